From an optimization exercise on the open Yosys and OpenROAD flow, aimed at a short achievable clock period and few clock cycles; shortcuts taken in it are not production practice. At most, simulation tests tie the RTL to the original design; equivalence was not proved. Runs are listed by start time; runs that overlapped did not see each other's results, and the first one shown may already differ from the original design. The series may have gaps, and a smaller design here may also do less where the tests do not look. For runs 1 to 3 and 5 to 7, only the layout was checked, not whether the RTL still works. Power and IR drop assume default switching activity.

<file path="flow/design.v">
module fetch_stage (
   input  logic        clk,
   input  logic        rst_n,
   input  logic        stall_i,
   input  logic        redirect_i,
   input  logic [29:0] redirect_pc_i,    
   input  logic        uncond_i,         
   input  logic [31:0] imem_data_i,
   output logic [31:0] imem_addr_o,
   output logic [29:0] tgt_o             
);
   logic [29:0] pc_q;
   assign imem_addr_o = {pc_q, 2'b00};
   assign tgt_o = pc_q + {{14{imem_data_i[15]}}, imem_data_i[15:0]} + 30'd1;
   always_ff @(posedge clk) begin
      if (!rst_n)          pc_q <= 30'h0;
      else if (redirect_i) pc_q <= redirect_pc_i;
      else if (stall_i)    pc_q <= pc_q;
      else if (uncond_i)   pc_q <= tgt_o;
      else                 pc_q <= pc_q + 30'd1;
   end
endmodule
module pipe_ctrl (
   input  logic [31:0] instr_i,
   output logic        is_alu_o,      
   output logic        is_lw_o,
   output logic        is_sw_o,
   output logic        is_beq_o,
   output logic        uncond_o,      
   output logic        use_imm_o,     
   output logic        reg_write_o,   
   output logic [4:0]  dest_o,
   output logic [4:0]  alu_op_o       
);
   localparam [5:0] OP_RTYPE = 6'h00;
   localparam [5:0] OP_BEQ   = 6'h04;
   localparam [5:0] OP_ADDI  = 6'h08;
   localparam [5:0] OP_LW    = 6'h23;
   localparam [5:0] OP_SW    = 6'h2b;
   localparam [5:0] F_ADD = 6'h20;
   localparam [5:0] F_SUB = 6'h22;
   localparam [5:0] F_AND = 6'h24;
   localparam [5:0] F_OR  = 6'h25;
   localparam [5:0] F_SLT = 6'h2a;
   logic [5:0] opcode, funct;
   logic [4:0] rs, rt, rd;
   logic       is_r, is_addi;
   assign opcode = instr_i[31:26];
   assign rs     = instr_i[25:21];
   assign rt     = instr_i[20:16];
   assign rd     = instr_i[15:11];
   assign funct  = instr_i[5:0];
   always_comb begin
      alu_op_o = 5'b00001;
      is_r     = 1'b0;
      if (opcode == OP_RTYPE) begin
         is_r = 1'b1;
         case (funct)
            F_ADD:   alu_op_o = 5'b00001;
            F_SUB:   alu_op_o = 5'b00010;
            F_AND:   alu_op_o = 5'b00100;
            F_OR:    alu_op_o = 5'b01000;
            F_SLT:   alu_op_o = 5'b10000;
            default: is_r = 1'b0;
         endcase
      end
   end
   assign is_addi     = opcode == OP_ADDI;
   assign is_lw_o     = opcode == OP_LW;
   assign is_sw_o     = opcode == OP_SW;
   assign is_beq_o    = opcode == OP_BEQ;
   assign uncond_o    = is_beq_o && (rs == rt);
   assign is_alu_o    = is_r || is_addi;
   assign use_imm_o   = is_addi;
   assign dest_o      = is_r ? rd : rt;
   assign reg_write_o = (is_r || is_addi || is_lw_o) && (dest_o != 5'd0);
endmodule
module reg_file (
   input  logic        clk,
   input  logic [4:0]  rs_i,
   input  logic [4:0]  rt_i,
   input  logic        we_i,
   input  logic [4:0]  wd_i,
   input  logic [31:0] wdata_i,
   output logic [31:0] rs_data_o,
   output logic [31:0] rt_data_o
);
   logic [31:0] regs [1:31];
   always_ff @(posedge clk) begin
      if (we_i) regs[wd_i] <= wdata_i;
   end
   assign rs_data_o = (rs_i == 5'd0) ? 32'h0 : regs[rs_i];
   assign rt_data_o = (rt_i == 5'd0) ? 32'h0 : regs[rt_i];
endmodule
module exec_stage (
   input  logic [31:0] a_i,
   input  logic [31:0] b_i,
   input  logic        fwd_a_i,
   input  logic        fwd_b_i,
   input  logic [31:0] res_q_i,         
   input  logic [4:0]  alu_op_i,        
   output logic [31:0] alu_y_o,
   output logic [31:0] op_b_o,
   output logic        eq_o
);
   logic [31:0] op_a, op_b;
   logic [31:0] sum, diff;
   logic        lt;
   assign op_a = fwd_a_i ? res_q_i : a_i;
   assign op_b = fwd_b_i ? res_q_i : b_i;
   assign sum  = op_a + op_b;
   assign diff = op_a - op_b;
   assign lt   = $signed(op_a) < $signed(op_b);
   assign alu_y_o = ({32{alu_op_i[0]}} & sum)
                  | ({32{alu_op_i[1]}} & diff)
                  | ({32{alu_op_i[2]}} & (op_a & op_b))
                  | ({32{alu_op_i[3]}} & (op_a | op_b))
                  | {31'h0, alu_op_i[4] & lt};
   assign op_b_o = op_b;
   assign eq_o   = op_a == op_b;
endmodule
module mem_wb_stage (
   input  logic        is_lw_i,
   input  logic        is_sw_i,
   input  logic [31:0] addr_i,
   input  logic [31:0] store_data_i,
   input  logic [31:0] alu_y_i,
   output logic        dmem_re_o,
   output logic        dmem_we_o,
   output logic [31:0] dmem_addr_o,
   output logic [31:0] dmem_wdata_o,
   input  logic [31:0] dmem_rdata_i,
   output logic [31:0] result_o
);
   assign dmem_re_o    = is_lw_i;
   assign dmem_we_o    = is_sw_i;
   assign dmem_addr_o  = addr_i;
   assign dmem_wdata_o = store_data_i;
   assign result_o     = is_lw_i ? dmem_rdata_i : alu_y_i;
endmodule
module mips_pipe (
   input  logic        clk,
   input  logic        rst_n,
   output logic [31:0] imem_addr_o,
   input  logic [31:0] imem_data_i,
   output logic        dmem_re_o,
   output logic        dmem_we_o,
   output logic [31:0] dmem_addr_o,
   output logic [31:0] dmem_wdata_o,
   input  logic [31:0] dmem_rdata_i
);
   logic        f_is_alu, f_is_lw, f_is_sw, f_is_beq, f_uncond, f_use_imm, f_reg_write;
   logic [4:0]  f_dest, f_alu_op;
   logic [29:0] f_tgt;
   logic [31:0] f_rs_data, f_rt_data;
   logic [4:0]  f_rs, f_rt;
   logic        stall, redirect, kill_d;
   logic [29:0] redirect_pc;
   logic        d_valid;
   logic        d_is_alu, d_is_lw, d_is_sw, d_is_beq, d_uncond, d_use_imm, d_reg_write;
   logic [4:0]  d_dest, d_alu_op, d_rs, d_rt;
   logic [31:0] d_imm;
   logic        d_imm1;
   logic [29:0] d_tgt;
   logic [31:0] d_a_raw, d_b_raw;
   logic        d_fa, d_fb;
   logic        e_alu, e_lw, e_sw, e_beq, e_reg_write, e_imm1;
   logic [4:0]  e_dest, e_alu_op;
   logic [31:0] e_a, e_b, e_addr;
   logic        e_fa, e_fb;
   logic [29:0] e_tgt;
   logic [31:0] res_q;
   logic [31:0] result;
   assign f_rs = imem_data_i[25:21];
   assign f_rt = imem_data_i[20:16];
   pipe_ctrl dec_i (
      .instr_i     (imem_data_i),
      .is_alu_o    (f_is_alu),
      .is_lw_o     (f_is_lw),
      .is_sw_o     (f_is_sw),
      .is_beq_o    (f_is_beq),
      .uncond_o    (f_uncond),
      .use_imm_o   (f_use_imm),
      .reg_write_o (f_reg_write),
      .dest_o      (f_dest),
      .alu_op_o    (f_alu_op)
   );
   fetch_stage fetch_i (
      .clk           (clk),
      .rst_n         (rst_n),
      .stall_i       (stall),
      .redirect_i    (redirect),
      .redirect_pc_i (redirect_pc),
      .uncond_i      (f_uncond),
      .imem_data_i   (imem_data_i),
      .imem_addr_o   (imem_addr_o),
      .tgt_o         (f_tgt)
   );
   reg_file regs_i (
      .clk       (clk),
      .rs_i      (f_rs),
      .rt_i      (f_rt),
      .we_i      (e_reg_write),
      .wd_i      (e_dest),
      .wdata_i   (result),
      .rs_data_o (f_rs_data),
      .rt_data_o (f_rt_data)
   );
   always_ff @(posedge clk) begin
      if (!rst_n) begin
         d_valid <= 1'b0;
      end else if (redirect) begin
         d_valid <= 1'b0;
      end else if (!stall) begin
         d_valid <= 1'b1;
      end
   end
   always_ff @(posedge clk) begin
      if (stall) begin
         d_a_raw <= d_fa ? res_q : d_a_raw;
         d_b_raw <= d_fb ? res_q : d_b_raw;
         d_fa    <= e_reg_write && e_dest == d_rs;
         d_fb    <= e_reg_write && e_dest == d_rt;
      end else begin
         d_is_alu    <= f_is_alu;
         d_is_lw     <= f_is_lw;
         d_is_sw     <= f_is_sw;
         d_is_beq    <= f_is_beq;
         d_uncond    <= f_uncond;
         d_use_imm   <= f_use_imm;
         d_reg_write <= f_reg_write;
         d_dest      <= f_dest;
         d_alu_op    <= f_alu_op;
         d_rs        <= f_rs;
         d_rt        <= f_rt;
         d_imm       <= {{16{imem_data_i[15]}}, imem_data_i[15:0]};
         d_imm1      <= imem_data_i[15:0] == 16'd1;
         d_tgt       <= f_tgt;
         d_a_raw     <= f_rs_data;
         d_b_raw     <= f_rt_data;
         d_fa        <= e_reg_write && e_dest == f_rs;
         d_fb        <= e_reg_write && e_dest == f_rt;
      end
   end
   logic [31:0] d_a, d_b;
   logic        d_ea, d_eb;
   assign d_a  = d_fa ? res_q : d_a_raw;
   assign d_b  = d_fb ? res_q : d_b_raw;
   assign d_ea = e_reg_write && e_dest == d_rs;
   assign d_eb = e_reg_write && e_dest == d_rt;
   assign stall = d_valid && (d_is_lw || d_is_sw) && d_ea;
   logic d_go;
   assign d_go = d_valid && !stall && !redirect && !kill_d;
   always_ff @(posedge clk) begin
      if (!rst_n) begin
         e_alu       <= 1'b0;
         e_lw        <= 1'b0;
         e_sw        <= 1'b0;
         e_beq       <= 1'b0;
         e_reg_write <= 1'b0;
      end else begin
         e_alu       <= d_go && d_is_alu;
         e_lw        <= d_go && d_is_lw;
         e_sw        <= d_go && d_is_sw;
         e_beq       <= d_go && d_is_beq && !d_uncond;
         e_reg_write <= d_go && d_reg_write;
      end
   end
   always_ff @(posedge clk) begin
      e_dest   <= d_dest;
      e_alu_op <= d_alu_op;
      e_imm1   <= d_imm1;
      e_tgt    <= d_tgt;
      e_a      <= d_a;
      e_b      <= d_use_imm ? d_imm : d_b;
      e_fa     <= d_ea;
      e_fb     <= d_eb && !d_use_imm;
      e_addr   <= d_a + d_imm;
   end
   logic [31:0] alu_y, op_b;
   logic        eq;
   exec_stage exec_i (
      .a_i      (e_a),
      .b_i      (e_b),
      .fwd_a_i  (e_fa),
      .fwd_b_i  (e_fb),
      .res_q_i  (res_q),
      .alu_op_i (e_alu_op),
      .alu_y_o  (alu_y),
      .op_b_o   (op_b),
      .eq_o     (eq)
   );
   mem_wb_stage mem_i (
      .is_lw_i      (e_lw),
      .is_sw_i      (e_sw),
      .addr_i       (e_addr),
      .store_data_i (op_b),
      .alu_y_i      (alu_y),
      .dmem_re_o    (dmem_re_o),
      .dmem_we_o    (dmem_we_o),
      .dmem_addr_o  (dmem_addr_o),
      .dmem_wdata_o (dmem_wdata_o),
      .dmem_rdata_i (dmem_rdata_i),
      .result_o     (result)
   );
   logic taken;
   assign taken       = e_beq && eq;
   assign kill_d      = taken && e_imm1 && d_valid && !d_uncond;
   assign redirect    = taken && !kill_d;
   assign redirect_pc = e_tgt;
   always_ff @(posedge clk) begin
      res_q <= result;
   end
endmodule
</file>
<file path="flow/run.sh">
#!/bin/bash
# synth_recipe.tcl (not shown) runs the flow's synth.tcl, then flattens the netlist and writes it again
# the make line also repeats each setting of config.mk as NAME=value (left out here)
make -C /OpenROAD-flow-scripts/flow DESIGN_CONFIG=/design/flow/config.mk WORK_HOME=/design/flow/orfs CLKGATE_MAP_FILE= SYNTH_SCRIPT=/design/flow/synth_recipe.tcl finish
</file>
<file path="flow/config.mk">
export PLATFORM = sky130hd
export DESIGN_NAME = mips_pipe
export DESIGN_NICKNAME = mips_pipe
export VERILOG_FILES = /design/flow/design.v
export SDC_FILE = /design/flow/constraint.sdc
export NUM_CORES = 4
export LEC_CHECK = 0
export CAP_MARGIN = 20
export CORE_MARGIN = 2
export CORE_UTILIZATION = 40
export SLEW_MARGIN = 20
</file>
<file path="flow/constraint.sdc">
create_clock -name core_clock -period 7.0 [get_ports {clk}]
set_input_delay 1.4000 -clock core_clock [delete_from_list [all_inputs] [get_ports {clk}]]
set_output_delay 1.4000 -clock core_clock [all_outputs]
set_load 0.01 [all_outputs]
</file>
==> results.tsv, run 1 <==
stage	metric	value	unit
run_status	status	complete, no violations	
cells_and_area	drive_gt1_frac	0.211	
synthesis	syn-cell-area	65500	um^2
worst_setup_path	cp.buffers_inverters	3	
timing	post-route-period-util	0.732	
worst_setup_path	cp-start-kind	flop	
timing	setup_viol	0	
drt	wl_per_cell	31.5	um
placement	dp_hpwl	138000	um
placement	io_buffers	161	
cells_and_area	areaGrowthSynthToFinish	14.3	%
cts	worst_setup_hold_path_clk_slew	0.06	ns
placement	gp_congestion	0.930	
timing	maxSlewHeadroom	0.184	
cts	numCtsBuffers	144	
cts	ctsResizeCount	0	
global_routing	antenna_found_initial	12	
synthesis	synth_edf_count	1065	
floorplanning	dieHeight	409	um
synthesis	async_flop_share	0	
power	p_leak	25.1	nW
worst_setup_path	path_cells	buf_4 > mux2i_1 > ha_1 > inv_1 > o31ai_1 > nor2_1 > a21o_1 > o21ai_0 > a21oi_1 > o21ai_0 > mux2i_1 > o21ai_0 > a32oi_2 > buf_4	
floorplanning	initial_core_util	0.403	
cts	h-tree-depth	4	
cts	cts_root_buf	clkbuf_16	
drt	viasPerCell	6.29	
cells_and_area	fin_area	74900	um^2
synthesis	synth_cell_types	79	
worst_setup_path	critical_path_arrival	5.69	ns
cells_and_area	final_nets	4848	
min_path	hold_class	reg2reg	
drt	vias	43500	
floorplanning	dieArea	167000	um^2
power	ir_drop	251	uV
cells_and_area	seqCellArea	37400	um^2
timing	clock.fmax	195	MHz
floorplanning	core	163000	um^2
cells_and_area	fillers	14163	
floorplanning	rows	148	
worst_setup_path	crit_fanout	32	
job	maxCapViolations	0	
drt	final_antenna_net_count	0	
drt	routed_wl	218000	um
cts	clk_path_buf_depth	3	
synthesis	synth_warnings	4	
worst_setup_path	critPathRequiredTime	7.57	ns
global_routing	grt_max_degree	68	
timing	hold_violations	0	
cts	postCtsSetupBuffers	0	
timing	worst_clock_skew	0.0490	ns
global_routing	grt_pass1_wl	309000	um
worst_setup_path	r2r_slack	1.88	ns
global_routing	grt_usage	0.256	
floorplanning	io_pins	164	
drt	drc	0	
worst_setup_path	cpMaxStageDelayCell	dfxtp_2	
worst_setup_path	slowest_delay	0.67	ns
cts	clkSinkCount	1337	
drt	dr.pass1.iters	7	
synthesis	synth_seq_cells	1337	
power	powerDensity	281	nW/um^2
synthesis	avgSynthCellArea	14.6	um^2
cells_and_area	multi_input_area	26800	um^2
worst_setup_path	crit_type	reg2reg	
timing	rsz0062_at_grt	false	
global_routing	first_global_vias	42843	
cts	cts_hold_buffers	0	
placement	dpl_cell_area	70200	um^2
timing	drv_slew	0	
worst_setup_path	cp_top_family	compound AO/OA/AOI/OAI gates	
worst_setup_path	cp-end-kind	flop	
synthesis	syn_inst	4497	
drt	first_iter_violations	5708	
timing	tns	0	ns
cts	clk_latency	0.81	ns
timing	worst_pin_slew	1.22	ns
global_routing	grt_overflow_total	0	
floorplanning	die_x	409	um
synthesis	seq_area_frac_synth	0.572	
cells_and_area	final_util	0.460	
timing	fin_crit	5.12	ns
synthesis	yosys_most_used_dff	edfxtp_1	
worst_setup_path	path_common_cell	o21ai_0	
cts	cts_tree	done	
[report_power, final]
part           total, mW  switching, mW  internal (mW)
logic               3.67           2.45           1.23
clock network       7.53           3.33           4.21
registers           9.87          0.286           9.58
[state kept, by name, indices dropped and copies added, names as in the netlist, 16 cells and up]
name / flops
e_tgt: 30
d_b_raw: 32
e_addr: 32
d_imm: 16
regs_i.regs: 992
fetch_i.pc_q: 30
d_a_raw: 32
e_a: 32
e_b: 32
d_tgt: 30
res_q: 32
[worst reg2reg max path: cells and delay by family, from the launching register on]
| family | cells | cell delay [ns] |
|---|---|---|
| AO/OA/AOI/OAI | 7 | 2.15 |
| multiplexers | 2 | 0.57 |
| adder cells (fa/ha/maj) | 1 | 0.39 |
| AND/OR/NAND/NOR | 1 | 0.12 |
| buffers and inverters | 3 | 0.96 |
| flip-flops | 1 | 0.67 |
[per-layer routing]
layer	wire length, um	GRT usage
met1	88100	0.350
met2	100000	0.403
met3	21200	0.0555
met4	7880	0.0931
met5	24	0
[layout make-up]
type / instances / share of cell area
Inverter: 146 / 0.00739
Tap cell: 2175 / 0.0364
Timing Repair Buffer: 290 / 0.0357
Multi-Input combinational cell: 2701 / 0.358
Sequential cell: 1337 / 0.500
Antenna cell: 2 / 0.0000669
Clock buffer: 186 / 0.0518
Clock inverter: 77 / 0.0108
[through the flow]
stage	setup slack (ns)	power, mW	cells	hold WS, ns
finish	1.88	21.1	6914	0.324
global route	1.50	21.7	6912	0.345
CTS	1.88	21.1	6912	0.327
detailed placement	1.55	13.6	6649	0.327
global placement	1.60	13.6	6648	0.323
floorplan	1.54	12.0	4498	0.323
[cells in the final DEF, fill, tap and decap left out, drive strengths merged, types with 22 or more instances in the layout]
cell              n
a211oi           27
nand3            53
edfxtp         1065
mux2i           252
o21ai           187
o31ai            52
nor2            231
clkdlybuf4s50   151
xor2             40
nor4             25
dfxtp           272
o32ai            35
a221oi          109
o221ai           42
a21o             31
buf             139
clkinv           55
clkbuf          186
xnor2            55
a21oi           289
ha              158
nand2           146
mux4            438
nor3             40
o211ai           22
nor2b            44
nand2b           23
inv             156
and3             23
mux2            134
o21bai           22
[path summary, 6_finish.rpt]
check | start | endpoint | cells after the start
setup / recovery | e_fb$_DFF_P_ | regs_i.regs[13][31]$_DFFE_PP_ | 14
hold / removal | d_tgt[15]$_DFFE_PN_ | e_tgt[15]$_DFF_P_ | 0
setup reg to reg | e_fb$_DFF_P_ | regs_i.regs[13][31]$_DFFE_PP_ | 14
hold reg to reg | d_tgt[15]$_DFFE_PN_ | e_tgt[15]$_DFF_P_ | 0
[synthesized netlist by cell type (8+ instances only)]
| library cell | instances | area share |
|---|---|---|
| edfxtp_1 | 1065 | 0.49 |
| mux4_2 | 438 | 0.15 |
| a21oi_1 | 287 | 0.022 |
| dfxtp_1 | 272 | 0.083 |
| mux2i_1 | 252 | 0.039 |
| nor2_1 | 231 | 0.013 |
| clkbuf_1 | 226 | 0.013 |
| o21ai_0 | 187 | 0.014 |
| ha_1 | 158 | 0.030 |
| nand2_1 | 146 | 0.0084 |
| inv_1 | 144 | 0.0083 |
| mux2_2 | 134 | 0.023 |
| a221oi_1 | 108 | 0.014 |
| buf_1 | 65 | 0.0037 |
| xnor2_1 | 55 | 0.0074 |
| nand3_1 | 53 | 0.0041 |
| o31ai_1 | 52 | 0.0060 |
| nor2b_1 | 44 | 0.0042 |
| o221ai_1 | 42 | 0.0056 |
| nor3_1 | 40 | 0.0031 |
| xor2_1 | 40 | 0.0054 |
| o32ai_1 | 35 | 0.0047 |
| a21o_1 | 31 | 0.0036 |
| a211oi_1 | 27 | 0.0031 |
| nor4_1 | 25 | 0.0024 |
| and3_1 | 23 | 0.0022 |
| nand2b_1 | 23 | 0.0022 |
| o21bai_1 | 22 | 0.0025 |
| a31oi_1 | 21 | 0.0020 |
| o211ai_1 | 21 | 0.0024 |
| buf_2 | 20 | 0.0015 |
| o21a_1 | 16 | 0.0018 |
| nand4_1 | 15 | 0.0014 |
| o22ai_1 | 12 | 0.0011 |
| nand3b_1 | 11 | 0.0013 |
| or3_1 | 11 | 0.0011 |
| a2111oi_0 | 9 | 0.0012 |
| o31a_1 | 9 | 0.0012 |
| a221o_1 | 8 | 0.0012 |
| and2_1 | 8 | 0.00076 |
[logic make-up after synthesis]
kind of cell               after synthesis  synth area share
muxes                                  824             0.212
adders and majority gates              162            0.0314
buffers and inverters                  460            0.0269
xor gates and xnor gates                95            0.0127
AOI/OAI and AO/OA                      962            0.0976
other                                    1         0.0000573
and+or+nand+nor                        656            0.0474
DFF                                   1337             0.572
==> inputs of run 2 (changes only) <==
--- a/flow/design.v
+++ b/flow/design.v
@@ -11,7 +11,8 @@
 );
    logic [29:0] pc_q;
    assign imem_addr_o = {pc_q, 2'b00};
-   assign tgt_o = pc_q + {{14{imem_data_i[15]}}, imem_data_i[15:0]} + 30'd1;
+   ks_add #(.W(30)) tgt_i (.a_i(pc_q), .b_i({{14{imem_data_i[15]}}, imem_data_i[15:0]}),
+                           .c_i(1'b1), .s_i(tgt_o));
    always_ff @(posedge clk) begin
       if (!rst_n)          pc_q <= 30'h0;
       else if (redirect_i) pc_q <= redirect_pc_i;
@@ -89,8 +90,10 @@
    always_ff @(posedge clk) begin
       if (we_i) regs[wd_i] <= wdata_i;
    end
-   assign rs_data_o = (rs_i == 5'd0) ? 32'h0 : regs[rs_i];
-   assign rt_data_o = (rt_i == 5'd0) ? 32'h0 : regs[rt_i];
+   assign rs_data_o = (rs_i == 5'd0) ? 32'h0 :
+                      (we_i && wd_i == rs_i) ? wdata_i : regs[rs_i];
+   assign rt_data_o = (rt_i == 5'd0) ? 32'h0 :
+                      (we_i && wd_i == rt_i) ? wdata_i : regs[rt_i];
 endmodule
 module exec_stage (
    input  logic [31:0] a_i,
@@ -108,9 +111,9 @@
    logic        lt;
    assign op_a = fwd_a_i ? res_q_i : a_i;
    assign op_b = fwd_b_i ? res_q_i : b_i;
-   assign sum  = op_a + op_b;
-   assign diff = op_a - op_b;
-   assign lt   = $signed(op_a) < $signed(op_b);
+   ks_add #(.W(32)) add_i (.a_i(op_a), .b_i(op_b),  .c_i(1'b0), .s_i(sum));
+   ks_add #(.W(32)) sub_i (.a_i(op_a), .b_i(~op_b), .c_i(1'b1), .s_i(diff));
+   assign lt = (op_a[31] ^ op_b[31]) ? op_a[31] : diff[31];
    assign alu_y_o = ({32{alu_op_i[0]}} & sum)
                   | ({32{alu_op_i[1]}} & diff)
                   | ({32{alu_op_i[2]}} & (op_a & op_b))
@@ -119,6 +122,34 @@
    assign op_b_o = op_b;
    assign eq_o   = op_a == op_b;
 endmodule
+module ks_add #(
+   parameter int W = 32
+) (
+   input  logic [W-1:0] a_i,
+   input  logic [W-1:0] b_i,
+   input  logic         c_i,
+   output logic [W-1:0] s_i
+);
+   localparam int L = $clog2(W);
+   logic [W-1:0] p0;
+   logic [W-1:0] g [0:L];
+   logic [W-1:0] p [0:L];
+   assign p0   = a_i ^ b_i;
+   assign g[0] = (a_i & b_i) | {{(W-1){1'b0}}, p0[0] & c_i};
+   assign p[0] = p0;
+   for (genvar l = 0; l < L; l++) begin : lvl
+      for (genvar i = 0; i < W; i++) begin : bit_
+         if (i >= (1 << l)) begin : comb
+            assign g[l+1][i] = g[l][i] | (p[l][i] & g[l][i-(1<<l)]);
+            assign p[l+1][i] = p[l][i] & p[l][i-(1<<l)];
+         end else begin : pass
+            assign g[l+1][i] = g[l][i];
+            assign p[l+1][i] = p[l][i];
+         end
+      end
+   end
+   assign s_i = p0 ^ {g[L][W-2:0], c_i};
+endmodule
 module mem_wb_stage (
    input  logic        is_lw_i,
    input  logic        is_sw_i,
@@ -171,6 +202,9 @@
    logic [29:0] e_tgt;
    logic [31:0] res_q;
    logic [31:0] result;
+   logic        w_we;
+   logic [4:0]  w_dest;
+   logic [31:0] w_data;
    assign f_rs = imem_data_i[25:21];
    assign f_rt = imem_data_i[20:16];
    pipe_ctrl dec_i (
@@ -200,9 +234,9 @@
       .clk       (clk),
       .rs_i      (f_rs),
       .rt_i      (f_rt),
-      .we_i      (e_reg_write),
-      .wd_i      (e_dest),
-      .wdata_i   (result),
+      .we_i      (w_we),
+      .wd_i      (w_dest),
+      .wdata_i   (w_data),
       .rs_data_o (f_rs_data),
       .rt_data_o (f_rt_data)
    );
@@ -249,6 +283,8 @@
    assign d_ea = e_reg_write && e_dest == d_rs;
    assign d_eb = e_reg_write && e_dest == d_rt;
    assign stall = d_valid && (d_is_lw || d_is_sw) && d_ea;
+   logic [31:0] addr_sum;
+   ks_add #(.W(32)) agu_i (.a_i(d_a), .b_i(d_imm), .c_i(1'b0), .s_i(addr_sum));
    logic d_go;
    assign d_go = d_valid && !stall && !redirect && !kill_d;
    always_ff @(posedge clk) begin
@@ -275,7 +311,7 @@
       e_b      <= d_use_imm ? d_imm : d_b;
       e_fa     <= d_ea;
       e_fb     <= d_eb && !d_use_imm;
-      e_addr   <= d_a + d_imm;
+      e_addr   <= addr_sum;
    end
    logic [31:0] alu_y, op_b;
    logic        eq;
@@ -311,4 +347,10 @@
    always_ff @(posedge clk) begin
       res_q <= result;
    end
+   always_ff @(posedge clk) begin
+      if (!rst_n) w_we <= 1'b0;
+      else        w_we <= e_reg_write;
+      w_dest <= e_dest;
+      if (e_reg_write) w_data <= result;
+   end
 endmodule
--- a/flow/config.mk
+++ b/flow/config.mk
@@ -8,4 +8,5 @@
 export CAP_MARGIN = 20
 export CORE_MARGIN = 2
 export CORE_UTILIZATION = 40
+export SETUP_SLACK_MARGIN = 4.0
 export SLEW_MARGIN = 20
==> run 2 against run 1 <==
  * Area after synthesis up 2.9%
  * Global-route usage up 1.4 points
  * Synthesized cell count up 2.4%
  * Combinational power up 5%
  * Highest routed layer unchanged
  * Wire length up 9.5%
  * Power up 0.48%
  * Flip-flop and latch count up 38
  * Critical path depth up 1
  * First-iteration DRC count down 0.46%
==> results.tsv, run 2 <==
stage	metric	value	unit
synthesis	synth_top_area_frac	0.489	
floorplanning	io_pins	164	
job	maxCapViolations	0	
cts	clkSinkCount	1375	
synthesis	avgSynthCellArea	14.6	um^2
timing	worst_clock_skew	0.0225	ns
synthesis	syn-cell-area	67400	um^2
timing	post-route-period-util	0.630	
worst_setup_path	cp.buffers_inverters	1	
placement	gp_congestion	0.889	
drt	first_iter_violations	5682	
global_routing	first_global_vias	46497	
timing	worst_pin_slew	1.16	ns
power	ir_drop	192	uV
drt	vias	46805	
synthesis	yosysMostFrequentCell	edfxtp_1	
synthesis	netlist_top_cells_count	edfxtp_1 (1,097), mux4_2 (482), a21oi_1 (369), dfxtp_1 (278), mux2i_1 (217)	
synthesis	synth_warnings	10	
synthesis	yosys_most_used_dff	edfxtp_1	
floorplanning	dieHeight	414	um
timing	drv_slew	0	
cells_and_area	final_nets	5333	
cts	h-tree-depth	4	
timing	hold_violations	0	
synthesis	synth_edf_count	1097	
drt	viasPerCell	6.30	
cells_and_area	final_cells	7431	
worst_setup_path	r2r_slack	2.59	ns
cts	numCtsBuffers	145	
worst_setup_path	cp_top_family	compound AO/OA/AOI/OAI gates	
drt	dr.pass1.iters	6	
timing	clock.fmax	227	MHz
drt	routed_wl	238000	um
floorplanning	dieArea	172000	um^2
drt	final_antenna_net_count	0	
cells_and_area	mostFrequentLayoutCells	edfxtp_1 (1,097), mux4_2 (482), buf_4 (302)	
min_path	hold_end	e_tgt[13]$_DFF_P_	
cts	cts_tree	done	
synthesis	syn_inst	4604	
global_routing	grt_pass1_wl	337000	um
power	p_leak	29.5	nW
worst_setup_path	reg2reg_depth	15	
min_path	hold_path_depth	0	
min_path	hold_class	reg2reg	
global_routing	grt_max_degree	60	
worst_setup_path	crit_type	reg2reg	
cts	clk_latency	0.79	ns
synthesis	seq_area_frac_synth	0.572	
timing	setup_viol	0	
placement	dp_hpwl	140000	um
cts	cts_root_buf	clkbuf_16	
worst_setup_path	path_cells	buf_12 > mux2i_2 > ha_2 > nor3_2 > nand2_1 > a21o_1 > o211ai_1 > a21oi_2 > o31a_1 > o21a_1 > o31a_1 > fa_2 > a22oi_2 > o211ai_1 > mux2_4	
worst_setup_path	rr_endpoint	w_data[0]$_DFFE_PP_	
placement	dp.cells	6774	
drt	drc	0	
timing	maxSlewHeadroom	0.224	
worst_setup_path	cp-end-kind	flop	
synthesis	async_flop_share	0	
synthesis	synth_seq_cells	1375	
cells_and_area	largest_reg_flops	992	
synthesis	synth_top_area_cell	edfxtp_1	
worst_setup_path	cp-start-kind	flop	
synthesis	synth_area_leaders	edfxtp_1 (49%), mux4_2 (16%), dfxtp_1 (8.3%)	
power	powerDensity	248	nW/um^2
floorplanning	initial_core_util	0.403	
worst_setup_path	timing.rr.start	e_fa$_DFF_P_	
floorplanning	rows	150	
worst_setup_path	critical_path_arrival	4.95	ns
timing	rsz0062_at_grt	true	
cells_and_area	top_register	regs_i.regs	
cts	clk_path_buf_depth	3	
cts	cts_hold_buffers	0	
worst_setup_path	slowest_delay	0.47	ns
worst_setup_path	cpMaxStageDelayCell	ha_2	
floorplanning	core	167000	um^2
min_path	hold_start	d_tgt[13]$_DFFE_PN_	
cells_and_area	drive_gt1_frac	0.380	
worst_setup_path	crit_fanout	10	
cells_and_area	final_common_cell	edfxtp_1	
cells_and_area	areaGrowthSynthToFinish	26.6	%
timing	fin_crit	4.41	ns
run_status	status	complete, no violations	
placement	io_buffers	161	
global_routing	grt_usage	0.270	
cells_and_area	final_util	0.510	
floorplanning	die_x	414	um
synthesis	synth_cell_types	93	
timing	tns	0	ns
global_routing	grt_overflow_total	0	
worst_setup_path	critPathRequiredTime	7.54	ns
drt	wl_per_cell	32.1	um
cts	worst_setup_hold_path_clk_slew	0.06	ns
global_routing	antenna_found_initial	6	
==> run 2: layout make-up <==
cell class / count / area, um^2
Fill cell: 13764 / 81900
Sequential cell: 1375 / 38600
Multi-Input combinational cell: 2773 / 31100
Timing Repair Buffer: 665 / 7380
Clock buffer: 197 / 4170
Tap cell: 2204 / 2760
Clock inverter: 68 / 708
Inverter: 146 / 598
Antenna cell: 3 / 7.51
==> run 2: power by group <==
group          internal (mW)  switching (mW)
logic                   1.75            2.11
registers               9.04           0.321
clock network           4.61            3.34
==> run 2: metal layers <==
layer  track usage  up-vias  routed length, um
met1         0.347    24312              90500
met4         0.140        2              13600
met2         0.440     2446             114000
li1              -    19466                  -
met3        0.0482      579              20100
met5             0        -                 14
==> run 2: worst register-to-register path: stages, from the launching register on <==
cell and delay (ns):
dfxtp_4 0.37, buf_12 0.18, mux2i_2 0.46, ha_2 0.47, nor3_2 0.25, nand2_1 0.13, a21o_1 0.19, o211ai_1 0.22
a21oi_2 0.14, o31a_1 0.33, o21a_1 0.20, o31a_1 0.32, fa_2 0.35, a22oi_2 0.15, o211ai_1 0.11, mux2_4 0.29
==> run 2: cell families (layout without fill, tap and decap cells) <==
group | Yosys count | in the layout | synth area share
adder cells (fa/ha/maj) | 161 | 161 | 0.0303
multiplexers | 806 | 806 | 0.211
buffers and inverters | 463 | 1076 | 0.0275
flip-flops | 1375 | 1375 | 0.572
other | 1 | 5 | 0.0000557
XOR/XNOR | 120 | 120 | 0.0156
AO/OA/AOI/OAI | 984 | 984 | 0.0928
AND/OR/NAND/NOR | 694 | 700 | 0.0509
==> run 2: worst max-delay path by stage <==
stage	end	cells after the start	slack [ns]	from
detailed placement	w_data[0]$_DFFE_PP_	14	1.84	e_fa$_DFF_P_
finish	w_data[0]$_DFFE_PP_	15	2.59	e_fa$_DFF_P_
global placement	fetch_i.pc_q[27]$_SDFFE_PN0P_	11	1.89	e_fa$_DFF_P_
CTS	w_data[0]$_DFFE_PP_	16	2.67	e_fa$_DFF_P_
global route	w_data[0]$_DFFE_PP_	16	2.47	e_fb$_DFF_P_
floorplan	w_data[0]$_DFFE_PP_	17	2.98	e_fb$_DFF_P_
==> run 2: what timing repair did <==
item	4_1_cts	5_1_grt
pin swaps	125	157
setup buffers	196	144
gates cloned	29	6
gates resized for setup	887	237
endpoints found under the setup margin	476	325
==> run 2: metrics by stage <==
| stage | area [um^2] | setup slack [ns] | hold WS, ns | power (mW) |
|---|---|---|---|---|
| 2_1_floorplan | 69300 | 2.98 | 0.323 | 11.3 |
| 4_1_cts | 82900 | 2.67 | 0.338 | 20.9 |
| 3_3_place_gp | 72900 | 1.89 | 0.324 | 12.4 |
| 3_5_place_dp | 73000 | 1.84 | 0.327 | 12.4 |
| 6_report | 85300 | 2.59 | 0.335 | 21.2 |
| 5_1_grt | 85300 | 2.47 | 0.336 | 21.8 |
==> inputs of run 3 (changes only) <==
==> flow/design.v (replaced) <==
module fetch_stage (
   input  logic        clk,
   input  logic        rst_n,
   input  logic        redirect_i,
   input  logic [29:0] redirect_pc_i,    
   input  logic        uncond_i,         
   input  logic [31:0] imem_data_i,
   output logic [31:0] imem_addr_o,
   output logic [29:0] pc_o,
   output logic [29:0] tgt_o             
);
   logic [29:0] pc_q;
   assign imem_addr_o = {pc_q, 2'b00};
   assign pc_o        = pc_q;
   ks_add #(.W(30)) tgt_i (.a_i(pc_q), .b_i({{14{imem_data_i[15]}}, imem_data_i[15:0]}),
                           .c_i(1'b1), .s_i(tgt_o));
   always_ff @(posedge clk) begin
      if (!rst_n)          pc_q <= 30'h0;
      else if (redirect_i) pc_q <= redirect_pc_i;
      else if (uncond_i)   pc_q <= tgt_o;
      else                 pc_q <= pc_q + 30'd1;
   end
endmodule
module pipe_ctrl (
   input  logic [31:0] instr_i,
   output logic        is_alu_o,      
   output logic        is_lw_o,
   output logic        is_sw_o,
   output logic        is_beq_o,
   output logic        uncond_o,      
   output logic        use_imm_o,     
   output logic        reg_write_o,   
   output logic [4:0]  dest_o,
   output logic [4:0]  alu_op_o       
);
   localparam [5:0] OP_RTYPE = 6'h00;
   localparam [5:0] OP_BEQ   = 6'h04;
   localparam [5:0] OP_ADDI  = 6'h08;
   localparam [5:0] OP_LW    = 6'h23;
   localparam [5:0] OP_SW    = 6'h2b;
   localparam [5:0] F_ADD = 6'h20;
   localparam [5:0] F_SUB = 6'h22;
   localparam [5:0] F_AND = 6'h24;
   localparam [5:0] F_OR  = 6'h25;
   localparam [5:0] F_SLT = 6'h2a;
   logic [5:0] opcode, funct;
   logic [4:0] rs, rt, rd;
   logic       is_r, is_addi;
   assign opcode = instr_i[31:26];
   assign rs     = instr_i[25:21];
   assign rt     = instr_i[20:16];
   assign rd     = instr_i[15:11];
   assign funct  = instr_i[5:0];
   always_comb begin
      alu_op_o = 5'b00001;
      is_r     = 1'b0;
      if (opcode == OP_RTYPE) begin
         is_r = 1'b1;
         case (funct)
            F_ADD:   alu_op_o = 5'b00001;
            F_SUB:   alu_op_o = 5'b00010;
            F_AND:   alu_op_o = 5'b00100;
            F_OR:    alu_op_o = 5'b01000;
            F_SLT:   alu_op_o = 5'b10000;
            default: is_r = 1'b0;
         endcase
      end
   end
   assign is_addi     = opcode == OP_ADDI;
   assign is_lw_o     = opcode == OP_LW;
   assign is_sw_o     = opcode == OP_SW;
   assign is_beq_o    = opcode == OP_BEQ;
   assign uncond_o    = is_beq_o && (rs == rt);
   assign is_alu_o    = is_r || is_addi;
   assign use_imm_o   = is_addi;
   assign dest_o      = is_r ? rd : rt;
   assign reg_write_o = (is_r || is_addi || is_lw_o) && (dest_o != 5'd0);
endmodule
module reg_file (
   input  logic        clk,
   input  logic [4:0]  rs_i,
   input  logic [4:0]  rt_i,
   input  logic        we_i,
   input  logic [4:0]  wd_i,
   input  logic [31:0] wdata_i,
   output logic [31:0] rs_data_o,
   output logic [31:0] rt_data_o
);
   logic [31:0] regs [1:31];
   always_ff @(posedge clk) begin
      if (we_i) regs[wd_i] <= wdata_i;
   end
   assign rs_data_o = (rs_i == 5'd0) ? 32'h0 :
                      (we_i && wd_i == rs_i) ? wdata_i : regs[rs_i];
   assign rt_data_o = (rt_i == 5'd0) ? 32'h0 :
                      (we_i && wd_i == rt_i) ? wdata_i : regs[rt_i];
endmodule
module exec_stage (
   input  logic [31:0] a_i,
   input  logic [31:0] b_i,
   input  logic [4:0]  alu_op_i,        
   output logic [31:0] y_o
);
   logic [31:0] sum, diff;
   logic        lt;
   assign sum = a_i + b_i;
   assign diff = a_i - b_i;
   assign lt = $signed(a_i) < $signed(b_i);
   assign y_o = ({32{alu_op_i[0]}} & sum)
              | ({32{alu_op_i[1]}} & diff)
              | ({32{alu_op_i[2]}} & (a_i & b_i))
              | ({32{alu_op_i[3]}} & (a_i | b_i))
              | {31'h0, alu_op_i[4] & lt};
endmodule
module ks_add #(
   parameter int W = 32
) (
   input  logic [W-1:0] a_i,
   input  logic [W-1:0] b_i,
   input  logic         c_i,
   output logic [W-1:0] s_i
);
   localparam int L = (W > 32) ? 6 : (W > 16) ? 5 : (W > 8) ? 4 : (W > 4) ? 3 : (W > 2) ? 2 : 1;
   logic [W-1:0] p0;
   logic [W-1:0] g [0:L];
   logic [W-1:0] p [0:L];
   assign p0   = a_i ^ b_i;
   assign g[0] = (a_i & b_i) | {{(W-1){1'b0}}, p0[0] & c_i};
   assign p[0] = p0;
   for (genvar l = 0; l < L; l++) begin : lvl
      for (genvar i = 0; i < W; i++) begin : bit_
         if (i >= (1 << l)) begin : comb
            assign g[l+1][i] = g[l][i] | (p[l][i] & g[l][i-(1<<l)]);
            assign p[l+1][i] = p[l][i] & p[l][i-(1<<l)];
         end else begin : pass
            assign g[l+1][i] = g[l][i];
            assign p[l+1][i] = p[l][i];
         end
      end
   end
   assign s_i = p0 ^ {g[L][W-2:0], c_i};
endmodule
module mem_wb_stage (
   input  logic        sel_ld_i,
   input  logic        sel_ra_i,
   input  logic        sel_ar_i,
   input  logic        sel_aa_i,
   input  logic [31:0] dmem_rdata_i,
   input  logic [31:0] alu_ra_i,
   input  logic [31:0] alu_ar_i,
   input  logic [31:0] alu_aa_i,
   output logic [31:0] result_o
);
   assign result_o = ({32{sel_ld_i}} & dmem_rdata_i)
                   | ({32{sel_ra_i}} & alu_ra_i)
                   | ({32{sel_ar_i}} & alu_ar_i)
                   | ({32{sel_aa_i}} & alu_aa_i);
endmodule
module mips_pipe (
   input  logic        clk,
   input  logic        rst_n,
   output logic [31:0] imem_addr_o,
   input  logic [31:0] imem_data_i,
   output logic        dmem_re_o,
   output logic        dmem_we_o,
   output logic [31:0] dmem_addr_o,
   output logic [31:0] dmem_wdata_o,
   input  logic [31:0] dmem_rdata_i
);
   logic        f_is_alu, f_is_lw, f_is_sw, f_is_beq, f_uncond, f_use_imm, f_reg_write;
   logic [4:0]  f_dest, f_alu_op;
   logic [29:0] f_tgt;
   logic [31:0] f_rs_data, f_rt_data;
   logic [4:0]  f_rs, f_rt;
   logic        replay, redirect, kill_d, f_redirect;
   logic [29:0] redirect_pc, f_redirect_pc;
   logic [29:0] f_pc, d_pc;
   logic        d_valid;
   logic        d_is_alu, d_is_lw, d_is_sw, d_is_beq, d_uncond, d_use_imm, d_reg_write;
   logic [4:0]  d_dest, d_alu_op, d_rs, d_rt;
   logic [31:0] d_imm;
   logic        d_imm1;
   logic [29:0] d_tgt;
   logic [31:0] d_a, d_b;          
   logic        e_lw, e_sw, e_beq, e_reg_write, e_imm1;
   logic        e_sel_ra, e_sel_ar, e_sel_rr, e_sel_aa;
   logic        e_rr_add, e_rr_pass;
   logic        e_fa, e_fb;
   logic [4:0]  e_dest, e_alu_op;
   logic [31:0] e_a, e_b, e_addr, e_sdata, e_alu_aa;
   logic        e_eq_aa;
   logic [29:0] e_tgt;
   logic [31:0] res_q;
   logic [31:0] result;
   logic        w_we;
   logic [4:0]  w_dest;
   logic [31:0] w_data;
   assign f_rs = imem_data_i[25:21];
   assign f_rt = imem_data_i[20:16];
   pipe_ctrl dec_i (
      .instr_i     (imem_data_i),
      .is_alu_o    (f_is_alu),
      .is_lw_o     (f_is_lw),
      .is_sw_o     (f_is_sw),
      .is_beq_o    (f_is_beq),
      .uncond_o    (f_uncond),
      .use_imm_o   (f_use_imm),
      .reg_write_o (f_reg_write),
      .dest_o      (f_dest),
      .alu_op_o    (f_alu_op)
   );
   fetch_stage fetch_i (
      .clk           (clk),
      .rst_n         (rst_n),
      .redirect_i    (f_redirect),
      .redirect_pc_i (f_redirect_pc),
      .pc_o          (f_pc),
      .uncond_i      (f_uncond),
      .imem_data_i   (imem_data_i),
      .imem_addr_o   (imem_addr_o),
      .tgt_o         (f_tgt)
   );
   reg_file regs_i (
      .clk       (clk),
      .rs_i      (f_rs),
      .rt_i      (f_rt),
      .we_i      (w_we),
      .wd_i      (w_dest),
      .wdata_i   (w_data),
      .rs_data_o (f_rs_data),
      .rt_data_o (f_rt_data)
   );
   always_ff @(posedge clk) begin
      if (!rst_n) d_valid <= 1'b0;
      else        d_valid <= !f_redirect;
   end
   logic f_ma, f_mb, d_ma, d_mb;
   assign f_ma = e_reg_write && e_dest == f_rs;
   assign f_mb = e_reg_write && e_dest == f_rt && !f_use_imm;
   assign d_ma = e_reg_write && e_dest == d_rs;
   assign d_mb = e_reg_write && e_dest == d_rt && !d_use_imm;
   always_ff @(posedge clk) begin
      d_pc        <= f_pc;
      d_is_alu    <= f_is_alu;
      d_is_lw     <= f_is_lw;
      d_is_sw     <= f_is_sw;
      d_is_beq    <= f_is_beq;
      d_uncond    <= f_uncond;
      d_use_imm   <= f_use_imm;
      d_reg_write <= f_reg_write;
      d_dest      <= f_dest;
      d_alu_op    <= f_alu_op;
      d_rs        <= f_rs;
      d_rt        <= f_rt;
      d_imm       <= {{16{imem_data_i[15]}}, imem_data_i[15:0]};
      d_imm1      <= imem_data_i[15:0] == 16'd1;
      d_tgt       <= f_tgt;
      d_a         <= f_ma ? result : f_rs_data;
      d_b         <= f_use_imm ? {{16{imem_data_i[15]}}, imem_data_i[15:0]} :
                     f_mb ? result : f_rt_data;
   end
   logic d_ea, d_eb_alu;
   assign d_ea     = d_ma;
   assign d_eb_alu = d_mb;
   assign replay = d_valid && (d_is_lw || d_is_sw) && d_ea;
   logic [31:0] addr_sum, alu_aa;
   ks_add #(.W(32)) agu_i (.a_i(d_a), .b_i(d_imm), .c_i(1'b0), .s_i(addr_sum));
   exec_stage alu_aa_i (.a_i(d_a), .b_i(d_b), .alu_op_i(d_alu_op), .y_o(alu_aa));
   logic d_go;
   assign d_go = d_valid && !replay && !redirect && !kill_d;
   always_ff @(posedge clk) begin
      if (!rst_n) begin
         e_lw        <= 1'b0;
         e_sw        <= 1'b0;
         e_beq       <= 1'b0;
         e_reg_write <= 1'b0;
         e_sel_ra    <= 1'b0;
         e_sel_ar    <= 1'b0;
         e_sel_rr    <= 1'b0;
         e_sel_aa    <= 1'b0;
      end else begin
         e_lw        <= d_go && d_is_lw;
         e_sw        <= d_go && d_is_sw;
         e_beq       <= d_go && d_is_beq && !d_uncond;
         e_reg_write <= d_go && d_reg_write;
         e_sel_ra    <= d_go && d_is_alu && d_ea && !d_eb_alu;
         e_sel_ar    <= d_go && d_is_alu && !d_ea && d_eb_alu;
         e_sel_rr    <= d_go && d_is_alu && d_ea && d_eb_alu;
         e_sel_aa    <= d_go && d_is_alu && !d_ea && !d_eb_alu;
      end
   end
   always_ff @(posedge clk) begin
      e_dest    <= d_dest;
      e_alu_op  <= d_alu_op;
      e_rr_add  <= d_alu_op[0];
      e_rr_pass <= d_alu_op[2] || d_alu_op[3];
      e_imm1    <= d_imm1;
      e_tgt     <= d_tgt;
      e_a       <= d_a;
      e_b       <= d_b;
      e_fa      <= d_ea;
      e_fb      <= d_eb_alu;
      e_addr    <= addr_sum;
      e_sdata   <= d_eb_alu ? result : d_b;
      e_alu_aa  <= alu_aa;
      e_eq_aa   <= d_a == d_b;
   end
   logic [31:0] alu_ra, alu_ar, alu_rr, result_sel;
   logic        eq;
   exec_stage alu_ra_i (.a_i(res_q), .b_i(e_b), .alu_op_i(e_alu_op), .y_o(alu_ra));
   exec_stage alu_ar_i (.a_i(e_a), .b_i(res_q), .alu_op_i(e_alu_op), .y_o(alu_ar));
   assign alu_rr = ({32{e_rr_add}} & {res_q[30:0], 1'b0}) | ({32{e_rr_pass}} & res_q);
   assign result = result_sel | ({32{e_sel_rr}} & alu_rr);
   mem_wb_stage res_i (
      .sel_ld_i     (e_lw),
      .sel_ra_i     (e_sel_ra),
      .sel_ar_i     (e_sel_ar),
      .sel_aa_i     (e_sel_aa),
      .dmem_rdata_i (dmem_rdata_i),
      .alu_ra_i     (alu_ra),
      .alu_ar_i     (alu_ar),
      .alu_aa_i     (e_alu_aa),
      .result_o     (result_sel)
   );
   assign dmem_re_o    = e_lw;
   assign dmem_we_o    = e_sw;
   assign dmem_addr_o  = e_addr;
   assign dmem_wdata_o = e_sdata;
   assign eq = e_fa ? (res_q == e_b) : e_fb ? (e_a == res_q) : e_eq_aa;
   logic taken;
   assign taken       = e_beq && eq;
   assign kill_d      = taken && e_imm1 && d_valid && !d_uncond;
   assign redirect    = taken && !kill_d;
   assign redirect_pc = e_tgt;
   assign f_redirect    = redirect || replay;
   assign f_redirect_pc = replay ? d_pc : redirect_pc;
   always_ff @(posedge clk) begin
      res_q <= result;
   end
   always_ff @(posedge clk) begin
      if (!rst_n) w_we <= 1'b0;
      else        w_we <= e_reg_write;
      w_dest <= e_dest;
      if (e_reg_write) w_data <= result;
   end
endmodule
--- a/flow/config.mk
+++ b/flow/config.mk
@@ -5,8 +5,8 @@
 export SDC_FILE = /design/flow/constraint.sdc
 export NUM_CORES = 4
 export LEC_CHECK = 0
-export CAP_MARGIN = 20
+export CAP_MARGIN = 40
 export CORE_MARGIN = 2
 export CORE_UTILIZATION = 40
 export SETUP_SLACK_MARGIN = 4.0
-export SLEW_MARGIN = 20
+export SLEW_MARGIN = 30
==> run 3 against run 2 <==
  * Worst hold slack worse by 0.011 ns
  * Sequential share of layout area is 4.8 points lower
  * Synthesized cell count is 33% higher
  * Via count is 27% higher
  * Clock power is 7.0% higher
  * Fmax is 17% higher
  * Setup slack better by 0.64 ns
  * Largest power group unchanged
==> results.tsv, run 3 <==
stage	metric	value	unit
placement	io_buffers	161	
placement	dpl_cell_area	83800	um^2
cells_and_area	fillers	16113	
placement	dp_hpwl	180000	um
worst_setup_path	cp-end-kind	flop	
cts	h-tree-depth	4	
timing	clock.fmax	266	MHz
cells_and_area	areaGrowthSynthToFinish	28.0	%
synthesis	seq_area_frac_synth	0.514	
drt	vias	59519	
drt	dr.pass1.iters	7	
cells_and_area	fin_area	99000	um^2
global_routing	first_global_vias	57962	
timing	post-route-period-util	0.538	
global_routing	grt_pass1_wl	414000	um
synthesis	synth_edf_count	1024	
worst_setup_path	rr_endpoint	w_data[28]$_DFFE_PP_	
floorplanning	die_x	444	um
floorplanning	initial_core_util	0.402	
synthesis	syn_inst	6143	
timing	drv_slew	0	
timing	timing.hold.ws	0.323	ns
cells_and_area	mostFrequentLayoutCells	edfxtp_1 (1,024), mux4_2 (424), buf_4 (422)	
cells_and_area	largest_reg_flops	992	
cells_and_area	final_common_cell	edfxtp_1	
cts	cts_root_buf	clkbuf_16	
synthesis	async_flop_share	0	
floorplanning	core	192000	um^2
timing	worst_pin_slew	1.02	ns
drt	first_iter_violations	7396	
cts	clk_path_buf_depth	3	
min_path	hold_end	e_imm1$_DFF_P_	
cells_and_area	final_util	0.515	
synthesis	synth_cell_types	105	
power	ir_drop	279	uV
cts	numCtsBuffers	158	
global_routing	grt_usage	0.289	
timing	hold_violations	0	
job	maxCapViolations	0	
power	powerDensity	233	nW/um^2
timing	maxSlewHeadroom	0.320	
placement	gp_congestion	0.951	
timing	worst_clock_skew	0.0368	ns
floorplanning	rows	161	
synthesis	yosysMostFrequentCell	edfxtp_1	
synthesis	yosys_most_used_dff	edfxtp_1	
global_routing	grt_max_degree	71	
worst_setup_path	timing.rr.start	res_q[0]$_DFF_P_	
min_path	hold_class	reg2reg	
synthesis	synth_top_area_cell	edfxtp_1	
power	p_leak	35.8	nW
cts	cts_hold_buffers	0	
worst_setup_path	cp-start-kind	flop	
placement	dp.cells	8600	
min_path	hold_path_depth	0	
floorplanning	io_pins	164	
floorplanning	dieArea	197000	um^2
cells_and_area	final_nets	7163	
worst_setup_path	crit_type	reg2reg	
drt	drc	0	
floorplanning	dieHeight	444	um
drt	final_antenna_net_count	0	
synthesis	synth_area_leaders	edfxtp_1 (40%), mux4_2 (12%), dfxtp_1 (12%)	
global_routing	antenna_found_initial	16	
cts	clkSinkCount	1474	
timing	fin_crit	3.76	ns
synthesis	synth_seq_cells	1474	
cells_and_area	top_register	regs_i.regs	
timing	rsz0062_at_grt	true	
drt	wl_per_cell	31.7	um
worst_setup_path	crit_fanout	5	
cts	worst_setup_hold_path_clk_slew	0.06	ns
timing	tns	0	ns
synthesis	avgSynthCellArea	12.6	um^2
timing	setup_viol	0	
placement	pre_cts_ws	2.12	ns
timing	worst_slack	3.24	ns
cts	clk_latency	0.84	ns
drt	routed_wl	298000	um
worst_setup_path	reg2reg_depth	15	
cells_and_area	drive_gt1_frac	0.354	
synthesis	netlist_top_cells_count	edfxtp_1 (1,024), a21oi_1 (459), dfxtp_1 (450), mux4_2 (424), ha_1 (372)	
global_routing	grt_overflow_total	0	
min_path	hold_start	d_imm1$_DFF_P_	
worst_setup_path	critical_path_arrival	4.35	ns
run_status	status	complete, no violations	
cts	cts_tree	done	
worst_setup_path	r2r_slack	3.24	ns
synthesis	synth_warnings	10	
drt	viasPerCell	6.34	
cells_and_area	final_cells	9383	
synthesis	synth_top_area_frac	0.398	
synthesis	syn-cell-area	77300	um^2
power	power.total	23.1	mW
worst_setup_path	critPathRequiredTime	7.58	ns
run 3: per-layer routing:
layer | GRT usage | vias up | part of all wire
li1 | - | 25074 | -
met1 | 0.376 | 30296 | 0.38
met2 | 0.462 | 3389 | 0.46
met3 | 0.0508 | 752 | 0.090
met4 | 0.151 | 8 | 0.060
met5 | 0 | - | 0.00016
run 3: worst max-delay path by stage:
stage / startpoint / endpoint / cells past startpoint
detailed placement: imem_data_i[16] / d_b[13]$_DFF_P_ / 10
finish: res_q[0]$_DFF_P_ / w_data[28]$_DFFE_PP_ / 15
global placement: imem_data_i[16] / d_b[14]$_DFF_P_ / 9
global route: res_q[4]$_DFF_P_ / d_b[21]$_DFF_P_ / 15
floorplan: imem_data_i[0] / fetch_i.pc_q[16]$_SDFF_PN0_ / 15
CTS: res_q[0]$_DFF_P_ / e_sdata[30]$_DFF_P_ / 16
run 3: area by class of cell:
cell class                      count  area [um^2]  area share
Multi-Input combinational cell   3969        40700       0.411
Sequential cell                  1474        40100       0.405
Timing Repair Buffer              809         8540      0.0863
Clock buffer                      199         4250      0.0430
Tap cell                         2526         3160      0.0319
Inverter                          305         1260      0.0127
Clock inverter                     94         1000      0.0101
Antenna cell                        7         17.5    0.000177
run 3: worst max-delay path, cell delays in order, from the launching register on:
cell and delay, ns:
dfxtp_4 0.39, ha_4 0.15, inv_2 0.04, fa_2 0.35, nand3b_1 0.24, a21oi_4 0.24, o2111ai_4 0.17, o211ai_1 0.25
buf_4 0.22, a41oi_4 0.15, o31ai_4 0.23, mux2i_1 0.23, o2111ai_1 0.17, a31oi_1 0.21, o221a_2 0.33, inv_2 0.12
run 3: logic make-up after synthesis:
logic type,Yosys count,synth area share
DFF,1474,0.514
xor gates and xnor gates,172,0.0195
and+or+nand+nor,1115,0.0682
buffers and inverters,705,0.0354
other,1,0.0000485
muxes,710,0.162
adders and majority gates,380,0.0623
AOI/OAI and AO/OA,1586,0.138
run 3: what timing repair did:
action,CTS,global route
pin swaps,285,275
endpoints found under the setup margin,336,226
setup buffers,277,164
gates resized for setup,1063,375
gates cloned,26,9
run 3: where the power goes:
group          total [mW]  internal (mW)  switching (mW)
Sequential           9.84           9.53           0.309
Clock                8.52           4.84            3.68
Combinational        4.71           2.08            2.62
==> inputs of run 4 (changes only) <==
--- a/flow/design.v
+++ b/flow/design.v
@@ -141,20 +141,32 @@
    assign s_i = p0 ^ {g[L][W-2:0], c_i};
 endmodule
 module mem_wb_stage (
-   input  logic        sel_ld_i,
-   input  logic        sel_ra_i,
-   input  logic        sel_ar_i,
-   input  logic        sel_aa_i,
+   input  logic [31:0] r_i,             
+   input  logic [31:0] x_i,             
+   input  logic [10:0] sel_i,           
    input  logic [31:0] dmem_rdata_i,
-   input  logic [31:0] alu_ra_i,
-   input  logic [31:0] alu_ar_i,
    input  logic [31:0] alu_aa_i,
-   output logic [31:0] result_o
+   output logic [31:0] result_o,
+   output logic        eq_o             
 );
-   assign result_o = ({32{sel_ld_i}} & dmem_rdata_i)
-                   | ({32{sel_ra_i}} & alu_ra_i)
-                   | ({32{sel_ar_i}} & alu_ar_i)
-                   | ({32{sel_aa_i}} & alu_aa_i);
+   logic [31:0] add, sub_rx, sub_xr;
+   logic        lt_rx, lt_xr;
+   assign add    = r_i + x_i;
+   assign sub_rx = r_i - x_i;
+   assign sub_xr = x_i - r_i;
+   assign lt_rx  = $signed(r_i) < $signed(x_i);
+   assign lt_xr  = $signed(x_i) < $signed(r_i);
+   assign result_o = ({32{sel_i[0]}}  & add)
+                   | ({32{sel_i[1]}}  & sub_rx)
+                   | ({32{sel_i[2]}}  & sub_xr)
+                   | ({32{sel_i[3]}}  & (r_i & x_i))
+                   | ({32{sel_i[4]}}  & (r_i | x_i))
+                   | {31'h0, (sel_i[5] & lt_rx) | (sel_i[6] & lt_xr)}
+                   | ({32{sel_i[7]}}  & alu_aa_i)
+                   | ({32{sel_i[8]}}  & dmem_rdata_i)
+                   | ({32{sel_i[9]}}  & {r_i[30:0], 1'b0})
+                   | ({32{sel_i[10]}} & r_i);
+   assign eq_o = r_i == x_i;
 endmodule
 module mips_pipe (
    input  logic        clk,
@@ -183,11 +195,10 @@
    logic [29:0] d_tgt;
    logic [31:0] d_a, d_b;          
    logic        e_lw, e_sw, e_beq, e_reg_write, e_imm1;
-   logic        e_sel_ra, e_sel_ar, e_sel_rr, e_sel_aa;
-   logic        e_rr_add, e_rr_pass;
-   logic        e_fa, e_fb;
-   logic [4:0]  e_dest, e_alu_op;
-   logic [31:0] e_a, e_b, e_addr, e_sdata, e_alu_aa;
+   logic [10:0] e_sel;
+   logic        e_fwd;
+   logic [4:0]  e_dest;
+   logic [31:0] e_x, e_addr, e_sdata, e_alu_aa;
    logic        e_eq_aa;
    logic [29:0] e_tgt;
    logic [31:0] res_q;
@@ -268,66 +279,66 @@
    exec_stage alu_aa_i (.a_i(d_a), .b_i(d_b), .alu_op_i(d_alu_op), .y_o(alu_aa));
    logic d_go;
    assign d_go = d_valid && !replay && !redirect && !kill_d;
+   logic d_x_r;       
+   logic d_op_add, d_op_sub, d_op_and, d_op_or, d_op_slt;
+   assign d_x_r    = d_ea ^ d_eb_alu;
+   assign d_op_add = d_alu_op[0];
+   assign d_op_sub = d_alu_op[1];
+   assign d_op_and = d_alu_op[2];
+   assign d_op_or  = d_alu_op[3];
+   assign d_op_slt = d_alu_op[4];
    always_ff @(posedge clk) begin
       if (!rst_n) begin
          e_lw        <= 1'b0;
          e_sw        <= 1'b0;
          e_beq       <= 1'b0;
          e_reg_write <= 1'b0;
-         e_sel_ra    <= 1'b0;
-         e_sel_ar    <= 1'b0;
-         e_sel_rr    <= 1'b0;
-         e_sel_aa    <= 1'b0;
+         e_sel       <= 11'h0;
       end else begin
          e_lw        <= d_go && d_is_lw;
          e_sw        <= d_go && d_is_sw;
          e_beq       <= d_go && d_is_beq && !d_uncond;
          e_reg_write <= d_go && d_reg_write;
-         e_sel_ra    <= d_go && d_is_alu && d_ea && !d_eb_alu;
-         e_sel_ar    <= d_go && d_is_alu && !d_ea && d_eb_alu;
-         e_sel_rr    <= d_go && d_is_alu && d_ea && d_eb_alu;
-         e_sel_aa    <= d_go && d_is_alu && !d_ea && !d_eb_alu;
+         e_sel[0]    <= d_go && d_is_alu && d_x_r && d_op_add;
+         e_sel[1]    <= d_go && d_is_alu && d_ea && !d_eb_alu && d_op_sub;
+         e_sel[2]    <= d_go && d_is_alu && !d_ea && d_eb_alu && d_op_sub;
+         e_sel[3]    <= d_go && d_is_alu && d_x_r && d_op_and;
+         e_sel[4]    <= d_go && d_is_alu && d_x_r && d_op_or;
+         e_sel[5]    <= d_go && d_is_alu && d_ea && !d_eb_alu && d_op_slt;
+         e_sel[6]    <= d_go && d_is_alu && !d_ea && d_eb_alu && d_op_slt;
+         e_sel[7]    <= d_go && d_is_alu && !d_ea && !d_eb_alu;
+         e_sel[8]    <= d_go && d_is_lw;
+         e_sel[9]    <= d_go && d_is_alu && d_ea && d_eb_alu && d_op_add;
+         e_sel[10]   <= d_go && d_is_alu && d_ea && d_eb_alu && (d_op_and || d_op_or);
       end
    end
    always_ff @(posedge clk) begin
-      e_dest    <= d_dest;
-      e_alu_op  <= d_alu_op;
-      e_rr_add  <= d_alu_op[0];
-      e_rr_pass <= d_alu_op[2] || d_alu_op[3];
       e_imm1    <= d_imm1;
       e_tgt     <= d_tgt;
-      e_a       <= d_a;
-      e_b       <= d_b;
-      e_fa      <= d_ea;
-      e_fb      <= d_eb_alu;
+      e_dest    <= d_dest;
+      e_x       <= d_ea ? d_b : d_a;
+      e_fwd     <= d_ea || d_eb_alu;
       e_addr    <= addr_sum;
       e_sdata   <= d_eb_alu ? result : d_b;
       e_alu_aa  <= alu_aa;
       e_eq_aa   <= d_a == d_b;
    end
-   logic [31:0] alu_ra, alu_ar, alu_rr, result_sel;
-   logic        eq;
-   exec_stage alu_ra_i (.a_i(res_q), .b_i(e_b), .alu_op_i(e_alu_op), .y_o(alu_ra));
-   exec_stage alu_ar_i (.a_i(e_a), .b_i(res_q), .alu_op_i(e_alu_op), .y_o(alu_ar));
-   assign alu_rr = ({32{e_rr_add}} & {res_q[30:0], 1'b0}) | ({32{e_rr_pass}} & res_q);
-   assign result = result_sel | ({32{e_sel_rr}} & alu_rr);
+   logic eq_r;
    mem_wb_stage res_i (
-      .sel_ld_i     (e_lw),
-      .sel_ra_i     (e_sel_ra),
-      .sel_ar_i     (e_sel_ar),
-      .sel_aa_i     (e_sel_aa),
+      .r_i          (res_q),
+      .x_i          (e_x),
+      .sel_i        (e_sel),
       .dmem_rdata_i (dmem_rdata_i),
-      .alu_ra_i     (alu_ra),
-      .alu_ar_i     (alu_ar),
       .alu_aa_i     (e_alu_aa),
-      .result_o     (result_sel)
+      .result_o     (result),
+      .eq_o         (eq_r)
    );
    assign dmem_re_o    = e_lw;
    assign dmem_we_o    = e_sw;
    assign dmem_addr_o  = e_addr;
    assign dmem_wdata_o = e_sdata;
-   assign eq = e_fa ? (res_q == e_b) : e_fb ? (e_a == res_q) : e_eq_aa;
-   logic taken;
+   assign eq = e_fwd ? eq_r : e_eq_aa;
+   logic eq, taken;
    assign taken       = e_beq && eq;
    assign kill_d      = taken && e_imm1 && d_valid && !d_uncond;
    assign redirect    = taken && !kill_d;
==> run 4 against run 3 <==
  * Still clean on timing, DRC and antenna
  * Wire length down 8.1%
  * Die area down 4.2%
  * Sequential power decreased by 0.6%
  * Global-route usage fell by 0.81 points
  * Design area down 5.5%
  * Setup slack gained 0.27 ns
  * Critical path depth stayed put
  * Register-to-register slack gained 0.27 ns
==> results.tsv, run 4 <==
stage	metric	value	unit
timing	tns	0	ns
timing	clock.fmax	286	MHz
floorplanning	io_pins	164	
timing	post-route-period-util	0.499	
timing	setup_viol	0	
synthesis	synth_seq_cells	1441	
synthesis	syn-cell-area	74100	um^2
global_routing	grt_pass1_wl	385000	um
floorplanning	initial_core_util	0.404	
drt	viasPerCell	6.30	
cts	clk_path_buf_depth	3	
cells_and_area	final_common_cell	edfxtp_1	
timing	drv_slew	0	
cts	cts_root_buf	clkbuf_16	
worst_setup_path	r2r_slack	3.51	ns
timing	fin_crit	3.49	ns
drt	dr.pass1.iters	6	
cts	cts_tree	done	
cells_and_area	final_nets	6638	
cts	clk_latency	0.82	ns
cells_and_area	top_register	regs_i.regs	
global_routing	grt_usage	0.281	
power	p_leak	33.2	nW
job	maxCapViolations	0	
min_path	hold_class	reg2reg	
cells_and_area	fillers	15473	
cts	cts_hold_buffers	0	
synthesis	netlist_top_cells_count	edfxtp_1 (1,024), a21oi_1 (430), mux4_2 (422), dfxtp_1 (417), nor2_1 (335)	
drt	drc	0	
global_routing	grt_overflow_total	0	
synthesis	synth_cell_types	97	
worst_setup_path	rr_endpoint	d_a[24]$_DFF_P_	
cells_and_area	mostFrequentLayoutCells	edfxtp_1 (1,024), mux4_2 (422), a21oi_1 (342)	
drt	wl_per_cell	30.9	um
synthesis	synth_top_area_frac	0.415	
synthesis	synth_top_area_cell	edfxtp_1	
worst_setup_path	cp-start-kind	flop	
worst_setup_path	timing.rr.start	e_x[0]$_DFF_P_	
floorplanning	dieHeight	434	um
worst_setup_path	critical_path_arrival	4.16	ns
worst_setup_path	crit_type	reg2reg	
synthesis	synth_warnings	10	
global_routing	grtUsageMet2	0.447	
cts	h-tree-depth	4	
power	ir_drop	276	uV
floorplanning	die_x	434	um
timing	worst_clock_skew	0.0439	ns
synthesis	avgSynthCellArea	12.8	um^2
timing	rsz0062_at_grt	true	
global_routing	busiest_layer	met2	
global_routing	first_global_vias	54185	
placement	gp_congestion	0.920	
power	powerDensity	273	nW/um^2
synthesis	yosysMostFrequentCell	edfxtp_1	
cts	numCtsBuffers	153	
cts	worst_setup_hold_path_clk_slew	0.06	ns
run_status	status	complete, no violations	
placement	dp_hpwl	170000	um
synthesis	synth_edf_count	1024	
worst_setup_path	critPathRequiredTime	7.67	ns
drt	vias	55826	
worst_setup_path	reg2reg_depth	15	
timing	maxSlewHeadroom	0.394	
cells_and_area	largest_reg_flops	992	
synthesis	yosys_most_used_dff	edfxtp_1	
timing	timing.hold.ws	0.324	ns
global_routing	met3_usage	0.0500	
timing	worst_pin_slew	0.903	ns
synthesis	seq_area_frac_synth	0.528	
cells_and_area	fin_area	93500	um^2
floorplanning	dieArea	189000	um^2
cts	clkSinkCount	1441	
cells_and_area	areaGrowthSynthToFinish	26.3	%
synthesis	syn_inst	5777	
placement	io_buffers	161	
drt	final_antenna_net_count	0	
worst_setup_path	crit_start	e_x[0]$_DFF_P_	
worst_setup_path	cp-end-kind	flop	
floorplanning	core	183000	um^2
synthesis	async_flop_share	0	
global_routing	use_met1	0.378	
worst_setup_path	crit_fanout	3	
placement	dpl_cell_area	80400	um^2
worst_setup_path	crit_end	d_a[24]$_DFF_P_	
synthesis	synth_area_leaders	edfxtp_1 (42%), mux4_2 (13%), dfxtp_1 (11%)	
global_routing	grt_max_degree	65	
drt	routed_wl	274000	um
cells_and_area	drive_gt1_frac	0.343	
timing	hold_violations	0	
drt	first_iter_violations	7231	
floorplanning	rows	157	
global_routing	antenna_found_initial	11	
==> run 4: changes by cell type after synthesis, sizes merged, moves of 26 or more <==
| cell | before | now |
|---|---|---|
| ha | 372 | 293 |
| nand2 | 340 | 258 |
| nand3 | 80 | 54 |
| o221ai | 100 | 66 |
| nor2 | 288 | 336 |
| a222oi | 28 | 0 |
| a22oi | 7 | 47 |
| o21bai | 56 | 28 |
| dfxtp | 450 | 417 |
| a21oi | 460 | 432 |
| inv | 301 | 253 |
==> run 4: worst min path at each step <==
stage                 startpoint           endpoint  slack (ns)  cells past startpoint
2_1_floorplan  d_dest[0]$_DFF_P_  e_dest[0]$_DFF_P_        0.31                      0
3_3_place_gp   d_tgt[21]$_DFF_P_  e_tgt[21]$_DFF_P_        0.31                      0
3_5_place_dp   d_tgt[16]$_DFF_P_  e_tgt[16]$_DFF_P_        0.31                      0
4_1_cts        d_tgt[16]$_DFF_P_  e_tgt[16]$_DFF_P_        0.33                      0
5_1_grt         d_tgt[8]$_DFF_P_   e_tgt[8]$_DFF_P_        0.33                      0
6_report       d_tgt[11]$_DFF_P_  e_tgt[11]$_DFF_P_        0.32                      0
==> run 4: area by class of cell <==
type / instances / area (um^2) / area share
clock inverters: 78 / 997 / 0.0107
clock buffers: 199 / 4160 / 0.0444
repair buffers: 708 / 7480 / 0.0799
multi-input cells: 3709 / 37400 / 0.400
flip-flops and latches: 1441 / 39400 / 0.421
well taps: 2464 / 3080 / 0.0330
diodes: 2 / 5.00 / 0.0000535
inverters: 259 / 1090 / 0.0116
==> run 4: timing repair <==
item / CTS / global route
endpoints found under the setup margin: 358 / 242
setup buffers: 218 / 123
cloned: 22 / 7
gates resized for setup: 963 / 383
hold endpoints to repair: 0 / 0
pin swaps: 176 / 215
==> run 4: critical path: stages (launching register included) <==
cell and delay, ns:
dfxtp_4 0.38, buf_4 0.12, ha_4 0.13, fa_2 0.25, nor2_4 0.05, o311a_4 0.33, o211ai_1 0.30, a21bo_2 0.30
a31oi_4 0.14, a21o_1 0.24, buf_4 0.15, a2111o_1 0.36, a22oi_2 0.20, buf_6 0.17, buf_6 0.13, o22ai_1 0.08
==> run 4: through the flow <==
step	util	setup slack, ns	instances	total power, mW
2_1_floorplan	-	3.32	5778	13.1
3_3_place_gp	0.435	1.56	8163	14.8
3_5_place_dp	0.438	2.17	8209	14.8
4_1_cts	0.495	3.53	8726	24.7
5_1_grt	0.510	3.46	8859	26.3
6_report	0.510	3.51	8860	25.5
==> run 4: cell families (layout without fill, tap and decap cells) <==
kind of cell,count (synthesis),in the layout,share of synthesized area
multiplexers,708,708,0.169
other,1,4,0.0000506
buffers and inverters,636,1244,0.0338
adder cells (fa/ha/maj),300,300,0.0514
AND/OR/NAND/NOR,1064,1071,0.0684
XOR/XNOR,176,176,0.0208
AO/OA/AOI/OAI,1451,1452,0.129
flip-flops,1441,1441,0.528
==> run 4: where the power goes <==
part           total, mW  internal, mW  switching [mW]
Combinational       7.33          3.21            4.12
Sequential          9.78          9.43           0.347
Clock               8.42          4.88            3.54
Total               25.5          17.5            8.01
==> run 4: metal layers <==
layer	wire length, um	vias up
met5	153	-
met4	13000	4
met3	24500	624
met2	128000	3058
met1	108000	28621
li1	-	23519
Testbench counts for the RTL of run 4, summed over its fixed seeds: cycles 12,630.
==> inputs of run 5 (changes only) <==
--- a/flow/design.v
+++ b/flow/design.v
@@ -273,7 +273,7 @@
    logic d_ea, d_eb_alu;
    assign d_ea     = d_ma;
    assign d_eb_alu = d_mb;
-   assign replay = d_valid && (d_is_lw || d_is_sw) && d_ea;
+   assign replay = d_valid && (((d_is_lw || d_is_sw) && d_ea) || (d_is_sw && d_eb_alu && !e_lw));
    logic [31:0] addr_sum, alu_aa;
    ks_add #(.W(32)) agu_i (.a_i(d_a), .b_i(d_imm), .c_i(1'b0), .s_i(addr_sum));
    exec_stage alu_aa_i (.a_i(d_a), .b_i(d_b), .alu_op_i(d_alu_op), .y_o(alu_aa));
@@ -319,7 +319,7 @@
       e_x       <= d_ea ? d_b : d_a;
       e_fwd     <= d_ea || d_eb_alu;
       e_addr    <= addr_sum;
-      e_sdata   <= d_eb_alu ? result : d_b;
+      e_sdata   <= (d_eb_alu && e_lw) ? dmem_rdata_i : d_b;
       e_alu_aa  <= alu_aa;
       e_eq_aa   <= d_a == d_b;
    end
==> run 5 against run 4 <==
  * Still clean
  * Critical path depth fell by 1
  * Flip-flop and latch count is the same
  * Synthesized cell count about the same
  * Clock skew decreased by 0.0041 ns
  * Area after synthesis up 0.61%
  * Highest routed layer unchanged
==> results.tsv, run 5 <==
stage	metric	value	unit
worst_setup_path	path_cells	ha_4 > inv_2 > fa_2 > and2b_1 > o211ai_1 > buf_4 > a31oi_4 > o211ai_1 > buf_4 > a211o_4 > a211oi_4 > o21a_1 > o211ai_1 > or2_4	
timing	worst_pin_slew	0.924	ns
synthesis	netlist_top_cells_count	edfxtp_1 (1,024), a21oi_1 (468), mux4_2 (430), dfxtp_1 (417)	
worst_setup_path	slowest_delay	0.37	ns
power	powerDensity	261	nW/um^2
worst_setup_path	cp_top_family	compound AO/OA/AOI/OAI gates	
drt	wl_per_cell	30.2	um
floorplanning	dieHeight	436	um
timing	post-route-period-util	0.510	
cts	clk_path_buf_depth	3	
global_routing	antenna_found_initial	4	
timing	clock.fmax	280	MHz
cells_and_area	final_nets	6602	
placement	dp_hpwl	165000	um
cts	cts_tree	done	
cts	clk_latency	0.83	ns
synthesis	syn-cell-area	74500	um^2
synthesis	synth_top_area_cell	edfxtp_1	
cells_and_area	mostFrequentLayoutCells	edfxtp_1 (1,024), mux4_2 (430), a21oi_1 (384)	
timing	fin_crit	3.57	ns
global_routing	grt_max_degree	68	
cells_and_area	areaGrowthSynthToFinish	24.4	%
cts	cts_root_buf	clkbuf_16	
synthesis	avgSynthCellArea	12.9	um^2
cells_and_area	top_register	regs_i.regs	
cts	h-tree-depth	4	
cts	worst_setup_hold_path_clk_slew	0.06	ns
global_routing	grt_usage	0.268	
cells_and_area	final_cells	8844	
floorplanning	rows	158	
synthesis	synth_seq_cells	1441	
placement	pre_cts_ws	2.07	ns
global_routing	first_global_vias	54190	
drt	viasPerCell	6.25	
timing	setup_viol	0	
timing	maxSlewHeadroom	0.378	
floorplanning	io_pins	164	
synthesis	synth_edf_count	1024	
drt	vias	55271	
worst_setup_path	r2r_slack	3.43	ns
drt	final_antenna_net_count	0	
synthesis	synth_cell_types	115	
timing	rsz0062_at_grt	true	
cells_and_area	final_common_cell	edfxtp_1	
timing	hold_violations	0	
global_routing	grt_overflow_total	0	
run_status	status	complete, no violations	
synthesis	synth_area_leaders	edfxtp_1 (41%), mux4_2 (13%), dfxtp_1 (11%)	
worst_setup_path	path_common_cell	o211ai_1	
drt	drc	0	
synthesis	seq_area_frac_synth	0.525	
worst_setup_path	critical_path_arrival	4.14	ns
timing	worst_clock_skew	0.0398	ns
drt	dr.pass1.iters	5	
timing	drv_slew	0	
timing	tns	0	ns
floorplanning	die_x	436	um
power	ir_drop	285	uV
floorplanning	initial_core_util	0.402	
synthesis	synth_top_area_frac	0.413	
timing	worst_slack	3.43	ns
worst_setup_path	cp-end-kind	flop	
floorplanning	core	185000	um^2
placement	gp_congestion	0.965	
power	p_leak	33.2	nW
cts	numCtsBuffers	153	
placement	io_buffers	161	
synthesis	syn_inst	5772	
placement	dp.cells	8216	
synthesis	synth_warnings	10	
global_routing	grt_pass1_wl	375000	um
synthesis	async_flop_share	0	
worst_setup_path	crit_type	reg2reg	
drt	routed_wl	267000	um
job	maxCapViolations	0	
worst_setup_path	cp.buffers_inverters	3	
synthesis	yosys_most_used_dff	edfxtp_1	
min_path	hold_class	reg2reg	
worst_setup_path	cp-start-kind	flop	
synthesis	yosysMostFrequentCell	edfxtp_1	
floorplanning	dieArea	190000	um^2
worst_setup_path	cpMaxStageDelayCell	dfxtp_4	
cells_and_area	largest_reg_flops	992	
cts	clkSinkCount	1441	
worst_setup_path	critPathRequiredTime	7.57	ns
cells_and_area	drive_gt1_frac	0.333	
worst_setup_path	crit_fanout	4	
drt	first_iter_violations	6608	
run 5: power breakdown:
part | total (mW) | switching (mW) | leakage (nW) | internal (mW)
sequential | 9.73 | 0.321 | 12.8 | 9.41
clock | 8.26 | 3.55 | 2.46 | 4.71
combinational | 6.23 | 3.52 | 17.9 | 2.71
run 5: cell type report:
type	instances	area, um^2
Antenna cell	3	7.51
Clock buffer	201	4170
Clock inverter	79	845
Fill cell	15618	92500
Inverter	261	1060
Multi-Input combinational cell	3698	37100
Sequential cell	1441	39400
Tap cell	2480	3100
Timing Repair Buffer	681	7100
run 5: what timing repair did:
item                                    CTS  global route
hold buffers                              0             0
pin swaps                               157           196
setup buffers                           195           123
resized for setup                       875           373
endpoints found under the setup margin  314           178
cloned                                   17            10
endpoints found under the hold margin     0             0
run 5: final timing paths:
check / start / endpoint / cells past startpoint
setup reg to reg: res_q[0]$_DFF_P_ / w_data[30]$_DFFE_PP_ / 14
setup / recovery: res_q[0]$_DFF_P_ / w_data[30]$_DFFE_PP_ / 14
hold reg to reg: d_tgt[25]$_DFF_P_ / e_tgt[25]$_DFF_P_ / 0
hold / removal: d_tgt[25]$_DFF_P_ / e_tgt[25]$_DFF_P_ / 0
run 5: per-stage QoR:
stage	cell area [um^2]	util	total power, mW	hold WS (ns)
after floorplan	75800	-	12.8	0.310
after global placement	79500	0.429	14.3	0.310
after detailed placement	80100	0.432	14.3	0.312
after CTS	90000	0.486	23.6	0.324
after global routing	92700	0.501	25.0	0.330
final	92700	0.501	24.2	0.325
run 5: per-layer routing:
metal	global-route usage	part of all wire	wire, um
met5	0	0.000097	26
met4	0.120	0.050	13500
met3	0.0474	0.088	23600
met2	0.428	0.46	124000
met1	0.359	0.40	106000
run 5: kinds of logic (layout without fill, tap and decap cells):
| kind of cell | count (synthesis) | count (layout) | synth area share |
|---|---|---|---|
| AO/OA/AOI/OAI | 1468 | 1469 | 0.129 |
| XOR/XNOR | 187 | 187 | 0.0220 |
| adder cells (fa/ha/maj) | 300 | 300 | 0.0511 |
| buffers and inverters | 636 | 1222 | 0.0372 |
| flip-flops | 1441 | 1441 | 0.525 |
| multiplexers | 730 | 730 | 0.172 |
| other | 1 | 5 | 0.0000503 |
| AND/OR/NAND/NOR | 1009 | 1010 | 0.0643 |
==> inputs of run 6 (changes only) <==
--- a/flow/config.mk
+++ b/flow/config.mk
@@ -7,6 +7,6 @@
 export LEC_CHECK = 0
 export CAP_MARGIN = 40
 export CORE_MARGIN = 2
-export CORE_UTILIZATION = 40
+export CORE_UTILIZATION = 55
 export SETUP_SLACK_MARGIN = 4.0
 export SLEW_MARGIN = 30
==> run 6 against run 5 <==
  * Design area down 1.4%
  * Non-clock buffer count down 13
  * Largest cell class unchanged
  * Die area down 27%
  * Worst hold slack worse by 0.0023 ns
  * Sequential power about the same
  * Clock skew up 0.0013 ns
  * Utilization up 18 points
  * Flip-flop and latch count unchanged
==> results.tsv, run 6 <==
stage	metric	value	unit
run_status	status	complete, no violations	
timing	worst_clock_skew	0.0411	ns
synthesis	synth_seq_cells	1441	
timing	setup_viol	0	
cts	clkSinkCount	1441	
min_path	hold_path_depth	0	
synthesis	syn-cell-area	74500	um^2
timing	post-route-period-util	0.522	
cts	cts_root_buf	clkbuf_16	
global_routing	grt_max_degree	80	
placement	gp_congestion	0.984	
synthesis	seq_area_frac_synth	0.525	
worst_setup_path	crit_end	d_a[24]$_DFF_P_	
floorplanning	rows	135	
synthesis	synth_warnings	10	
worst_setup_path	cp-end-kind	flop	
worst_setup_path	cp-start-kind	flop	
drt	drc	0	
drt	dr.pass1.iters	8	
cells_and_area	largest_reg_flops	992	
timing	timing.hold.ws	0.322	ns
synthesis	yosysMostFrequentCell	edfxtp_1	
drt	viasPerCell	6.77	
timing	fin_crit	3.65	ns
cts	numCtsBuffers	155	
placement	dp_hpwl	162000	um
synthesis	avgSynthCellArea	12.9	um^2
worst_setup_path	crit_fanout	4	
floorplanning	dieArea	138000	um^2
drt	vias	55040	
synthesis	netlist_top_cells_count	edfxtp_1 (1,024), a21oi_1 (468), mux4_2 (430), dfxtp_1 (417)	
floorplanning	core	135000	um^2
synthesis	synth_area_leaders	edfxtp_1 (41%), mux4_2 (13%), dfxtp_1 (11%)	
power	powerDensity	263	nW/um^2
worst_setup_path	crit_start	res_q[0]$_DFF_P_	
drt	final_antenna_net_count	0	
worst_setup_path	critical_path_arrival	4.29	ns
job	maxCapViolations	0	
floorplanning	io_pins	164	
global_routing	grt_overflow_total	0	
global_routing	grt_usage	0.367	
synthesis	synth_edf_count	1024	
cells_and_area	fillers	9621	
worst_setup_path	crit_type	reg2reg	
cts	h-tree-depth	4	
power	p_leak	33.2	nW
timing	worst_pin_slew	0.967	ns
cells_and_area	final_util	0.677	
synthesis	yosys_most_used_dff	edfxtp_1	
cts	cts_tree	done	
cells_and_area	drive_gt1_frac	0.327	
floorplanning	initial_core_util	0.552	
timing	maxSlewHeadroom	0.354	
synthesis	async_flop_share	0	
cells_and_area	top_register	regs_i.regs	
drt	routed_wl	259000	um
timing	tns	0	ns
cells_and_area	areaGrowthSynthToFinish	22.7	%
synthesis	synth_top_area_cell	edfxtp_1	
cts	clk_path_buf_depth	3	
placement	io_buffers	161	
cells_and_area	multi_input_area	36800	um^2
timing	hold_violations	0	
drt	first_iter_violations	6177	
synthesis	syn_inst	5772	
synthesis	synth_cell_types	115	
floorplanning	die_x	372	um
global_routing	first_global_vias	53277	
global_routing	grt_pass1_wl	367000	um
worst_setup_path	rr_endpoint	d_a[24]$_DFF_P_	
power	ir_drop	230	uV
cts	clk_latency	0.79	ns
cells_and_area	seqCellArea	39400	um^2
worst_setup_path	timing.rr.start	res_q[0]$_DFF_P_	
synthesis	synth_top_area_frac	0.413	
min_path	hold_class	reg2reg	
cts	cts_hold_buffers	0	
cells_and_area	mostFrequentLayoutCells	edfxtp_1 (1,024), mux4_2 (430), a21oi_1 (389)	
worst_setup_path	r2r_slack	3.35	ns
drt	wl_per_cell	31.9	um
cts	worst_setup_hold_path_clk_slew	0.06	ns
timing	drv_slew	0	
timing	clock.fmax	274	MHz
floorplanning	dieHeight	372	um
global_routing	antenna_found_initial	9	
cells_and_area	final_nets	6591	
cells_and_area	final_common_cell	edfxtp_1	
worst_setup_path	reg2reg_depth	15	
timing	rsz0062_at_grt	true	
worst_setup_path	critPathRequiredTime	7.64	ns
[run 6: cell types whose count changed in the layout (fill, tap and decap cells not counted), moves of 8 or more]
| cell | previous run | this run |
|---|---|---|
| o21ai_1 | 49 | 37 |
| ha_1 | 204 | 213 |
| buf_4 | 331 | 322 |
| clkbuf_8 | 8 | 21 |
| inv_1 | 197 | 208 |
| dlygate4sd2_1 | 87 | 95 |
| o21ai_2 | 10 | 22 |
| ha_4 | 73 | 52 |
| dfxtp_4 | 55 | 45 |
| clkinv_2 | 31 | 21 |
| ha_2 | 16 | 28 |
[run 6: what timing repair did]
item	4_1_cts	5_1_grt
pin swaps	135	196
setup buffers	192	115
endpoints found under the hold margin	0	0
gates resized for setup	774	372
cloned	15	8
endpoints found under the setup margin	316	186
[run 6: how the worst min path moves through the flow]
| stage | startpoint | end | slack [ns] |
|---|---|---|---|
| after floorplan | d_dest[0]$_DFF_P_ | e_dest[0]$_DFF_P_ | 0.31 |
| after global placement | d_tgt[10]$_DFF_P_ | e_tgt[10]$_DFF_P_ | 0.31 |
| after detailed placement | d_tgt[21]$_DFF_P_ | e_tgt[21]$_DFF_P_ | 0.31 |
| after CTS | d_tgt[22]$_DFF_P_ | e_tgt[22]$_DFF_P_ | 0.32 |
| after global routing | d_tgt[22]$_DFF_P_ | e_tgt[22]$_DFF_P_ | 0.33 |
| final | d_tgt[22]$_DFF_P_ | e_tgt[22]$_DFF_P_ | 0.32 |
[run 6: cell type report]
| type | count | share of cell area |
|---|---|---|
| Sequential cell | 1441 | 0.431 |
| Multi-Input combinational cell | 3698 | 0.403 |
| Timing Repair Buffer | 668 | 0.0753 |
| Clock buffer | 219 | 0.0490 |
| Tap cell | 1781 | 0.0244 |
| Inverter | 261 | 0.0115 |
| Clock inverter | 62 | 0.00661 |
| Antenna cell | 2 | 0.0000548 |
[run 6: report_power, final]
part	leakage (nW)	switching, mW	total (mW)	internal, mW
combinational	17.9	3.47	6.15	2.67
sequential	12.8	0.309	9.72	9.41
clock	2.48	3.46	8.17	4.70
[run 6: through the flow]
stage          instance area [um^2]  power (mW)  setup slack (ns)  instances
3_3_place_gp                  78700        14.2              2.04       7477
4_1_cts                       88700        23.3              3.49       8007
5_1_grt                       91400        24.8              3.35       8131
6_report                      91400        24.0              3.35       8132
3_5_place_dp                  79300        14.3              2.09       7519
2_1_floorplan                 75800        12.8              3.25       5773
[run 6: per-layer routing]
metal,up-vias,GRT usage,wire [um]
met3,617,0.0715,24600
met1,28028,0.501,102000
met4,0,0.155,11900
li1,23410,-,-
met2,2985,0.576,121000
met5,-,0,0
[run 6: logic make-up (layout without fill, tap and decap cells)]
kind of cell               after synthesis  count (layout)  synth area share
xor gates and xnor gates               187             187            0.0220
AOI/OAI and AO/OA                     1468            1469             0.129
DFF                                   1441            1441             0.525
and+or+nand+nor                       1009            1010            0.0643
other                                    1               4         0.0000503
buffers and inverters                  636            1210            0.0372
muxes                                  730             730             0.172
adders and majority gates              300             300            0.0511
[run 6: worst max-delay path, stage by stage (launching register included)]
cell      delay (ns)
dfxtp_4         0.38
buf_4           0.15
buf_4           0.13
buf_6           0.11
ha_4            0.16
fa_2            0.37
o21bai_4        0.22
a211oi_4        0.11
o21ai_2         0.23
nand3_1         0.23
a31oi_4         0.30
xnor2_1         0.15
nor2_1          0.06
or4b_4          0.67
nand2_4         0.11
o21ai_4         0.10
==> inputs of run 7 (changes only) <==
==> flow/design.v (replaced) <==
module fetch_stage (
   input  logic        clk,
   input  logic        rst_n,
   input  logic        stall_i,
   input  logic        redirect_i,
   input  logic [29:0] redirect_pc_i,    
   input  logic        uncond_i,         
   input  logic [31:0] imem_data_i,
   output logic [31:0] imem_addr_o,
   output logic [29:0] tgt_o             
);
   logic [29:0] pc_q;
   assign imem_addr_o = {pc_q, 2'b00};
   assign tgt_o = pc_q + {{14{imem_data_i[15]}}, imem_data_i[15:0]} + 30'd1;
   always_ff @(posedge clk) begin
      if (!rst_n)          pc_q <= 30'h0;
      else if (redirect_i) pc_q <= redirect_pc_i;
      else if (stall_i)    pc_q <= pc_q;
      else if (uncond_i)   pc_q <= tgt_o;
      else                 pc_q <= pc_q + 30'd1;
   end
endmodule
module pipe_ctrl (
   input  logic [31:0] instr_i,
   output logic        is_alu_o,      
   output logic        is_lw_o,
   output logic        is_sw_o,
   output logic        is_beq_o,
   output logic        uncond_o,      
   output logic        use_imm_o,     
   output logic        reg_write_o,   
   output logic [4:0]  dest_o,
   output logic [4:0]  alu_op_o       
);
   localparam [5:0] OP_RTYPE = 6'h00;
   localparam [5:0] OP_BEQ   = 6'h04;
   localparam [5:0] OP_ADDI  = 6'h08;
   localparam [5:0] OP_LW    = 6'h23;
   localparam [5:0] OP_SW    = 6'h2b;
   localparam [5:0] F_ADD = 6'h20;
   localparam [5:0] F_SUB = 6'h22;
   localparam [5:0] F_AND = 6'h24;
   localparam [5:0] F_OR  = 6'h25;
   localparam [5:0] F_SLT = 6'h2a;
   logic [5:0] opcode, funct;
   logic [4:0] rs, rt, rd;
   logic       is_r, is_addi;
   assign opcode = instr_i[31:26];
   assign rs     = instr_i[25:21];
   assign rt     = instr_i[20:16];
   assign rd     = instr_i[15:11];
   assign funct  = instr_i[5:0];
   always_comb begin
      alu_op_o = 5'b00001;
      is_r     = 1'b0;
      if (opcode == OP_RTYPE) begin
         is_r = 1'b1;
         case (funct)
            F_ADD:   alu_op_o = 5'b00001;
            F_SUB:   alu_op_o = 5'b00010;
            F_AND:   alu_op_o = 5'b00100;
            F_OR:    alu_op_o = 5'b01000;
            F_SLT:   alu_op_o = 5'b10000;
            default: is_r = 1'b0;
         endcase
      end
   end
   assign is_addi     = opcode == OP_ADDI;
   assign is_lw_o     = opcode == OP_LW;
   assign is_sw_o     = opcode == OP_SW;
   assign is_beq_o    = opcode == OP_BEQ;
   assign uncond_o    = is_beq_o && (rs == rt);
   assign is_alu_o    = is_r || is_addi;
   assign use_imm_o   = is_addi;
   assign dest_o      = is_r ? rd : rt;
   assign reg_write_o = (is_r || is_addi || is_lw_o) && (dest_o != 5'd0);
endmodule
module reg_file (
   input  logic        clk,
   input  logic [4:0]  rs_i,
   input  logic [4:0]  rt_i,
   input  logic        we_i,
   input  logic [4:0]  wd_i,
   input  logic [31:0] wdata_i,
   output logic [31:0] rs_data_o,
   output logic [31:0] rt_data_o
);
   logic [31:0] regs [1:31];
   always_ff @(posedge clk) begin
      if (we_i) regs[wd_i] <= wdata_i;
   end
   assign rs_data_o = (rs_i == 5'd0) ? 32'h0 :
                      (we_i && wd_i == rs_i) ? wdata_i : regs[rs_i];
   assign rt_data_o = (rt_i == 5'd0) ? 32'h0 :
                      (we_i && wd_i == rt_i) ? wdata_i : regs[rt_i];
endmodule
module exec_stage (
   input  logic [31:0] a_i,
   input  logic [31:0] b_i,
   input  logic [4:0]  alu_op_i,        
   output logic [31:0] y_o
);
   logic [31:0] sum, diff;
   logic        lt;
   assign sum  = a_i + b_i;
   assign diff = a_i - b_i;
   assign lt   = $signed(a_i) < $signed(b_i);
   assign y_o = ({32{alu_op_i[0]}} & sum)
              | ({32{alu_op_i[1]}} & diff)
              | ({32{alu_op_i[2]}} & (a_i & b_i))
              | ({32{alu_op_i[3]}} & (a_i | b_i))
              | {31'h0, alu_op_i[4] & lt};
endmodule
module mem_wb_stage (
   input  logic        is_lw_i,
   input  logic        is_sw_i,
   input  logic [31:0] addr_i,
   input  logic [31:0] store_data_i,
   input  logic [31:0] alu_i,
   output logic        dmem_re_o,
   output logic        dmem_we_o,
   output logic [31:0] dmem_addr_o,
   output logic [31:0] dmem_wdata_o,
   input  logic [31:0] dmem_rdata_i,
   output logic [31:0] result_o
);
   assign dmem_re_o    = is_lw_i;
   assign dmem_we_o    = is_sw_i;
   assign dmem_addr_o  = addr_i;
   assign dmem_wdata_o = store_data_i;
   assign result_o     = is_lw_i ? dmem_rdata_i : alu_i;
endmodule
module mips_pipe (
   input  logic        clk,
   input  logic        rst_n,
   output logic [31:0] imem_addr_o,
   input  logic [31:0] imem_data_i,
   output logic        dmem_re_o,
   output logic        dmem_we_o,
   output logic [31:0] dmem_addr_o,
   output logic [31:0] dmem_wdata_o,
   input  logic [31:0] dmem_rdata_i
);
   logic        f_is_alu, f_is_lw, f_is_sw, f_is_beq, f_uncond, f_use_imm, f_reg_write;
   logic [4:0]  f_dest, f_alu_op;
   logic [29:0] f_tgt;
   logic [31:0] f_rs_data, f_rt_data;
   logic [4:0]  f_rs, f_rt;
   logic [31:0] f_imm;
   logic        stall, redirect, kill_d;
   logic [29:0] redirect_pc;
   logic        d_valid;
   logic        d_is_alu, d_is_lw, d_is_sw, d_is_beq, d_uncond, d_use_imm, d_reg_write;
   logic [4:0]  d_dest, d_alu_op, d_rs, d_rt;
   logic [31:0] d_imm;
   logic        d_imm1;
   logic [29:0] d_tgt;
   logic [31:0] d_a, d_b;          
   logic        d_fa_x, d_fb_x, d_fa_c, d_fb_c;
   logic        m_lw, m_sw, m_beq, m_reg_write, m_imm1, m_eq;
   logic [4:0]  m_dest;
   logic [31:0] m_alu, m_addr, m_sdata;
   logic [29:0] m_tgt;
   logic [31:0] m_result;
   logic        w_we;
   logic [4:0]  w_dest;
   logic [31:0] w_data;
   assign f_rs  = imem_data_i[25:21];
   assign f_rt  = imem_data_i[20:16];
   assign f_imm = {{16{imem_data_i[15]}}, imem_data_i[15:0]};
   pipe_ctrl dec_i (
      .instr_i     (imem_data_i),
      .is_alu_o    (f_is_alu),
      .is_lw_o     (f_is_lw),
      .is_sw_o     (f_is_sw),
      .is_beq_o    (f_is_beq),
      .uncond_o    (f_uncond),
      .use_imm_o   (f_use_imm),
      .reg_write_o (f_reg_write),
      .dest_o      (f_dest),
      .alu_op_o    (f_alu_op)
   );
   fetch_stage fetch_i (
      .clk           (clk),
      .rst_n         (rst_n),
      .stall_i       (stall),
      .redirect_i    (redirect),
      .redirect_pc_i (redirect_pc),
      .uncond_i      (f_uncond),
      .imem_data_i   (imem_data_i),
      .imem_addr_o   (imem_addr_o),
      .tgt_o         (f_tgt)
   );
   reg_file regs_i (
      .clk       (clk),
      .rs_i      (f_rs),
      .rt_i      (f_rt),
      .we_i      (w_we),
      .wd_i      (w_dest),
      .wdata_i   (w_data),
      .rs_data_o (f_rs_data),
      .rt_data_o (f_rt_data)
   );
   logic d_go;
   assign d_go = d_valid && !stall && !redirect && !kill_d;
   logic f_ma, f_mb, f_da, f_db;
   assign f_ma = m_reg_write && m_dest == f_rs;
   assign f_mb = m_reg_write && m_dest == f_rt && !f_use_imm;
   assign f_da = d_go && d_reg_write && d_dest == f_rs;
   assign f_db = d_go && d_reg_write && d_dest == f_rt && !f_use_imm;
   always_ff @(posedge clk) begin
      if (!rst_n) d_valid <= 1'b0;
      else if (redirect) d_valid <= 1'b0;
      else if (!stall) d_valid <= 1'b1;
   end
   always_ff @(posedge clk) begin
      if (stall) begin
         d_a    <= (d_fa_x || d_fa_c) ? m_result : d_a;
         d_b    <= (d_fb_x || d_fb_c) ? m_result : d_b;
         d_fa_x <= 1'b0;
         d_fb_x <= 1'b0;
         d_fa_c <= 1'b0;
         d_fb_c <= 1'b0;
      end else begin
         d_is_alu    <= f_is_alu;
         d_is_lw     <= f_is_lw;
         d_is_sw     <= f_is_sw;
         d_is_beq    <= f_is_beq;
         d_uncond    <= f_uncond;
         d_use_imm   <= f_use_imm;
         d_reg_write <= f_reg_write;
         d_dest      <= f_dest;
         d_alu_op    <= f_alu_op;
         d_rs        <= f_rs;
         d_rt        <= f_rt;
         d_imm       <= f_imm;
         d_imm1      <= imem_data_i[15:0] == 16'd1;
         d_tgt       <= f_tgt;
         d_a         <= f_ma ? m_result : f_rs_data;
         d_b         <= f_use_imm ? f_imm : f_mb ? m_result : f_rt_data;
         d_fa_x      <= f_da && (f_is_alu || f_is_lw || f_is_sw);
         d_fb_x      <= f_db && f_is_alu;
         d_fa_c      <= f_da && f_is_beq;
         d_fb_c      <= f_db && (f_is_beq || f_is_sw);
      end
   end
   logic [31:0] alu_a, alu_b, cmp_a, cmp_b, alu_y, addr_sum;
   assign alu_a = d_fa_x ? m_alu : d_a;
   assign alu_b = d_fb_x ? m_alu : d_b;
   assign cmp_a = d_fa_c ? m_result : d_a;
   assign cmp_b = d_fb_c ? m_result : d_b;
   assign stall = d_valid && m_lw && (d_fa_x || d_fb_x);
   exec_stage alu_i (.a_i(alu_a), .b_i(alu_b), .alu_op_i(d_alu_op), .y_o(alu_y));
   assign addr_sum = alu_a + d_imm;
   always_ff @(posedge clk) begin
      if (!rst_n) begin
         m_lw        <= 1'b0;
         m_sw        <= 1'b0;
         m_beq       <= 1'b0;
         m_reg_write <= 1'b0;
      end else begin
         m_lw        <= d_go && d_is_lw;
         m_sw        <= d_go && d_is_sw;
         m_beq       <= d_go && d_is_beq && !d_uncond;
         m_reg_write <= d_go && d_reg_write;
      end
   end
   always_ff @(posedge clk) begin
      m_dest  <= d_dest;
      m_imm1  <= d_imm1;
      m_tgt   <= d_tgt;
      m_alu   <= alu_y;
      m_addr  <= addr_sum;
      m_sdata <= cmp_b;
      m_eq    <= cmp_a == cmp_b;
   end
   mem_wb_stage mem_i (
      .is_lw_i      (m_lw),
      .is_sw_i      (m_sw),
      .addr_i       (m_addr),
      .store_data_i (m_sdata),
      .alu_i        (m_alu),
      .dmem_re_o    (dmem_re_o),
      .dmem_we_o    (dmem_we_o),
      .dmem_addr_o  (dmem_addr_o),
      .dmem_wdata_o (dmem_wdata_o),
      .dmem_rdata_i (dmem_rdata_i),
      .result_o     (m_result)
   );
   logic taken;
   assign taken       = m_beq && m_eq;
   assign kill_d      = taken && m_imm1 && d_valid && !d_uncond;
   assign redirect    = taken && !kill_d;
   assign redirect_pc = m_tgt;
   always_ff @(posedge clk) begin
      if (!rst_n) w_we <= 1'b0;
      else        w_we <= m_reg_write;
      w_dest <= m_dest;
      if (m_reg_write) w_data <= m_result;
   end
endmodule
--- a/flow/config.mk
+++ b/flow/config.mk
@@ -7,6 +7,6 @@
 export LEC_CHECK = 0
 export CAP_MARGIN = 40
 export CORE_MARGIN = 2
-export CORE_UTILIZATION = 55
+export CORE_UTILIZATION = 40
 export SETUP_SLACK_MARGIN = 4.0
 export SLEW_MARGIN = 30
==> run 7 against run 6 <==
  * Sequential share of layout area is 2.2 points higher
  * Still clean on timing, DRC and antenna
  * Die area is 23% higher
  * First-iteration DRC count is 4.1% lower
  * Power is 13% lower
  * Setup slack worse by 0.041 ns
  * Fmax is 1.1% lower
  * Critical endpoint is now m_alu[24]$_DFF_P_
  * Synthesized cell count is 19% lower
==> results.tsv, run 7 <==
stage	metric	value	unit
cells_and_area	areaGrowthSynthToFinish	26.2	%
drt	dr.pass1.iters	6	
worst_setup_path	reg2reg_depth	17	
worst_setup_path	r2r_slack	3.31	ns
cells_and_area	multi_input_area	30700	um^2
drt	final_antenna_net_count	0	
global_routing	grt_max_degree	66	
worst_setup_path	critPathRequiredTime	7.71	ns
cells_and_area	top_register	regs_i.regs	
synthesis	synth_warnings	4	
drt	drc	0	
placement	gp_congestion	0.908	
synthesis	avgSynthCellArea	14.3	um^2
job	maxCapViolations	0	
cells_and_area	largest_reg_flops	992	
global_routing	grt_overflow_total	0	
timing	fin_crit	3.69	ns
floorplanning	rows	150	
cts	numCtsBuffers	147	
worst_setup_path	crit_type	reg2reg	
cts	clk_latency	0.81	ns
cells_and_area	final_util	0.506	
global_routing	antenna_found_initial	3	
timing	worst_slack	3.31	ns
drt	first_iter_violations	5923	
timing	tns	0	ns
power	power.total	20.9	mW
synthesis	synth_edf_count	1150	
timing	drv_slew	0	
cts	clk_path_buf_depth	3	
timing	post-route-period-util	0.528	
global_routing	grt_pass1_wl	331000	um
synthesis	synth_area_leaders	edfxtp_1 (52%), mux4_2 (14%), dfxtp_1 (5.3%)	
cells_and_area	final_nets	5332	
drt	wl_per_cell	31.7	um
placement	pre_cts_ws	2.04	ns
timing	setup_viol	0	
cells_and_area	fillers	13746	
worst_setup_path	rr_endpoint	m_alu[24]$_DFF_P_	
min_path	hold_path_depth	0	
synthesis	seq_area_frac_synth	0.570	
floorplanning	dieArea	170000	um^2
cells_and_area	seqCellArea	38200	um^2
power	ir_drop	171	uV
placement	dp.cells	6871	
floorplanning	die_x	413	um
cells_and_area	final_common_cell	edfxtp_1	
worst_setup_path	critical_path_arrival	4.40	ns
run_status	status	complete, no violations	
synthesis	synth_top_area_frac	0.516	
placement	dp_hpwl	139000	um
worst_setup_path	timing.rr.start	d_fa_x$_SDFF_PP0_	
worst_setup_path	crit_fanout	4	
synthesis	syn_inst	4666	
timing	clock.fmax	271	MHz
timing	maxSlewHeadroom	0.419	
synthesis	async_flop_share	0	
cts	worst_setup_hold_path_clk_slew	0.06	ns
synthesis	synth_top_area_cell	edfxtp_1	
global_routing	grt_usage	0.269	
cells_and_area	final_cells	7431	
floorplanning	io_pins	164	
synthesis	yosysMostFrequentCell	edfxtp_1	
cells_and_area	drive_gt1_frac	0.343	
worst_setup_path	cp-start-kind	flop	
timing	hold_violations	0	
power	p_leak	29.2	nW
worst_setup_path	cp-end-kind	flop	
global_routing	first_global_vias	46011	
cts	cts_root_buf	clkbuf_16	
min_path	hold_end	m_tgt[0]$_DFF_P_	
min_path	hold_class	reg2reg	
drt	vias	47352	
worst_setup_path	path_cells	buf_12 > mux2i_4 > buf_6 > inv_4 > ha_4 > inv_2 > fa_2 > nand2b_4 > a21oi_4 > o31ai_4 > o311ai_4 > o41a_1 > a31o_4 > a21o_1 > a21oi_2 > a221oi_1 > o21ai_2	
drt	routed_wl	236000	um
cts	h-tree-depth	4	
drt	viasPerCell	6.37	
timing	worst_clock_skew	0.0468	ns
cts	cts_tree	done	
cts	cts_hold_buffers	0	
power	powerDensity	248	nW/um^2
worst_setup_path	cpMaxStageDelayCell	o41a_1	
synthesis	synth_cell_types	88	
timing	rsz0062_at_grt	true	
floorplanning	core	167000	um^2
min_path	hold_start	d_tgt[0]$_DFFE_PN_	
cts	clkSinkCount	1328	
cells_and_area	mostFrequentLayoutCells	edfxtp_1 (1,150), mux4_2 (430), a21oi_1 (308)	
synthesis	syn-cell-area	66900	um^2
floorplanning	initial_core_util	0.401	
synthesis	netlist_top_cells_count	edfxtp_1 (1,150), mux4_2 (430), a21oi_1 (355), nor2_1 (264), mux2i_1 (236)	
synthesis	synth_seq_cells	1328	
floorplanning	dieHeight	413	um
worst_setup_path	slowest_delay	0.51	ns
placement	io_buffers	161	
timing	worst_pin_slew	0.870	ns
synthesis	yosys_most_used_dff	edfxtp_1	
run 7: cell count changes after synthesis, sizes merged, moves of 113 or more:
cell    delta
ha       -135
nand2    -113
dfxtp    -239
a21oi    -113
o21ai    -155
edfxtp   +126
run 7: layer usage:
| layer | wire length, um | GRT usage | up-vias | share of wire |
|---|---|---|---|---|
| met1 | 91600 | 0.359 | 24463 | 0.39 |
| met3 | 24800 | 0.0618 | 501 | 0.10 |
| li1 | - | - | 19580 | - |
| met5 | 47 | 0 | - | 0.00020 |
| met4 | 9590 | 0.106 | 6 | 0.041 |
| met2 | 110000 | 0.426 | 2802 | 0.47 |
run 7: critical path, delay by kind of cell (launching register included):
kind | cells | cell delay (ns)
AOI/OAI and AO/OA | 9 | 2.05
DFF | 1 | 0.41
buffers and inverters | 4 | 0.37
adders and majority gates | 2 | 0.36
muxes | 1 | 0.25
and+or+nand+nor | 1 | 0.14
run 7: area by class of cell:
type                    count  share of cell area
clock buffers             183              0.0464
repair buffers            606              0.0839
well taps                2204              0.0327
inverters                 167             0.00780
multi-input cells        2854               0.364
flip-flops and latches   1328               0.452
diodes                      1           0.0000297
clock inverters            88              0.0124
run 7: worst max-delay path by stage:
stage                                 start             endpoint  slack, ns  cells after the start
final                     d_fa_x$_SDFF_PP0_    m_alu[24]$_DFF_P_       3.31                     17
after global routing      d_fa_x$_SDFF_PP0_    m_alu[30]$_DFF_P_       3.23                     16
after CTS                 d_fa_x$_SDFF_PP0_    m_alu[26]$_DFF_P_       3.35                     15
after detailed placement    imem_data_i[19]    d_b[14]$_DFFE_PP_       2.04                     10
after global placement      imem_data_i[19]    d_b[14]$_DFFE_PP_       1.55                     10
after floorplan              imem_data_i[0]  d_tgt[28]$_DFFE_PN_       3.27                     13
run 7: cell families after synthesis:
| logic type | share of synthesized area |
|---|---|
| DFF | 0.570 |
| AOI/OAI and AO/OA | 0.100 |
| muxes | 0.201 |
| and+or+nand+nor | 0.0491 |
| buffers and inverters | 0.0293 |
| adders and majority gates | 0.0308 |
| xor gates and xnor gates | 0.0198 |
| other | 0.0000561 |
run 7: metrics by stage:
stage	hold slack [ns]	cell area [um^2]
2_1_floorplan	0.323	68600
3_3_place_gp	0.323	72100
3_5_place_dp	0.327	72800
4_1_cts	0.321	82200
5_1_grt	0.328	84400
6_report	0.326	84400
run 7: timing repair:
item | CTS | global route
pin swaps | 144 | 168
gates resized for setup | 671 | 241
setup buffers | 153 | 87
endpoints found under the setup margin | 317 | 257
gates cloned | 32 | 13
run 7: power by group:
part / total [mW] / internal [mW] / switching [mW]
sequential: 9.06 / 8.80 / 0.265
combinational: 3.80 / 1.68 / 2.12
clock: 8.03 / 4.67 / 3.35
==> inputs of run 8 (changes only) <==
==> flow/design.v: back to that of run 4 <==
--- a/flow/config.mk
+++ b/flow/config.mk
@@ -8,5 +8,6 @@
 export CAP_MARGIN = 40
 export CORE_MARGIN = 2
 export CORE_UTILIZATION = 40
+export PLACE_DENSITY = 0.8
 export SETUP_SLACK_MARGIN = 4.0
 export SLEW_MARGIN = 30
==> run 8 against run 7 <==
  * Fmax grew 7.1%
  * Synthesized cell count rose by 24%
  * Still clean on timing, DRC and antenna
  * Clock-buffer cell count down 13
  * Combinational power up 91%
  * Via count up 26%
  * Register-to-register slack better by 0.32 ns
  * Global-route usage grew 1.6 points
  * Worst hold slack worse by 0.011 ns
  * Power grew 20%
  * Flip-flop and latch count is 113 higher
==> results.tsv, run 8 <==
stage	metric	value	unit
run_status	status	complete, no violations	
synthesis	async_flop_share	0	
placement	pre_cts_ws	2.12	ns
synthesis	synth_edf_count	1024	
global_routing	first_global_vias	57503	
timing	worst_clock_skew	0.0502	ns
cells_and_area	multi_input_area	37400	um^2
drt	vias	59457	
synthesis	yosysMostFrequentCell	edfxtp_1	
floorplanning	dieArea	189000	um^2
floorplanning	core	183000	um^2
cts	clk_path_buf_depth	3	
placement	dp_hpwl	166000	um
power	p_switching	7.99	mW
power	ir_drop	196	uV
cts	cts_tree	done	
synthesis	synth_top_area_frac	0.415	
timing	maxSlewHeadroom	0.361	
global_routing	antenna_found_initial	6	
cells_and_area	final_common_cell	edfxtp_1	
synthesis	synth_warnings	10	
floorplanning	die_x	434	um
cts	cts_root_buf	clkbuf_16	
power	p_int	17.1	mW
worst_setup_path	crit_fanout	23	
synthesis	syn-cell-area	74100	um^2
cells_and_area	drive_gt1_frac	0.341	
worst_setup_path	crit_type	in2reg	
timing	timing.hold.ws	0.315	ns
cts	numCtsBuffers	138	
power	p_leak	33.1	nW
worst_setup_path	cp_top_family	compound AO/OA/AOI/OAI gates	
worst_setup_path	reg2reg_depth	16	
power	switching_share	0.319	
min_path	hold_class	reg2reg	
worst_setup_path	r2r_slack	3.63	ns
worst_setup_path	slowest_delay	0.54	ns
synthesis	synth_top_area_cell	edfxtp_1	
drt	viasPerCell	6.74	
power	powerDensity	269	nW/um^2
min_path	hold_path_depth	0	
power	power.total	25.1	mW
global_routing	grt_max_degree	67	
cts	worst_setup_hold_path_clk_slew	0.07	ns
cts	cts_hold_buffers	0	
drt	first_iter_violations	9868	
synthesis	syn_inst	5777	
cells_and_area	largest_reg_flops	992	
global_routing	grt_pass1_wl	394000	um
cells_and_area	areaGrowthSynthToFinish	25.7	%
timing	tns	0	ns
timing	fin_crit	3.45	ns
power	p_seq_frac	0.389	
global_routing	grt_usage	0.285	
job	maxCapViolations	0	
worst_setup_path	critPathRequiredTime	7.64	ns
cts	clkSinkCount	1441	
floorplanning	initial_core_util	0.404	
synthesis	netlist_top_cells_count	edfxtp_1 (1,024), a21oi_1 (430), mux4_2 (422), dfxtp_1 (417), nor2_1 (335)	
global_routing	grt_overflow_total	0	
min_path	hold_start	d_tgt[24]$_DFF_P_	
power	combPwrFrac	0.289	
cts	h-tree-depth	4	
timing	hold_violations	0	
power	p_clk_frac	0.322	
cts	clk_latency	0.82	ns
synthesis	synth_cell_types	97	
worst_setup_path	cpMaxStageDelayCell	a21oi_1	
timing	clock.fmax	290	MHz
cells_and_area	top_register	regs_i.regs	
synthesis	synth_seq_cells	1441	
cells_and_area	seqCellArea	39400	um^2
timing	worst_slack	3.55	ns
worst_setup_path	rr_endpoint	d_a[24]$_DFF_P_	
synthesis	seq_area_frac_synth	0.528	
drt	drc	0	
min_path	hold_end	e_tgt[24]$_DFF_P_	
cells_and_area	mostFrequentLayoutCells	edfxtp_1 (1,024), mux4_2 (422), buf_4 (350)	
drt	routed_wl	286000	um
placement	gp_congestion	0.986	
floorplanning	rows	157	
timing	post-route-period-util	0.493	
timing	drv_slew	0	
timing	worst_pin_slew	0.957	ns
worst_setup_path	cp-start-kind	input port	
cells_and_area	final_nets	6616	
drt	wl_per_cell	32.3	um
synthesis	avgSynthCellArea	12.8	um^2
worst_setup_path	critical_path_arrival	4.09	ns
drt	dr.pass1.iters	9	
worst_setup_path	timing.rr.start	e_x[0]$_DFF_P_	
synthesis	yosys_most_used_dff	edfxtp_1	
synthesis	synth_area_leaders	edfxtp_1 (42%), mux4_2 (13%), dfxtp_1 (11%)	
timing	rsz0062_at_grt	true	
drt	final_antenna_net_count	0	
timing	setup_viol	0	
worst_setup_path	path_cells	clkbuf_8 > buf_16 > or3_4 > buf_8 > o221ai_1 > a221oi_2 > nor3_1 > a21oi_1 > o22ai_2	
floorplanning	io_pins	164	
worst_setup_path	cp.buffers_inverters	3	
cells_and_area	fillers	14669	
floorplanning	dieHeight	434	um
worst_setup_path	cp-end-kind	flop	
placement	io_buffers	161	
[run 8: logic make-up after synthesis]
kind of cell | Yosys count | share of synthesized area
flip-flops | 1441 | 0.528
XOR/XNOR | 176 | 0.0208
multiplexers | 708 | 0.169
buffers and inverters | 636 | 0.0338
other | 1 | 0.0000506
AO/OA/AOI/OAI | 1451 | 0.129
AND/OR/NAND/NOR | 1064 | 0.0684
adder cells (fa/ha/maj) | 300 | 0.0514
[run 8: layout make-up]
cell class,instances,share of cell area
Antenna cell,4,0.000108
Clock buffer,170,0.0399
Clock inverter,79,0.0115
Inverter,259,0.0115
Multi-Input combinational cell,3708,0.402
Sequential cell,1441,0.423
Tap cell,2464,0.0331
Timing Repair Buffer,702,0.0792
[run 8: per-layer routing]
| layer | GRT usage | up-vias | wire (um) |
|---|---|---|---|
| li1 | - | 23473 | - |
| met1 | 0.339 | 28954 | 94000 |
| met2 | 0.442 | 5443 | 127000 |
| met3 | 0.0806 | 1571 | 37200 |
| met4 | 0.208 | 16 | 27000 |
| met5 | 0.00384 | - | 197 |
[run 8: how the worst max path moves through the flow]
stage | start | endpoint | slack [ns] | cells past startpoint
after global placement | imem_data_i[15] | fetch_i.pc_q[26]$_SDFF_PN0_ | 2.13 | 12
after global routing | e_x[13]$_DFF_P_ | d_a[24]$_DFF_P_ | 3.55 | 16
after detailed placement | imem_data_i[1] | fetch_i.pc_q[19]$_SDFF_PN0_ | 2.12 | 12
after floorplan | imem_data_i[1] | fetch_i.pc_q[19]$_SDFF_PN0_ | 3.32 | 11
final | imem_data_i[23] | d_a[17]$_DFF_P_ | 3.55 | 9
after CTS | e_x[0]$_DFF_P_ | d_a[0]$_DFF_P_ | 3.65 | 14
[run 8: per-stage QoR]
| step | cell area, um^2 | utilization | cells |
|---|---|---|---|
| floorplan | 75900 | - | 5778 |
| global placement | 79600 | 0.434 | 8146 |
| detailed placement | 80200 | 0.437 | 8191 |
| CTS | 90400 | 0.493 | 8685 |
| global route | 93100 | 0.507 | 8823 |
| finish | 93100 | 0.507 | 8827 |
[run 8: repair_timing]
item,in CTS,in global routing
gates resized for setup,962,336
pin swaps,178,184
endpoints found under the setup margin,345,205
gates cloned,24,11
setup buffers,221,120
[run 8: power by group through the flow]
| stage | Clock (mW) | Combinational [mW] | Sequential [mW] |
|---|---|---|---|
| after floorplan | 0 | 3.30 | 9.81 |
| after global placement | 0 | 4.85 | 9.90 |
| after detailed placement | 0 | 4.90 | 9.91 |
| after CTS | 8.04 | 6.43 | 9.74 |
| after global routing | 8.37 | 7.52 | 9.78 |
| final | 8.09 | 7.25 | 9.76 |
[run 8: worst register-to-register path: stages, from the launching register on]
cell and delay [ns]:
dfxtp_4 0.38, inv_4 0.04, ha_4 0.16, fa_2 0.38
o21bai_4 0.20, a2111oi_4 0.10, o21a_1 0.25, or3b_4 0.43
a21oi_4 0.22, buf_12 0.15, o21ai_4 0.05, a211oi_2 0.19
o21ai_1 0.10, a22oi_2 0.21, buf_6 0.18, buf_6 0.12
o22ai_1 0.06
Testbench counts for the RTL of run 8, summed over its fixed seeds: cycles 12,630.
==> inputs of run 9 (changes only) <==
--- a/flow/config.mk
+++ b/flow/config.mk
@@ -11,3 +11,4 @@
 export PLACE_DENSITY = 0.8
 export SETUP_SLACK_MARGIN = 4.0
 export SLEW_MARGIN = 30
+export TNS_END_PERCENT = 10
==> run 9 against run 8 <==
  * Power down 3.2%
  * Sequential share of layout area rose by 1.8 points
  * Flip-flop and latch count unchanged
  * Utilization fell by 2.2 points
  * Via count shrank 2.6%
  * Global-route usage fell by 1.2 points
  * Sequential power about the same
  * Wire length down 4.9%
  * Non-clock buffer count is 152 lower
  * Die area did not move
  * Critical endpoint is now d_a[19]$_DFF_P_
==> results.tsv, run 9 <==
stage	metric	value	unit
synthesis	synth_warnings	10	
power	p_leak	31.2	nW
synthesis	synth_seq_cells	1441	
cells_and_area	fin_area	89000	um^2
drt	vias	57904	
global_routing	grt_max_degree	80	
cells_and_area	final_cells	8686	
cts	clkSinkCount	1441	
worst_setup_path	r2r_slack	3.53	ns
synthesis	seq_area_frac_synth	0.528	
cts	cts_root_buf	clkbuf_16	
drt	routed_wl	272000	um
placement	dp.cells	8198	
placement	dpl_cell_area	79400	um^2
placement	dp_hpwl	161000	um
cts	h-tree-depth	4	
synthesis	avgSynthCellArea	12.8	um^2
synthesis	synth_edf_count	1024	
worst_setup_path	crit_fanout	69	
global_routing	grt_overflow_total	0	
cts	numCtsBuffers	141	
cells_and_area	final_common_cell	edfxtp_1	
cells_and_area	areaGrowthSynthToFinish	20.2	%
synthesis	synth_top_area_cell	edfxtp_1	
timing	worst_slack	3.42	ns
cells_and_area	final_nets	6462	
drt	wl_per_cell	31.3	um
global_routing	grt_usage	0.273	
synthesis	syn_inst	5777	
floorplanning	io_pins	164	
power	powerDensity	273	nW/um^2
cells_and_area	largest_reg_flops	992	
global_routing	antenna_found_initial	18	
cells_and_area	top_register	regs_i.regs	
synthesis	synth_cell_types	97	
floorplanning	initial_core_util	0.404	
cts	clk_latency	0.85	ns
cts	cts_hold_buffers	0	
timing	maxSlewHeadroom	0.382	
synthesis	yosysMostFrequentCell	edfxtp_1	
drt	final_antenna_net_count	0	
global_routing	first_global_vias	56508	
synthesis	netlist_top_cells_count	edfxtp_1 (1,024), a21oi_1 (430), mux4_2 (422), dfxtp_1 (417), nor2_1 (335)	
drt	drc	0	
drt	viasPerCell	6.67	
synthesis	yosys_most_used_dff	edfxtp_1	
min_path	hold_class	reg2reg	
placement	io_buffers	161	
placement	gp_congestion	0.973	
timing	hold_violations	0	
timing	tns	0	ns
floorplanning	dieHeight	434	um
cts	cts_tree	done	
drt	first_iter_violations	9747	
cells_and_area	final_util	0.485	
floorplanning	dieArea	189000	um^2
floorplanning	rows	157	
floorplanning	die_x	434	um
cells_and_area	mostFrequentLayoutCells	edfxtp_1 (1,024), mux4_2 (422), a21oi_1 (368)	
timing	rsz0062_at_grt	true	
timing	worst_clock_skew	0.0562	ns
timing	drv_slew	0	
worst_setup_path	critical_path_arrival	4.23	ns
worst_setup_path	cp-end-kind	flop	
synthesis	syn-cell-area	74100	um^2
synthesis	async_flop_share	0	
power	ir_drop	267	uV
run_status	status	complete, no violations	
timing	fin_crit	3.58	ns
cts	worst_setup_hold_path_clk_slew	0.07	ns
timing	post-route-period-util	0.512	
worst_setup_path	crit_type	in2reg	
synthesis	synth_top_area_frac	0.415	
worst_setup_path	cp-start-kind	input port	
worst_setup_path	critPathRequiredTime	7.64	ns
timing	clock.fmax	279	MHz
job	maxCapViolations	0	
cts	clk_path_buf_depth	3	
drt	dr.pass1.iters	7	
global_routing	grt_pass1_wl	381000	um
timing	worst_pin_slew	0.920	ns
cells_and_area	drive_gt1_frac	0.271	
timing	setup_viol	0	
placement	pre_cts_ws	2.07	ns
synthesis	synth_area_leaders	edfxtp_1 (42%), mux4_2 (13%), dfxtp_1 (11%)	
floorplanning	core	183000	um^2
## run 9: cell counts after synthesis
Identical to the previous run, type by type.
## run 9: routing by layer
| metal | GRT usage | wire length (um) | part of all wire |
|---|---|---|---|
| met1 | 0.331 | 90200 | 0.33 |
| met4 | 0.181 | 22900 | 0.084 |
| met3 | 0.0855 | 36800 | 0.14 |
| met2 | 0.420 | 121000 | 0.45 |
| met5 | 0 | 138 | 0.00051 |
## run 9: what timing repair did
action                     CTS  global route
pin swaps                   79           108
gates cloned                 8             8
gates resized for setup    465           275
setup endpoints to repair  343           339
setup buffers               85           109
## run 9: final cells by class
class,count,area (um^2)
Clock inverter,81,905
Fill cell,15099,94500
Multi-Input combinational cell,3703,35400
Timing Repair Buffer,550,5550
Inverter,259,1030
Antenna cell,9,22.5
Tap cell,2464,3080
Clock buffer,179,3810
Sequential cell,1441,39200
## run 9: cell families after synthesis
kind of cell | after synthesis | share of synthesized area
multiplexers | 708 | 0.169
adder cells (fa/ha/maj) | 300 | 0.0514
buffers and inverters | 636 | 0.0338
XOR/XNOR | 176 | 0.0208
other | 1 | 0.0000506
AO/OA/AOI/OAI | 1451 | 0.129
flip-flops | 1441 | 0.528
AND/OR/NAND/NOR | 1064 | 0.0684
## run 9: stage by stage
stage | hold slack (ns) | power (mW)
floorplan | 0.310 | 13.0
global placement | 0.310 | 14.7
detailed placement | 0.312 | 14.7
CTS | 0.324 | 23.4
global route | 0.328 | 24.9
finish | 0.325 | 24.3
## run 9: worst paths after layout
check / start / end / depth (start not counted)
worst min register to register: d_dest[4]$_DFF_P_ / e_dest[4]$_DFF_P_ / 0
worst min-delay path: d_dest[4]$_DFF_P_ / e_dest[4]$_DFF_P_ / 0
worst max register to register: e_x[0]$_DFF_P_ / e_sdata[28]$_DFF_P_ / 15
worst max-delay path: imem_data_i[21] / d_a[19]$_DFF_P_ / 8
## run 9: critical path, stage by stage
cell     delay (ns)
buf_16         0.26
buf_16         0.50
mux4_2         0.59
mux4_2         0.48
nor2b_1        0.38
nor3_1         0.10
a21oi_1        0.21
o22ai_1        0.11
## run 9: report_power, final
| group | internal [mW] | leakage, nW | switching, mW |
|---|---|---|---|
| Sequential | 9.43 | 12.6 | 0.335 |
| Combinational | 2.75 | 16.3 | 3.84 |
| Clock | 4.45 | 2.30 | 3.47 |

port drivers added, routing unchanged:
No port has a modelled driver above. Below, the same layouts with a new extraction and two added sets of constraints.
Step 1 assumes that a clkbuf_16 drives the clock port and a buf_2 every other input.
Step 2 moves the port delays by t, midway between the first and last clock arrival at a register: inputs arrive t later, outputs are due t later. That takes back most of the time a late clock gives input paths.
Three values: ideal, step 1, step 2; two values: the first two.
run | t, ns | setup WS [ns] | worst setup path after step 2 | latest minus earliest clock arrival (ns) | pins driven straight from the clock port
run 1 | 0.877 | 1.878 / 1.878 / 1.520 | input to register | 0.049 / 0.049 | 1
run 2 | 0.879 | 2.592 / 2.592 / 2.592 | register to register | 0.029 / 0.029 | 1
run 3 | 0.905 | 3.235 / 3.235 / 2.679 | input to register | 0.038 / 0.037 | 1
run 4 | 0.883 | 3.508 / 3.508 / 2.734 | input to register | 0.052 / 0.053 | 1
run 5 | 0.907 | 3.430 / 3.430 / 2.732 | input to register | 0.041 / 0.041 | 1
run 6 | 0.849 | 3.347 / 3.347 / 2.730 | input to register | 0.049 / 0.050 | 1
run 7 | 0.877 | 3.306 / 3.306 / 2.813 | input to register | 0.049 / 0.049 | 1
run 8 | 0.879 | 3.550 / 3.392 / 2.512 | input to register | 0.065 / 0.065 | 1
run 9 | 0.903 | 3.419 / 3.267 / 2.364 | input to register | 0.071 / 0.071 | 1
After both steps every run listed still meets setup and hold. For run 9, which loses most, drivers alone change the setup slack by -0.152 ns; drivers and shift together by -1.055 ns.
